Source: an optimization exercise on an open RTL-to-GDS flow (aim: small area, a short achievable clock period and few clock cycles per item). Production flows keep margins and buffers that such runs may drop. The RTL was checked by simulation tests, not by an equivalence proof against the original design. Order is by start time. A run may have started before the one above it ended, and the first run may already hold edits. Not every run is shown, and edits may drop behaviour that the tests do not exercise. No activity file was given, so power comes from the tool's default toggle rates.

$ cat flow/config.mk
export PLATFORM = sky130hd
export DESIGN_NAME = muldiv_unit
export DESIGN_NICKNAME = muldiv_unit
export VERILOG_FILES = /design/flow/design.v
export SDC_FILE = /design/flow/constraint.sdc
export NUM_CORES = 4
export LEC_CHECK = 0
export CAP_MARGIN = 20
export CORE_MARGIN = 2
export CORE_UTILIZATION = 40
export SLEW_MARGIN = 20
$ cat flow/constraint.sdc
create_clock -name core_clock -period 10.5 [get_ports {clk}]
set_input_delay 2.1000 -clock core_clock [delete_from_list [all_inputs] [get_ports {clk}]]
set_output_delay 2.1000 -clock core_clock [all_outputs]
set_load 0.01 [all_outputs]
$ cat flow/design.v
module muldiv_unit #(
    parameter int WIDTH   = 32,
    parameter int MUL_LAT = 2
) (
    input  logic             clk,
    input  logic             rst,
    input  logic             start_i,
    input  logic [1:0]       op_i,
    input  logic [WIDTH-1:0] a_i,
    input  logic [WIDTH-1:0] b_i,
    input  logic             cancel_i,
    output logic             busy_o,
    output logic             done_o,
    output logic [WIDTH-1:0] hi_o,
    output logic [WIDTH-1:0] lo_o,
    output logic             divzero_o
);
    localparam int CNT_W = $clog2(WIDTH + MUL_LAT + 1);
    typedef enum logic [1:0] {IDLE = 2'd0, MUL = 2'd1, DIV = 2'd2} state_e;
    state_e           state_q;
    logic [CNT_W-1:0] cnt_q;
    logic [WIDTH-1:0] opa_q, opb_q, rem_q, hi_q, lo_q;
    logic             sgn_q, negq_q, negr_q, done_q, dz_q;
    logic             accept_s, finishing_s, ge_s;
    logic [WIDTH:0]   rem_sh_s, diff_s;
    logic [WIDTH-1:0] rem_d, quo_d, quo_fix_s, rem_fix_s;
    logic [2*WIDTH-1:0] prod_s;
    function automatic logic [2*WIDTH-1:0] mul_full(input logic [WIDTH-1:0] a,
                                                    input logic [WIDTH-1:0] b,
                                                    input logic sgn);
        logic [2*WIDTH-1:0] ae, be;
        ae = sgn ? {{WIDTH{a[WIDTH-1]}}, a} : {{WIDTH{1'b0}}, a};
        be = sgn ? {{WIDTH{b[WIDTH-1]}}, b} : {{WIDTH{1'b0}}, b};
        mul_full = ae * be;
    endfunction
    function automatic logic [WIDTH-1:0] neg(input logic [WIDTH-1:0] x);
        neg = ~x + WIDTH'(1);
    endfunction
    function automatic logic [WIDTH-1:0] mag(input logic [WIDTH-1:0] x, input logic sgn);
        mag = (sgn && x[WIDTH-1]) ? neg(x) : x;
    endfunction
    always_comb begin
        accept_s    = (state_q == IDLE) && start_i && !cancel_i;
        finishing_s = (state_q != IDLE) && (cnt_q == CNT_W'(1));
    end
    assign busy_o    = !cancel_i && (start_i || (state_q != IDLE));
    assign done_o    = done_q;
    assign divzero_o = dz_q;
    assign hi_o      = hi_q;
    assign lo_o      = lo_q;
    always_comb begin
        rem_sh_s = {rem_q, opa_q[WIDTH-1]};
        diff_s   = rem_sh_s - {1'b0, opb_q};
        ge_s     = ~diff_s[WIDTH];
        if (ge_s) begin
            rem_d = diff_s[WIDTH-1:0];
        end else begin
            rem_d = rem_sh_s[WIDTH-1:0];
        end
        quo_d     = {opa_q[WIDTH-2:0], ge_s};
        quo_fix_s = negq_q ? neg(quo_d) : quo_d;
        rem_fix_s = negr_q ? neg(rem_d) : rem_d;
        prod_s    = mul_full(opa_q, opb_q, sgn_q);
    end
    always_ff @(posedge clk) begin
        if (rst) begin
            state_q <= IDLE;
            cnt_q   <= CNT_W'(0);
            opa_q   <= {WIDTH{1'b0}};
            opb_q   <= {WIDTH{1'b0}};
            rem_q   <= {WIDTH{1'b0}};
            hi_q    <= {WIDTH{1'b0}};
            lo_q    <= {WIDTH{1'b0}};
            sgn_q   <= 1'b0;
            negq_q  <= 1'b0;
            negr_q  <= 1'b0;
            done_q  <= 1'b0;
            dz_q    <= 1'b0;
        end else begin
            done_q <= 1'b0;
            dz_q   <= 1'b0;
            case (state_q)
                IDLE: begin
                    if (!accept_s) begin
                        state_q <= IDLE;
                    end else if (!op_i[1]) begin
                        if (MUL_LAT == 1) begin
                            {hi_q, lo_q} <= mul_full(a_i, b_i, !op_i[0]);
                            done_q       <= 1'b1;
                        end else begin
                            state_q <= MUL;
                            cnt_q   <= CNT_W'(MUL_LAT - 1);
                            opa_q   <= a_i;
                            opb_q   <= b_i;
                            sgn_q   <= !op_i[0];
                        end
                    end else if (b_i == {WIDTH{1'b0}}) begin
                        hi_q   <= a_i;
                        lo_q   <= {WIDTH{1'b1}};
                        done_q <= 1'b1;
                        dz_q   <= 1'b1;
                    end else begin
                        state_q <= DIV;
                        cnt_q   <= CNT_W'(WIDTH);
                        opa_q   <= mag(a_i, !op_i[0]);
                        opb_q   <= mag(b_i, !op_i[0]);
                        rem_q   <= {WIDTH{1'b0}};
                        negq_q  <= !op_i[0] && (a_i[WIDTH-1] ^ b_i[WIDTH-1]);
                        negr_q  <= !op_i[0] && a_i[WIDTH-1];
                    end
                end
                MUL: begin
                    if (cancel_i) begin
                        state_q <= IDLE;
                        cnt_q   <= CNT_W'(0);
                    end else if (finishing_s) begin
                        {hi_q, lo_q} <= prod_s;
                        done_q       <= 1'b1;
                        state_q      <= IDLE;
                        cnt_q        <= CNT_W'(0);
                    end else begin
                        cnt_q <= cnt_q - CNT_W'(1);
                    end
                end
                DIV: begin
                    if (cancel_i) begin
                        state_q <= IDLE;
                        cnt_q   <= CNT_W'(0);
                    end else if (finishing_s) begin
                        lo_q    <= quo_fix_s;
                        hi_q    <= rem_fix_s;
                        done_q  <= 1'b1;
                        state_q <= IDLE;
                        cnt_q   <= CNT_W'(0);
                    end else begin
                        rem_q <= rem_d;
                        opa_q <= quo_d;
                        cnt_q <= cnt_q - CNT_W'(1);
                    end
                end
                default: begin
                    state_q <= IDLE;
                    cnt_q   <= CNT_W'(0);
                end
            endcase
        end
    end
endmodule
$ cat flow/run.sh
#!/bin/bash
# synth_recipe.tcl (not shown) runs the flow's synth.tcl, then flattens the netlist and writes it again
# the make line also repeats each setting of config.mk as NAME=value (left out here)
make -C /OpenROAD-flow-scripts/flow DESIGN_CONFIG=/design/flow/config.mk WORK_HOME=/design/flow/orfs CLKGATE_MAP_FILE= SYNTH_SCRIPT=/design/flow/synth_recipe.tcl finish
==> notes.md, run 1 <==
run status timing/DRC/antenna clean; highest fanout seen on the critical path 18; final hold vios 0; portion of netlist area occupied by mux cells 0.597%; share of synthesized cell area in full adder, half adder and majority cells 54.4%; Synthesized Nets 8681; Initial DRT Pass Iterations 6; largest net degree at the start of global routing 91; post-synthesis compound-gate area fraction 8.24%; class of the tightest hold or removal check register to register; violation count after the first detailed-routing iteration 3966; kind of start point of the critical path register; Buffers on Ports 136; first-pass GRT wire length 317000 µm; via count of the routed design 46700; Worst path slowest cell sky130_fd_sc_hd__dfxtp_1; x dimension of the die 392 µm; cell at the root of the clock tree sky130_fd_sc_hd__clkbuf_16; post-detailed-placement half-perimeter wirelength 175000 µm; Max transition margin 26.2%; netlist area before placement 0.0604 mm²; critical path's top delay family adder cells; gr ovfl total 0; number of max-capacitance violations reported 0; routed wirelength normalized by instance count 23.4 µm; final worst clock skew 20.9 ps; Synth Flop Type sky130_fd_sc_hd__dfxtp_1; post-synthesis xor/xnor area fraction 3.67%; die area 0.154 mm²; layout cell share with drive strength beyond 1 4.29%; register clock-pin slew on the reported worst setup and hold paths 90 ps; synthesis-stage register bit count 173; timing-limited maximum frequency 98.9 MHz; CTS HTree Levels 4; unique cell type count in the Yosys netlist 84; most repeated library cell on the critical path sky130_fd_sc_hd__fa_1; P per Cell Area 58.7 mW/mm²; final design instance area without fill 0.0648 mm²; Required @ worst endpoint 10880 ps; clk latency of the worst-skew pair 530 ps; DR vias/cell 5.29; floorplan die height 392 µm; Synth Instances 6839; time the final worst path needs with I/O delays and setup 10110 ps; maximum ir drop on the vdd rail 0.0000846 V; sum of negative setup slack 0 ps; global placement routability congestion 0.973; Core Footprint 0.150 mm²; Max Root-Sink Buffers 2; number of global-route vias before repair 50100; post-detailed-routing wire length 207000 µm; number of buffers inserted during clock tree synthesis 17; Final Net Count 8636; starting utilization of the core area 40.3%; # Post-CTS Setup Buffers 0; standby leakage power 0.0323 µW; largest cells by area after synthesis sky130_fd_sc_hd__fa_1 (47%), sky130_fd_sc_hd__inv_1 (9.9%), sky130_fd_sc_hd__ha_1 (7.3%); number of placement rows 142; TritonCTS sink count 173; cts-stage hold buffer count 0; Yosys warnings 1; category of the most critical setup path register to register; CTS tree built; remaining design rule violation count 0; Critical Path AT 10490 ps; antenna-violating nets left 0; Synth top area share 47.1%; fraction of the yosys area taken by sequential cells 5.74%; share of synthesized registers carrying an async set or reset 0%; share of the clock period used by the worst path after layout 96.3%; number of enable flip-flop cells after synthesis 0; Area growth, synth to finish 7.36%; worst path bufs/invs 8; initial antenna violation count 14; total routing resource utilization after global routing 27.8%; share of synthesized cell area in and, or, nand and nor gates 15.0%; dominant combinational cell family by area after synthesis adder cells; RSZ-0062 raised after global routing no; endpoint kind of the worst setup timing path register; count of endpoints failing setup in the final report 0; Max Slew Vio Count 0; Synth Area per Inst 8.83 µm²; Post-Place Cell Area 0.0642 mm²; Slew @ Worst Pin 1110 ps; I/O pins 137; delay of the slowest critical-path stage 930 ps; cell type contributing the most total cell area after synthesis sky130_fd_sc_hd__fa_1
through the flow:
| stage | hold slack [ps] | instances | setup WS [ps] | utilization (%) | power (µW) |
|---|---|---|---|---|---|
| after global placement | 444 | 8791 | 336 | 42.9 | 3080 |
| after floorplan | 449 | 6839 | 1210 | - | 2160 |
| after detailed placement | 448 | 8791 | 306 | 42.9 | 3090 |
| after global routing | 487 | 8823 | 5.37 | 43.3 | 4050 |
| final | 461 | 8827 | 391 | 43.3 | 3800 |
| after CTS | 462 | 8822 | 269 | 43.3 | 3790 |
area by class of cell:
type	instances	area [µm²]
clock buffers	20	467
repair buffers	320	2770
multi-input cells	4688	49500
diodes	5	12.5
flip-flops and latches	173	3480
inverters	1594	5980
clock inverters	11	101
fillers	14800	85000
well taps	2016	2520
routing by layer:
layer / track usage [%] / share of wire (%) / vias up
met5: 0 / 0.014 / -
met4: 9.09 / 3.7 / 6
met3: 6.28 / 9.3 / 305
met2: 44.1 / 46 / 1759
met1: 37.4 / 41 / 24300
li1: - / - / 20400
registers in the layout, indices dropped and copies added, names as in the netlist, 2 cells and up:
name / cells
hi_q: 32
lo_q: 32
opa_q: 32
opb_q: 32
rem_q: 32
cnt_q: 6
state_q: 2
cell usage after synthesis (29+ instances only):
master	count
sky130_fd_sc_hd__a211oi_1	48
sky130_fd_sc_hd__a21o_1	56
sky130_fd_sc_hd__a21oi_1	222
sky130_fd_sc_hd__a221oi_1	43
sky130_fd_sc_hd__and2_1	518
sky130_fd_sc_hd__and3_1	31
sky130_fd_sc_hd__buf_1	29
sky130_fd_sc_hd__clkbuf_1	332
sky130_fd_sc_hd__dfxtp_1	173
sky130_fd_sc_hd__fa_1	1420
sky130_fd_sc_hd__ha_1	352
sky130_fd_sc_hd__inv_1	1593
sky130_fd_sc_hd__nand2_1	689
sky130_fd_sc_hd__nand3_1	58
sky130_fd_sc_hd__nor2_1	357
sky130_fd_sc_hd__nor3_1	51
sky130_fd_sc_hd__o21ai_0	150
sky130_fd_sc_hd__o31ai_1	34
sky130_fd_sc_hd__or3_1	40
sky130_fd_sc_hd__xnor2_1	173
sky130_fd_sc_hd__xor2_1	80
power by group:
part | internal (µW) | switching [µW] | total [µW]
combinational | 809 | 1500 | 2310
clock | 328 | 355 | 683
sequential | 695 | 116 | 811
total | 1830 | 1970 | 3800
what timing repair did:
| item | CTS | global route |
|---|---|---|
| resized for setup | 0 | 4 |
| setup endpoints to repair | 0 | 5 |
| hold endpoints to repair | 0 | 0 |
cell families after synthesis:
logic type | after synthesis
flip-flops | 173
buffers and inverters | 1978
multiplexers | 35
AO/OA/AOI/OAI | 756
adder cells (fa/ha/maj) | 1775
AND/OR/NAND/NOR | 1869
XOR/XNOR | 253
cells in the final DEF (no fill, tap or decap), types with 17 or more instances in the layout:
master / n
sky130_fd_sc_hd__dfxtp_1: 157
sky130_fd_sc_hd__a221oi_1: 43
sky130_fd_sc_hd__or3_1: 40
sky130_fd_sc_hd__nand2_1: 687
sky130_fd_sc_hd__buf_4: 182
sky130_fd_sc_hd__inv_1: 1593
sky130_fd_sc_hd__nor2_1: 357
sky130_fd_sc_hd__and2_1: 518
sky130_fd_sc_hd__mux2i_1: 27
sky130_fd_sc_hd__a31oi_1: 23
sky130_fd_sc_hd__a21oi_1: 222
sky130_fd_sc_hd__nor4_1: 18
sky130_fd_sc_hd__a211oi_1: 48
sky130_fd_sc_hd__nor2b_1: 17
sky130_fd_sc_hd__nand3_1: 58
sky130_fd_sc_hd__fa_1: 1420
sky130_fd_sc_hd__o21ai_0: 150
sky130_fd_sc_hd__nor3_1: 51
sky130_fd_sc_hd__a22oi_1: 19
sky130_fd_sc_hd__clkbuf_16: 17
sky130_fd_sc_hd__ha_1: 350
sky130_fd_sc_hd__a21o_1: 55
sky130_fd_sc_hd__and3_1: 30
sky130_fd_sc_hd__clkdlybuf4s50_1: 135
sky130_fd_sc_hd__xnor2_1: 173
sky130_fd_sc_hd__nand2b_1: 24
sky130_fd_sc_hd__nand4_1: 18
sky130_fd_sc_hd__o31ai_1: 34
sky130_fd_sc_hd__xor2_1: 80
sky130_fd_sc_hd__o21a_1: 22
tightest hold or removal path, cell delays in order, from the launching register on:
cell and delay, ps:
sky130_fd_sc_hd__dfxtp_1 310, sky130_fd_sc_hd__nand2_1 50, sky130_fd_sc_hd__a21oi_1 50
path summary, 6_finish.rpt:
kind	start	end	slack (ps)	depth (start not counted)
min	hi_q[18]$_SDFFE_PP0P_	hi_q[18]$_SDFFE_PP0P_	460	2
max reg2reg	opa_q[13]$_SDFFE_PP0P_	hi_q[27]$_SDFFE_PP0P_	390	32
max	opa_q[13]$_SDFFE_PP0P_	hi_q[27]$_SDFFE_PP0P_	390	32
min reg2reg	hi_q[18]$_SDFFE_PP0P_	hi_q[18]$_SDFFE_PP0P_	460	2
Testbench counts, summed over its fixed seeds: cycles 32,646, items 2,400.
==> inputs of run 2 (changes only) <==
==> flow/design.v (replaced) <==
module muldiv_unit (
    input  logic        clk,
    input  logic        rst,
    input  logic        start_i,
    input  logic [1:0]  op_i,
    input  logic [31:0] a_i,
    input  logic [31:0] b_i,
    input  logic        cancel_i,
    output logic        busy_o,
    output logic        done_o,
    output logic [31:0] hi_o,
    output logic [31:0] lo_o,
    output logic        divzero_o
);
    typedef enum logic [2:0] {IDLE = 3'd0, MUL = 3'd1, NORM = 3'd2, DIV = 3'd3, FIX = 3'd4} state_e;
    state_e       state_q;
    logic [5:0]   cnt_q;      
    logic [1:0]   last_q;     
    logic         hx_q;       
    logic [31:0]  hi_q, lo_q;
    logic [32:0]  d_q;        
    logic         sgn_q, negq_q, negr_q, done_q, dz_q;
    assign busy_o    = !cancel_i && (start_i || (state_q != IDLE));
    assign done_o    = done_q;
    assign divzero_o = dz_q;
    assign hi_o      = hi_q;
    assign lo_o      = lo_q;
    function automatic logic [1:0] last_chunk(input logic [31:0] x, input logic ext);
        logic [31:0] e;
        e = x ^ {32{ext}};
        if (e[31:7] == '0)       last_chunk = 2'd0;
        else if (e[31:15] == '0) last_chunk = 2'd1;
        else if (e[31:23] == '0) last_chunk = 2'd2;
        else                     last_chunk = 2'd3;
    endfunction
    function automatic logic [5:0] clz(input logic [31:0] x);
        clz = 6'd32;
        for (int i = 0; i < 32; i++) if (x[i]) clz = 6'(31 - i);
    endfunction
    logic        sgn_s;
    logic [1:0]  la_s, lb_s;
    always_comb begin
        sgn_s = !op_i[0];
        la_s  = last_chunk(a_i, sgn_s & a_i[31]);
        lb_s  = last_chunk(b_i, sgn_s & b_i[31]);
    end
    logic               mlast_s;
    logic signed [8:0]  chunk_s;
    logic signed [32:0] acc_s, mcand_s;
    logic signed [41:0] macc_s;
    logic [64:0]        mfull_s;
    logic [63:0]        mres_s;
    always_comb begin
        mlast_s = (cnt_q[1:0] == last_q);
        chunk_s = {mlast_s & sgn_q & lo_q[7], lo_q[7:0]};
        acc_s   = {hx_q, hi_q};
        mcand_s = d_q;
        macc_s  = acc_s + mcand_s * chunk_s;
        mfull_s = {macc_s[40:0], lo_q[31:8]};
        case (last_q)
            2'd3:    mres_s = mfull_s[63:0];
            2'd2:    mres_s = {{7{mfull_s[64]}}, mfull_s[64:8]};
            2'd1:    mres_s = {{15{mfull_s[64]}}, mfull_s[64:16]};
            default: mres_s = {{23{mfull_s[64]}}, mfull_s[64:24]};
        endcase
    end
    logic [31:0] ma_s, mb_s, mbs_s, negin_s, neg_s;
    logic [5:0]  za_s, zb_s;
    logic [5:0]  sh_s;
    logic        small_s;
    always_comb begin
        negin_s = (state_q == FIX) ? lo_q : d_q[31:0];
        neg_s   = ~negin_s + 32'd1;
        ma_s    = negr_q ? (~hi_q + 32'd1) : hi_q;
        mb_s    = (sgn_q && d_q[31]) ? neg_s : d_q[31:0];
        za_s    = clz(ma_s);
        zb_s    = clz(mb_s);
        small_s = za_s > zb_s;
        sh_s    = zb_s - za_s;
        mbs_s   = mb_s << sh_s[4:0];
    end
    logic [32:0] df1_s, df2_s;
    logic [31:0] r1_s, r2_s, d1_s;
    logic        ge1_s, ge2_s, one_s;
    always_comb begin
        one_s = (cnt_q == 6'd1);
        df1_s = {1'b0, hi_q} - {1'b0, d_q[31:0]};
        ge1_s = !df1_s[32];
        r1_s  = ge1_s ? df1_s[31:0] : hi_q;
        d1_s  = d_q[31:0] >> 1;
        df2_s = {1'b0, r1_s} - {1'b0, d1_s};
        ge2_s = !df2_s[32];
        r2_s  = ge2_s ? df2_s[31:0] : r1_s;
    end
    always_ff @(posedge clk) begin
        if (rst) begin
            state_q <= IDLE;
            done_q  <= 1'b0;
            dz_q    <= 1'b0;
        end else begin
            done_q <= 1'b0;
            dz_q   <= 1'b0;
            case (state_q)
                IDLE: begin
                    if (start_i && !cancel_i) begin
                        sgn_q <= sgn_s;
                        if (!op_i[1]) begin
                            state_q <= MUL;
                            cnt_q   <= '0;
                            hx_q    <= 1'b0;
                            hi_q    <= '0;
                            if (lb_s <= la_s) begin
                                last_q <= lb_s;
                                lo_q   <= b_i;
                                d_q    <= {sgn_s & a_i[31], a_i};
                            end else begin
                                last_q <= la_s;
                                lo_q   <= a_i;
                                d_q    <= {sgn_s & b_i[31], b_i};
                            end
                        end else if (b_i == '0) begin
                            hi_q   <= a_i;
                            lo_q   <= '1;
                            done_q <= 1'b1;
                            dz_q   <= 1'b1;
                        end else begin
                            state_q <= NORM;
                            hi_q    <= a_i;
                            d_q     <= {1'b0, b_i};
                            negq_q  <= sgn_s && (a_i[31] ^ b_i[31]);
                            negr_q  <= sgn_s && a_i[31];
                        end
                    end
                end
                MUL: begin
                    if (cancel_i) begin
                        state_q <= IDLE;
                    end else if (mlast_s) begin
                        {hi_q, lo_q} <= mres_s;
                        done_q       <= 1'b1;
                        state_q      <= IDLE;
                    end else begin
                        {hx_q, hi_q} <= macc_s[40:8];
                        lo_q         <= {macc_s[7:0], lo_q[31:8]};
                        cnt_q        <= cnt_q + 6'd1;
                    end
                end
                NORM: begin
                    if (cancel_i) begin
                        state_q <= IDLE;
                    end else if (small_s) begin
                        lo_q    <= '0;
                        done_q  <= 1'b1;
                        state_q <= IDLE;
                    end else begin
                        hi_q    <= ma_s;
                        lo_q    <= '0;
                        d_q     <= {1'b0, mbs_s};
                        cnt_q   <= sh_s + 6'd1;
                        state_q <= DIV;
                    end
                end
                DIV: begin
                    if (cancel_i) begin
                        state_q <= IDLE;
                    end else begin
                        if (one_s) begin
                            hi_q <= r1_s;
                            lo_q <= {lo_q[30:0], ge1_s};
                        end else begin
                            hi_q <= r2_s;
                            lo_q <= {lo_q[29:0], ge1_s, ge2_s};
                        end
                        d_q   <= {1'b0, d_q[31:0] >> 2};
                        cnt_q <= cnt_q - (one_s ? 6'd1 : 6'd2);
                        if (cnt_q <= 6'd2) begin
                            if (negq_q || negr_q) begin
                                state_q <= FIX;
                            end else begin
                                done_q  <= 1'b1;
                                state_q <= IDLE;
                            end
                        end
                    end
                end
                FIX: begin
                    if (cancel_i) begin
                        state_q <= IDLE;
                    end else begin
                        if (negr_q) hi_q <= ma_s;
                        if (negq_q) lo_q <= neg_s;
                        done_q  <= 1'b1;
                        state_q <= IDLE;
                    end
                end
                default: state_q <= IDLE;
            endcase
        end
    end
endmodule
==> run 2 against run 1 <==
  * Still clean on timing, DRC and antenna
  * Critical path depth shrank 10
  * Synthesized area shrank 52%
  * Worst hold slack gained 140 ps
  * Final cell count shrank 47%
  * Wire length shrank 33%
  * Sequential share of layout area grew 5.2 points
  * Clock skew shrank 8.7 ps
  * Worst setup slack gained 520 ps
  * Fmax grew 5.5%
  * Design area shrank 51%
  * Critical path type unchanged
==> notes.md, run 2 <==
largest registers d_q (33), hi_q (32), lo_q (32); Slew @ Worst Pin 1320 ps (+213 ps); largest net degree at the start of global routing 58 (-36%); cts-stage hold buffer count 0 (unchanged); clk latency of the worst-skew pair 510 ps (-20 ps); top-count cell post-synth sky130_fd_sc_hd__nand2_1; via count of the routed design 30900 (-34%); initial antenna violation count 8 (-6); fraction of the yosys area taken by sequential cells 11.6% (+5.9 points); Synthesized Nets 4230 (-51%); run status timing/DRC/antenna clean; leading cell type in the layout, fill and taps excluded sky130_fd_sc_hd__nand2_1; Required @ worst endpoint 10720 ps (-160 ps); post-detailed-routing wire length 139000 µm (-33%); global placement routability congestion 1.04 (+6.5%); count of endpoints failing setup in the final report 0 (unchanged); Max transition margin 11.3% (-15 points); # resized after CTS 0 (unchanged); total routing resource utilization after global routing 36.7% (+9.0 points); number of max-capacitance violations reported 0 (unchanged); RSZ-0062 raised after global routing no; class of the tightest hold or removal check register to register; floorplan die height 273 µm (-30%); register containing the most flip-flops in the final layout d_q; sum of negative setup slack 0 ps (unchanged); number of global-route vias before repair 29300 (-41%); category of the most critical setup path register to register; starting utilization of the core area 40.5% (+0.19 points); placed cell count 4642 (-47%); DR vias/cell 6.60 (+25%); highest fanout seen on the critical path 18 (unchanged); Max Root-Sink Buffers 2 (unchanged); Initial DRT Pass Iterations 8 (+2); remaining design rule violation count 0 (unchanged); Synth Flop Type sky130_fd_sc_hd__edfxtp_1; CTS tree built; number of placement rows 98 (-31%); Area growth, synth to finish 10.0%; non-filler cells in the finished layout 4681 (-47%); Critical Path AT 9800 ps (-690 ps); share of synthesized registers carrying an async set or reset 0% (unchanged); routed wirelength normalized by instance count 29.7 µm (+27%); post-detailed-placement half-perimeter wirelength 109000 µm (-38%); Buffers on Ports 136 (unchanged); # Post-CTS Setup Buffers 0 (unchanged); endpoint kind of the worst setup timing path register; number of flip-flops in the largest register 33; Core Footprint 0.0717 mm² (-52%); antenna-violating nets left 0 (unchanged); Synth top area share 19.0% (-28 points); die area 0.0748 mm² (-51%); most frequent cells after synthesis sky130_fd_sc_hd__nand2_1 (552), sky130_fd_sc_hd__inv_1 (307), sky130_fd_sc_hd__fa_1 (275); timing-limited maximum frequency 104 MHz (+5.5%); Final Net Count 4227 (-51%); cell at the root of the clock tree sky130_fd_sc_hd__clkbuf_16; synthesis-stage register bit count 114 (-34%); cell type contributing the most total cell area after synthesis sky130_fd_sc_hd__fa_1; gr ovfl total 0 (unchanged); netlist area before placement 0.0290 mm² (-52%); Synth Instances 3714 (-46%); violation count after the first detailed-routing iteration 4831 (+22%); number of enable flip-flop cells after synthesis 109 (+109); TritonCTS sink count 114 (-34%); Yosys warnings 1 (unchanged); register clock-pin slew on the reported worst setup and hold paths 60 ps (-30 ps); CTS HTree Levels 4 (unchanged); first-pass GRT wire length 201000 µm (-37%); layout cell share with drive strength beyond 1 5.88% (+1.6 points); final hold vios 0 (unchanged); number of buffers inserted during clock tree synthesis 17 (unchanged); final worst clock skew 12.2 ps (-8.74 ps); share of the clock period used by the worst path after layout 91.3% (-5.0 points); Synth Area per Inst 7.82 µm² (-11%); Max Slew Vio Count 0 (unchanged); x dimension of the die 273 µm (-30%); largest cells by area after synthesis sky130_fd_sc_hd__fa_1 (19%), sky130_fd_sc_hd__edfxtp_1 (11%), sky130_fd_sc_hd__ha_1 (7.4%); I/O pins 137 (unchanged); most frequent cells in the layout sky130_fd_sc_hd__nand2_1 (551), sky130_fd_sc_hd__inv_1 (307), sky130_fd_sc_hd__fa_1 (275), sky130_fd_sc_hd__a21oi_1 (251), sky130_fd_sc_hd__nor2_1 (236); kind of start point of the critical path register; unique cell type count in the Yosys netlist 103 (+23%); time the final worst path needs with I/O delays and setup 9590 ps (-524 ps)
## run 2: logic make-up (layout without fill, tap and decap cells)
group	after synthesis	count (layout)	share of synthesized area [%]
adders and majority gates	446	446	26.3
and+or+nand+nor	1273	1273	20.5
buffers and inverters	549	559	7.21
muxes	153	153	5.91
other	0	7	0
xor gates and xnor gates	173	173	5.22
AOI/OAI and AO/OA	1006	1006	23.3
DFF	114	114	11.6
## run 2: path summary, 6_finish.rpt
check,startpoint,endpoint,slack [ps],cells after the start
min reg2reg,negq_q$_DFFE_PP_,state_q[2]$_SDFFE_PP0P_,600,1
max,cnt_q[0]$_DFFE_PP_,hi_q[31]$_DFFE_PP_,910,22
min,negq_q$_DFFE_PP_,state_q[2]$_SDFFE_PP0P_,600,1
max reg2reg,cnt_q[0]$_DFFE_PP_,hi_q[31]$_DFFE_PP_,910,22
## run 2: metal layers
metal,GRT usage (%),share of wire [%],up-vias
met3,11.2,13,543
met4,21.1,7.0,4
met5,0,0.025,-
li1,-,-,13200
met1,48.6,39,14900
met2,52.7,41,2276
## run 2: cell type report
class	count	area (µm²)
Multi-Input combinational cell	3051	23700
Antenna cell	7	17.5
Tap cell	950	1190
Fill cell	7340	39800
Clock inverter	10	133
Timing Repair Buffer	217	1970
Sequential cell	114	3370
Inverter	310	1160
Clock buffer	22	464
## run 2: stage by stage
| step | hold slack (ps) | area (µm²) | util, % | worst slack (ps) |
|---|---|---|---|---|
| CTS | 600 | 31900 | 44.5 | 1260 |
| global route | 623 | 31900 | 44.5 | 983 |
| floorplan | 530 | 29000 | - | 3450 |
| finish | 604 | 32000 | 44.6 | 914 |
| detailed placement | 586 | 31400 | 43.7 | 1320 |
| global placement | 588 | 31300 | 43.7 | 1380 |
## run 2: worst max-delay path, stage by stage, from the launching register on
cell,delay (ps)
sky130_fd_sc_hd__edfxtp_1,440
sky130_fd_sc_hd__xnor2_1,220
sky130_fd_sc_hd__and2_1,150
sky130_fd_sc_hd__buf_4,270
sky130_fd_sc_hd__and3_1,840
sky130_fd_sc_hd__buf_4,430
sky130_fd_sc_hd__nand2_1,120
sky130_fd_sc_hd__fa_1,520
sky130_fd_sc_hd__fa_1,430
sky130_fd_sc_hd__fa_1,460
sky130_fd_sc_hd__fa_1,490
sky130_fd_sc_hd__inv_1,50
sky130_fd_sc_hd__fa_1,440
sky130_fd_sc_hd__ha_1,400
sky130_fd_sc_hd__a2111oi_0,1050
sky130_fd_sc_hd__o2111ai_1,420
sky130_fd_sc_hd__a211oi_1,780
sky130_fd_sc_hd__nor2_1,240
sky130_fd_sc_hd__a211oi_1,310
sky130_fd_sc_hd__xnor2_1,280
sky130_fd_sc_hd__a31o_2,300
sky130_fd_sc_hd__a211oi_1,460
sky130_fd_sc_hd__o211ai_1,160
Testbench counts for the RTL of run 2, summed over its fixed seeds: cycles 10,110, items 2,400.
Power of run 2 is not shown: the default activity estimate is doubtful for this run.
==> inputs of run 3 (changes only) <==
==> flow/design.v (replaced) <==
module muldiv_unit (
    input  logic        clk,
    input  logic        rst,
    input  logic        start_i,
    input  logic [1:0]  op_i,
    input  logic [31:0] a_i,
    input  logic [31:0] b_i,
    input  logic        cancel_i,
    output logic        busy_o,
    output logic        done_o,
    output logic [31:0] hi_o,
    output logic [31:0] lo_o,
    output logic        divzero_o
);
    typedef enum logic [2:0] {IDLE = 3'd0, MUL = 3'd1, NORM = 3'd2, DIV = 3'd3, FIX = 3'd4} state_e;
    state_e       state_q;
    logic [5:0]   cnt_q;      
    logic [1:0]   last_q;     
    logic         hx_q;       
    logic         pb_q;       
    logic [31:0]  hi_q, lo_q;
    logic [32:0]  d_q;        
    logic         sgn_q, negq_q, negr_q, done_q, dz_q;
    assign busy_o    = !cancel_i && (start_i || (state_q != IDLE));
    assign done_o    = done_q;
    assign divzero_o = dz_q;
    assign hi_o      = hi_q;
    assign lo_o      = lo_q;
    function automatic logic [1:0] last_chunk(input logic [31:0] x, input logic sgn);
        logic [31:0] e;
        e = sgn ? (x ^ {32{x[31]}}) : x;
        if (e[31:8] == '0 && !(sgn && e[7]))        last_chunk = 2'd0;
        else if (e[31:16] == '0 && !(sgn && e[15])) last_chunk = 2'd1;
        else if (e[31:24] == '0 && !(sgn && e[23])) last_chunk = 2'd2;
        else                                        last_chunk = 2'd3;
    endfunction
    function automatic logic [5:0] clz(input logic [31:0] x);
        clz = 6'd32;
        for (int i = 0; i < 32; i++) if (x[i]) clz = 6'(31 - i);
    endfunction
    function automatic logic [5:0] mag_clz(input logic [31:0] x, input logic sgn);
        logic neg, pow2;
        neg  = sgn && x[31];
        pow2 = (x[30:0] & ~x[31:1]) == '0;
        mag_clz = clz(neg ? ~x : x) - 6'(neg && pow2);
    endfunction
    function automatic logic [83:0] csa(input logic [41:0] x, input logic [41:0] y,
                                        input logic [41:0] z);
        logic [41:0] c;
        c   = (x & y) | (x & z) | (y & z);
        csa = {c[40:0], 1'b0, x ^ y ^ z};
    endfunction
    function automatic logic [31:0] neg(input logic [31:0] x);
        neg = ~x + 32'd1;
    endfunction
    logic        sgn_s, swap_s, small_s;
    logic [1:0]  la_s, lb_s;
    logic [5:0]  za_s, zb_s, sh_s;
    always_comb begin
        sgn_s   = !op_i[0];
        la_s    = last_chunk(a_i, sgn_s);
        lb_s    = last_chunk(b_i, sgn_s);
        swap_s  = la_s < lb_s;
        za_s    = mag_clz(a_i, sgn_s);
        zb_s    = mag_clz(b_i, sgn_s);
        small_s = za_s > zb_s;
        sh_s    = zb_s - za_s;
    end
    logic               mlast_s;
    logic signed [34:0] row_s [4];
    logic [3:0]         rneg_s;
    logic signed [41:0] macc_s;
    logic [64:0]        mfull_s;
    logic [63:0]        mres_s;
    logic [8:0]         bw_s;
    logic [41:0]        op_s [6];
    logic [41:0]        ss_s [4];
    logic [41:0]        cs_s [4];
    always_comb begin
        mlast_s = (cnt_q[1:0] == last_q);
        bw_s    = {lo_q[7:0], pb_q};
        for (int i = 0; i < 4; i++) begin
            logic [2:0] t;
            logic [34:0] m;
            t = bw_s[2*i +: 3];
            rneg_s[i] = t[2] & ~(t[1] & t[0]);
            case (t)
                3'b001, 3'b010, 3'b101, 3'b110: m = {{2{d_q[32]}}, d_q};
                3'b011, 3'b100:                 m = {d_q[32], d_q, 1'b0};
                default:                        m = '0;
            endcase
            row_s[i] = m ^ {35{rneg_s[i]}};
        end
        op_s[0] = {{9{hx_q}}, hi_q};
        op_s[1] = {{7{row_s[0][34]}}, row_s[0]};
        op_s[2] = {{5{row_s[1][34]}}, row_s[1], 2'b00};
        op_s[3] = {{3{row_s[2][34]}}, row_s[2], 4'b0000};
        op_s[4] = {{1{row_s[3][34]}}, row_s[3], 6'b000000};
        op_s[5] = ((mlast_s && !sgn_q && lo_q[7]) ? {{1{d_q[32]}}, d_q, 8'd0} : 42'd0)
                | {35'd0, rneg_s[3], 1'b0, rneg_s[2], 1'b0, rneg_s[1], 1'b0, rneg_s[0]};
        {cs_s[0], ss_s[0]} = csa(op_s[0], op_s[1], op_s[2]);
        {cs_s[1], ss_s[1]} = csa(op_s[3], op_s[4], op_s[5]);
        {cs_s[2], ss_s[2]} = csa(ss_s[0], cs_s[0], ss_s[1]);
        {cs_s[3], ss_s[3]} = csa(ss_s[2], cs_s[2], cs_s[1]);
        macc_s = ss_s[3] + cs_s[3];
        mfull_s = {macc_s[40:0], lo_q[31:8]};
        case (mlast_s ? last_q : 2'd3)
            2'd3:    mres_s = mfull_s[63:0];
            2'd2:    mres_s = {{7{mfull_s[64]}}, mfull_s[64:8]};
            2'd1:    mres_s = {{15{mfull_s[64]}}, mfull_s[64:16]};
            default: mres_s = {{23{mfull_s[64]}}, mfull_s[64:24]};
        endcase
    end
    logic [31:0] nhi_s, nlo_s, mb_s;
    always_comb begin
        nhi_s = neg(hi_q);
        nlo_s = neg((state_q == FIX) ? lo_q : d_q[31:0]);
        mb_s  = (sgn_q && d_q[31]) ? nlo_s : d_q[31:0];
    end
    logic [32:0] df1_s, df2_s;
    logic [31:0] r1_s, r2_s;
    logic        ge1_s, ge2_s;
    always_comb begin
        df1_s = {1'b0, hi_q} - {1'b0, d_q[31:0]};
        ge1_s = !df1_s[32];
        r1_s  = ge1_s ? df1_s[31:0] : hi_q;
        df2_s = {1'b0, r1_s} - {2'b0, d_q[31:1]};
        ge2_s = !df2_s[32];
        r2_s  = ge2_s ? df2_s[31:0] : r1_s;
    end
    always_ff @(posedge clk) begin
        if (rst) begin
            state_q <= IDLE;
            done_q  <= 1'b0;
            dz_q    <= 1'b0;
        end else begin
            done_q <= 1'b0;
            dz_q   <= 1'b0;
            case (state_q)
                IDLE: begin
                    if (start_i && !cancel_i) begin
                        sgn_q <= sgn_s;
                        if (!op_i[1]) begin
                            state_q <= MUL;
                            cnt_q   <= '0;
                            hx_q    <= 1'b0;
                            pb_q    <= 1'b0;
                            hi_q    <= '0;
                            if (swap_s) begin
                                last_q <= la_s;
                                lo_q   <= a_i;
                                d_q    <= {sgn_s & b_i[31], b_i};
                            end else begin
                                last_q <= lb_s;
                                lo_q   <= b_i;
                                d_q    <= {sgn_s & a_i[31], a_i};
                            end
                        end else begin
                            hi_q   <= a_i;
                            lo_q   <= (b_i == '0) ? '1 : '0;
                            d_q    <= {1'b0, b_i};
                            cnt_q  <= sh_s;
                            negq_q <= sgn_s && (a_i[31] ^ b_i[31]);
                            negr_q <= sgn_s && a_i[31];
                            if (b_i == '0 || small_s) begin
                                done_q <= 1'b1;
                                dz_q   <= (b_i == '0);
                            end else begin
                                state_q <= NORM;
                            end
                        end
                    end
                end
                MUL: begin
                    if (cancel_i) begin
                        state_q <= IDLE;
                    end else begin
                        {hi_q, lo_q} <= mres_s;
                        hx_q         <= macc_s[40];
                        pb_q         <= lo_q[7];
                        cnt_q        <= cnt_q + 6'd1;
                        if (mlast_s) begin
                            done_q  <= 1'b1;
                            state_q <= IDLE;
                        end
                    end
                end
                NORM: begin
                    if (cancel_i) begin
                        state_q <= IDLE;
                    end else begin
                        if (negr_q) hi_q <= nhi_s;
                        d_q     <= {1'b0, mb_s << cnt_q[4:0]};
                        state_q <= DIV;
                    end
                end
                DIV: begin
                    if (cancel_i) begin
                        state_q <= IDLE;
                    end else begin
                        if (cnt_q == 6'd0) begin
                            hi_q <= r1_s;
                            lo_q <= {lo_q[30:0], ge1_s};
                        end else begin
                            hi_q <= r2_s;
                            lo_q <= {lo_q[29:0], ge1_s, ge2_s};
                        end
                        d_q   <= {3'b0, d_q[31:2]};
                        cnt_q <= cnt_q - 6'd2;
                        if (cnt_q <= 6'd1) begin
                            if (negq_q || negr_q) begin
                                state_q <= FIX;
                            end else begin
                                done_q  <= 1'b1;
                                state_q <= IDLE;
                            end
                        end
                    end
                end
                FIX: begin
                    if (cancel_i) begin
                        state_q <= IDLE;
                    end else begin
                        if (negr_q) hi_q <= nhi_s;
                        if (negq_q) lo_q <= nlo_s;
                        done_q  <= 1'b1;
                        state_q <= IDLE;
                    end
                end
                default: state_q <= IDLE;
            endcase
        end
    end
endmodule
==> run 3 against run 2 <==
  * Final cell count decreased by 1.2%
  * Sequential share of layout area up 0.56 points
  * Clock skew rose by 5.3 ps
  * First-iteration DRC count is 7.5% lower
  * Wire length decreased by 2.0%
  * Largest cell class unchanged
==> notes.md, run 3 <==
RSZ-0062 raised after global routing no; most frequent cells in the layout sky130_fd_sc_hd__a21oi_1 (282), sky130_fd_sc_hd__nand2_1 (282), sky130_fd_sc_hd__nor2_1 (277), sky130_fd_sc_hd__inv_1 (251); number of placement rows 97 (-1.0%); clk latency of the worst-skew pair 480 ps (-30 ps); number of global-route vias before repair 29100 (-0.83%); via count of the routed design 30900 (+0.12%); antenna-violating nets left 0 (unchanged); Yosys warnings 5 (+4); run status timing/DRC/antenna clean; CTS tree built; Max Root-Sink Buffers 2 (unchanged); Synthesized Nets 4104 (-3.0%); Initial DRT Pass Iterations 7 (-1); count of endpoints failing setup in the final report 0 (unchanged); class of the tightest hold or removal check register to register; Required @ worst endpoint 10800 ps (+80 ps); post-detailed-placement half-perimeter wirelength 103000 µm (-5.9%); Area growth, synth to finish 9.29%; share of synthesized registers carrying an async set or reset 0% (unchanged); I/O pins 137 (unchanged); timing-limited maximum frequency 116 MHz (+11%); DR vias/cell 6.69 (+1.4%); unique cell type count in the Yosys netlist 96 (-6.8%); Critical Path AT 8900 ps (-900 ps); slack of the worst reg-to-reg path 1900 ps (+990 ps); register containing the most flip-flops in the final layout d_q; most frequent cells after synthesis sky130_fd_sc_hd__a21oi_1 (283), sky130_fd_sc_hd__nand2_1 (283), sky130_fd_sc_hd__nor2_1 (283); Synth Instances 3748 (+0.92%); floorplan die height 269 µm (-1.7%); share of the clock period used by the worst path after layout 81.9% (-9.4 points); cell at the root of the clock tree sky130_fd_sc_hd__clkbuf_16; initial antenna violation count 7 (-1); final worst clock skew 17.4 ps (+5.25 ps); remaining design rule violation count 0 (unchanged); sum of negative setup slack 0 ps (unchanged); fraction of the yosys area taken by sequential cells 12.1% (+0.53 points); die area 0.0722 mm² (-3.5%); largest cells by area after synthesis sky130_fd_sc_hd__edfxtp_1 (12%), sky130_fd_sc_hd__fa_1 (10%), sky130_fd_sc_hd__xnor2_1 (7.7%); Synth Area per Inst 7.48 µm² (-4.4%); endpoint kind of the worst setup timing path register; cts-stage hold buffer count 0 (unchanged); violation count after the first detailed-routing iteration 4470 (-7.5%); Max transition margin 17.5% (+6.2 points); highest fanout seen on the critical path 25 (+7); placed cell count 4588 (-1.2%); synthesis-stage register bit count 115 (+0.88%); Buffers on Ports 136 (unchanged); starting utilization of the core area 40.2% (-0.26 points); first-pass GRT wire length 198000 µm (-1.2%); Final WS setup 1900 ps (+986 ps); Max Slew Vio Count 0 (unchanged); register clock-pin slew on the reported worst setup and hold paths 60 ps (about the same); time the final worst path needs with I/O delays and setup 8600 ps (-986 ps); post-detailed-routing wire length 136000 µm (-2.0%); kind of start point of the critical path register; TritonCTS sink count 115 (+0.88%); total routing resource utilization after global routing 37.3% (+0.59 points); largest registers d_q (33), hi_q (32), lo_q (32); largest net degree at the start of global routing 74 (+28%); number of buffers inserted during clock tree synthesis 17 (unchanged); CTS HTree Levels 4 (unchanged); x dimension of the die 269 µm (-1.7%); layout cell share with drive strength beyond 1 5.54% (-0.34 points); gr ovfl total 0 (unchanged); global placement routability congestion 1.04 (+0.12%); Post-Place Cell Area 0.0301 mm² (-4.1%); Core Footprint 0.0697 mm² (-2.9%); # resized after CTS 0 (unchanged); category of the most critical setup path register to register; Synth top area share 11.8% (-7.2 points); number of enable flip-flop cells after synthesis 110 (+0.92%); # Post-CTS Setup Buffers 0 (unchanged); routed wirelength normalized by instance count 29.5 µm (-0.73%); number of flip-flops in the largest register 33 (unchanged); non-filler cells in the finished layout 4623 (-1.2%); Synth Flop Type sky130_fd_sc_hd__edfxtp_1; final design instance area without fill 0.0306 mm² (-4.2%); Slew @ Worst Pin 1220 ps (-94.5 ps); netlist area before placement 0.0280 mm² (-3.5%); cell type contributing the most total cell area after synthesis sky130_fd_sc_hd__edfxtp_1; number of max-capacitance violations reported 0 (unchanged); worst setup slack before clock tree synthesis 1900 ps (+572 ps); Final Net Count 4024 (-4.8%); final hold vios 0 (unchanged)
## run 3: cell type report
class	instances	area, µm²
clock buffer	17	425
timing repair buffer	220	1990
antenna	2	5.00
multi-input combinational	3059	22500
fill	7172	39000
sequential	115	3400
clock inverter	15	134
inverter	255	957
tap	940	1180
## run 3: routing by layer
| layer | vias to the layer above | global-route usage, % | routed length [µm] |
|---|---|---|---|
| met3 | 520 | 9.21 | 16500 |
| met1 | 14700 | 46.4 | 50200 |
| li1 | 13500 | - | - |
| met2 | 2212 | 55.6 | 57500 |
| met4 | 6 | 28.2 | 12300 |
| met5 | - | 0 | 38 |
## run 3: kinds of logic after synthesis
kind of cell	Yosys count	synth area share, %
simple gates	1064	18.3
compound gates	1238	29.2
xor+xnor	306	9.56
mux	165	6.39
buf+inv	574	7.83
fa+ha+maj	286	16.5
flops	115	12.1
## run 3: metrics by stage
step / hold WS [ps] / util, %
3_3_place_gp: 657 / 43.2
2_1_floorplan: 611 / -
6_report: 688 / 44.0
3_5_place_dp: 665 / 43.2
4_1_cts: 682 / 44.0
5_1_grt: 753 / 44.0
## run 3: path summary, 6_finish.rpt
path                                         from                 endpoint  cells after the start
worst min register to register   negq_q$_DFFE_PP_  state_q[2]$_SDFFE_PP0P_                      2
worst max register to register  lo_q[1]$_DFFE_PP_       hi_q[18]$_DFFE_PP_                     25
worst max-delay path            lo_q[1]$_DFFE_PP_       hi_q[18]$_DFFE_PP_                     25
worst min-delay path             negq_q$_DFFE_PP_  state_q[2]$_SDFFE_PP0P_                      2
## run 3: worst max-delay path, cell delays in order (launching register included)
cell and delay, ps:
sky130_fd_sc_hd__edfxtp_1 590, sky130_fd_sc_hd__inv_1 80, sky130_fd_sc_hd__ha_1 980, sky130_fd_sc_hd__nand2_1 140, sky130_fd_sc_hd__xor2_1 200, sky130_fd_sc_hd__fa_1 530, sky130_fd_sc_hd__inv_1 50, sky130_fd_sc_hd__fa_1 490
sky130_fd_sc_hd__inv_1 40, sky130_fd_sc_hd__ha_1 270, sky130_fd_sc_hd__ha_1 160, sky130_fd_sc_hd__inv_1 60, sky130_fd_sc_hd__fa_1 450, sky130_fd_sc_hd__nor2b_1 130, sky130_fd_sc_hd__o21ai_0 150, sky130_fd_sc_hd__a21boi_0 410
sky130_fd_sc_hd__o2111ai_1 290, sky130_fd_sc_hd__a211oi_1 650, sky130_fd_sc_hd__o2111ai_1 300, sky130_fd_sc_hd__a2111oi_0 540, sky130_fd_sc_hd__buf_4 230, sky130_fd_sc_hd__or2_2 140, sky130_fd_sc_hd__xor2_1 100, sky130_fd_sc_hd__a21oi_1 770
sky130_fd_sc_hd__o21ai_0 430, sky130_fd_sc_hd__o211ai_1 210
Testbench counts for the RTL of run 3, summed over its fixed seeds: cycles 9,632, items 2,400.
Power of run 3 is left out: the tool's default activity adds up to more than one toggle a clock period on the data nets, which glitch-free logic cannot reach.
==> inputs of run 4 (changes only) <==
--- a/flow/config.mk
+++ b/flow/config.mk
@@ -8,4 +8,5 @@
 export CAP_MARGIN = 20
 export CORE_MARGIN = 2
-export CORE_UTILIZATION = 40
+export CORE_UTILIZATION = 55
+export SETUP_SLACK_MARGIN = 4
 export SLEW_MARGIN = 20
==> run 4 against run 3 <==
  * Clock skew grew 3.1 ps
  * Fmax grew 25%
  * Flip-flop and latch count is the same
  * Register-to-register slack gained 1700 ps
  * Sequential share of layout area shrank 0.84 points
  * Utilization grew 22 points
  * Wire length grew 8.3%
  * Synthesized area is the same
  * First-iteration DRC count grew 29%
  * Clock-buffer cell count grew 4
  * Worst setup slack gained 1700 ps
  * Worst hold slack gained 76 ps
  * Critical path type unchanged
==> notes.md, run 4 <==
via count of the routed design 34000 (+9.8%); synthesis-stage register bit count 115 (unchanged); TritonCTS sink count 115 (unchanged); unique cell type count in the Yosys netlist 96 (unchanged); kind of start point of the critical path register; Required @ worst endpoint 10730 ps (-70 ps); timing-limited maximum frequency 145 MHz (+25%); total routing resource utilization after global routing 52.5% (+15 points); gr ovfl total 0 (unchanged); Max Root-Sink Buffers 2 (unchanged); highest fanout seen on the critical path 6 (-76%); Initial DRT Pass Iterations 8 (+1); largest net degree at the start of global routing 65 (-12%); critical register-to-register path startpoint lo_q[1]$_DFFE_PP_; Buffers on Ports 136 (unchanged); starting utilization of the core area 55.8% (+16 points); share of the clock period used by the worst path after layout 65.6% (-16 points); violation count after the first detailed-routing iteration 5756 (+29%); Synthesized Nets 4104 (unchanged); RSZ-0062 raised after global routing yes; I/O pins 137 (unchanged); slack of the worst reg-to-reg path 3610 ps (+1710 ps); DR vias/cell 7.53 (+12%); final worst clock skew 20.5 ps (+3.10 ps); worst reg2reg endpoint hi_q[7]$_DFFE_PP_; class of the tightest hold or removal check register to register; cells along the critical path buf_6 > ha_4 > mux2_4 > a22oi_2 > xnor2_1 > fa_1 > fa_1 > inv_2 > fa_1 > ha_4 > a21oi_2 > o21ai_1 > a21o_1 > a21o_1 > a2111o_1 > a31oi_4 > o31a_1 > o211ai_1 > a21oi_2 > xnor2_4 > a22oi_2 > o211ai_1; clk latency of the worst-skew pair 520 ps (+40 ps); largest registers d_q (33), hi_q (32), lo_q (32); CTS HTree Levels 4 (unchanged); initial antenna violation count 8 (+1); register clock-pin slew on the reported worst setup and hold paths 70 ps (about the same); Final WS setup 3610 ps (+1710 ps); most repeated library cell on the critical path sky130_fd_sc_hd__fa_1; number of flip-flops in the largest register 33 (unchanged); cell type contributing the most total cell area after synthesis sky130_fd_sc_hd__edfxtp_1; post-detailed-routing wire length 148000 µm (+8.3%); die area 0.0528 mm² (-27%); sum of negative setup slack 0 ps (unchanged); logic depth of the worst register-to-register path 22 (-12%); number of placement rows 82 (-15%); first-pass GRT wire length 206000 µm (+4.1%); Worst path slowest cell sky130_fd_sc_hd__fa_1; netlist area before placement 0.0280 mm² (unchanged); x dimension of the die 230 µm (-14%); CTS tree built; Max transition margin 25.5% (+7.9 points); layout cell share with drive strength beyond 1 14.9% (+9.3 points); cell at the root of the clock tree sky130_fd_sc_hd__clkbuf_16; cell depth of the worst min-delay path 2 (unchanged); most frequent cells in the layout sky130_fd_sc_hd__nand2_1 (279), sky130_fd_sc_hd__nor2_1 (274), sky130_fd_sc_hd__a21oi_1 (260), sky130_fd_sc_hd__inv_1 (239), sky130_fd_sc_hd__xnor2_1 (234); routed wirelength normalized by instance count 32.7 µm (+11%); Filler cells 4240 (-41%); number of global-route vias before repair 31300 (+7.7%); Synth Area per Inst 7.48 µm² (unchanged); Area growth, synth to finish 18.3%; Worst Hold Launch negq_q$_DFFE_PP_; floorplan die height 230 µm (-14%); Yosys warnings 5 (unchanged); most frequent cells after synthesis sky130_fd_sc_hd__a21oi_1 (283), sky130_fd_sc_hd__nand2_1 (283), sky130_fd_sc_hd__nor2_1 (283); Synth Flop Type sky130_fd_sc_hd__edfxtp_1; antenna-violating nets left 0 (unchanged); leading cell type in the layout, fill and taps excluded sky130_fd_sc_hd__nand2_1; Synth Instances 3748 (unchanged); global placement routability congestion 1.09 (+5.0%); delay of the slowest critical-path stage 570 ps (-410 ps); Synth top area share 11.8% (unchanged); number of enable flip-flop cells after synthesis 110 (unchanged); category of the most critical setup path register to register; fraction of the yosys area taken by sequential cells 12.1% (unchanged); number of buffers inserted during clock tree synthesis 17 (unchanged); Critical Path AT 7110 ps (-1790 ps); Core Footprint 0.0503 mm² (-28%); time the final worst path needs with I/O delays and setup 6890 ps (-1710 ps); share of synthesized registers carrying an async set or reset 0% (unchanged); number of max-capacitance violations reported 0 (unchanged); count of endpoints failing setup in the final report 0 (unchanged); Final Net Count 4174 (+3.7%); largest cells by area after synthesis sky130_fd_sc_hd__edfxtp_1 (12%), sky130_fd_sc_hd__fa_1 (10%), sky130_fd_sc_hd__xnor2_1 (7.7%); Hold EP state_q[2]$_SDFFE_PP0P_; final hold vios 0 (unchanged); worst setup slack before clock tree synthesis 2110 ps (+218 ps); endpoint kind of the worst setup timing path register; register containing the most flip-flops in the final layout d_q; remaining design rule violation count 0 (unchanged); post-detailed-placement half-perimeter wirelength 101000 µm (-1.1%); Max Slew Vio Count 0 (unchanged); Slew @ Worst Pin 1110 ps (-114 ps); run status timing/DRC/antenna clean
-- run 4: cell counts after synthesis --
Identical to the previous run, type by type.
-- run 4: cell families (layout without fill, tap and decap cells) --
family | after synthesis | after routing | share of synthesized area (%)
AOI/OAI and AO/OA | 1238 | 1240 | 29.2
and+or+nand+nor | 1064 | 1066 | 18.3
buffers and inverters | 574 | 645 | 7.83
xor gates and xnor gates | 306 | 306 | 9.56
adders and majority gates | 286 | 286 | 16.5
muxes | 165 | 173 | 6.39
DFF | 115 | 115 | 12.1
other | 0 | 9 | 0
-- run 4: metal layers --
metal / global-route usage [%] / share of wire [%] / routed length [µm] / vias up
met1: 61.1 / 33 / 48400 / 15900
met5: 0.276 / 0.074 / 109 / -
met4: 41.8 / 11 / 16100 / 10
met2: 76.1 / 40 / 59100 / 3256
met3: 21.5 / 16 / 24100 / 999
li1: - / - / - / 13800
-- run 4: worst max-delay path: cells and delay by family (launching register included) --
family          cells  cell delay (ps)
fa+ha+maj           5             2020
flops               1              500
buf+inv             2              220
compound gates     12             3210
mux                 1              380
xor+xnor            2              290
-- run 4: through the flow --
stage	utilization (%)	instances	instance area, µm²	hold slack [ps]
2_1_floorplan	-	3748	28000	611
3_3_place_gp	58.8	4301	29600	724
3_5_place_dp	58.9	4301	29600	741
4_1_cts	62.3	4412	31300	741
5_1_grt	65.9	4503	33100	771
6_report	65.9	4512	33100	764
-- run 4: timing repair --
action / 4_1_cts / 5_1_grt
endpoints found under the setup margin: 106 / 58
pin swaps: 27 / 95
gates resized for setup: 162 / 294
hold buffers: 0 / 0
setup buffers: 69 / 82
gates cloned: 10 / 8
-- run 4: area by class of cell --
| cell class | count | area (µm²) | share of cell area (%) |
|---|---|---|---|
| clock inverter | 11 | 88.8 | 0.268 |
| multi-input combinational | 3071 | 24100 | 72.7 |
| inverter | 255 | 976 | 2.94 |
| sequential | 115 | 3400 | 10.3 |
| tap | 672 | 841 | 2.54 |
| timing repair inverter | 1 | 5.00 | 0.0151 |
| timing repair buffer | 357 | 3260 | 9.83 |
| clock buffer | 21 | 440 | 1.33 |
| antenna | 9 | 22.5 | 0.0679 |
-- run 4: how the worst max path moves through the flow --
stage | startpoint | end | slack, ps | cells after the start
final | lo_q[1]$_DFFE_PP_ | hi_q[7]$_DFFE_PP_ | 3610 | 22
after CTS | lo_q[6]$_DFFE_PP_ | hi_q[28]$_DFFE_PP_ | 4000 | 24
after detailed placement | lo_q[0]$_DFFE_PP_ | hi_q[12]$_DFFE_PP_ | 2110 | 24
after floorplan | lo_q[1]$_DFFE_PP_ | hi_q[28]$_DFFE_PP_ | 4050 | 26
after global routing | lo_q[5]$_DFFE_PP_ | hi_q[7]$_DFFE_PP_ | 3660 | 23
after global placement | op_i[0] | done_q$_SDFF_PP0_ | 2300 | 26
Power of run 4 is left out for the same reason.
==> inputs of run 5 (changes only) <==
==> flow/design.v (replaced) <==
module muldiv_unit (
    input  logic        clk,
    input  logic        rst,
    input  logic        start_i,
    input  logic [1:0]  op_i,
    input  logic [31:0] a_i,
    input  logic [31:0] b_i,
    input  logic        cancel_i,
    output logic        busy_o,
    output logic        done_o,
    output logic [31:0] hi_o,
    output logic [31:0] lo_o,
    output logic        divzero_o
);
    typedef enum logic [1:0] {IDLE = 2'd0, MUL = 2'd1, NORM = 2'd2, DIV = 2'd3} state_e;
    state_e       state_q;
    logic [4:0]   cnt_q;      
    logic [1:0]   last_q;     
    logic         hx_q;       
    logic [3:0]   one_q, two_q, bneg_q;   
    logic         ux_q;       
    logic         mlast_q;    
    logic [31:0]  hi_q, lo_q;
    logic [32:0]  d_q;        
    logic         sgn_q, negq_q, negr_q, negb_q, nsel_q, done_q, dz_q;
    function automatic logic [1:0] last_chunk(input logic [31:0] x, input logic sgn);
        logic [31:0] e;
        e = sgn ? (x ^ {32{x[31]}}) : x;
        if (e[31:8] == '0 && !(sgn && e[7]))        last_chunk = 2'd0;
        else if (e[31:16] == '0 && !(sgn && e[15])) last_chunk = 2'd1;
        else if (e[31:24] == '0 && !(sgn && e[23])) last_chunk = 2'd2;
        else                                        last_chunk = 2'd3;
    endfunction
    function automatic logic [5:0] clz(input logic [31:0] x);
        clz = 6'd32;
        for (int i = 0; i < 32; i++) if (x[i]) clz = 6'(31 - i);
    endfunction
    function automatic logic [5:0] mag_clz(input logic [31:0] x, input logic sgn);
        logic neg, pow2;
        neg  = sgn && x[31];
        pow2 = (x[30:0] & ~x[31:1]) == '0;
        mag_clz = clz(neg ? ~x : x) - 6'(neg && pow2);
    endfunction
    function automatic logic [31:0] cneg(input logic [31:0] x, input logic n);
        cneg = (x ^ {32{n}}) + 32'(n);
    endfunction
    function automatic logic [11:0] booth(input logic [8:0] x);
        logic [3:0] o, t, n;
        for (int i = 0; i < 4; i++) begin
            o[i] = x[2*i] ^ x[2*i+1];
            t[i] = (x[2*i+2] & ~x[2*i+1] & ~x[2*i]) | (~x[2*i+2] & x[2*i+1] & x[2*i]);
            n[i] = x[2*i+2] & ~(x[2*i+1] & x[2*i]);
        end
        booth = {o, t, n};
    endfunction
    function automatic logic [83:0] csa(input logic [41:0] x, input logic [41:0] y,
                                        input logic [41:0] z);
        logic [41:0] c;
        c   = (x & y) | (x & z) | (y & z);
        csa = {c[40:0], 1'b0, x ^ y ^ z};
    endfunction
    logic        sgn_s, div_s, swap_s, small_s, dz_s, accept_s;
    logic [1:0]  la_s, lb_s, lq_s;
    logic [5:0]  za_s, zb_s, sh_s;
    logic [31:0] q_s;
    always_comb begin
        accept_s = start_i && !cancel_i;
        sgn_s    = !op_i[0];
        div_s    = op_i[1];
        la_s     = last_chunk(a_i, sgn_s);
        lb_s     = last_chunk(b_i, sgn_s);
        swap_s   = la_s < lb_s;
        q_s      = swap_s ? a_i : b_i;
        lq_s     = swap_s ? la_s : lb_s;
        za_s     = mag_clz(a_i, sgn_s);
        zb_s     = mag_clz(b_i, sgn_s);
        small_s  = za_s > zb_s;
        sh_s     = zb_s - za_s;
        dz_s     = b_i == '0;
    end
    logic [41:0] op_s [6];
    logic [41:0] ss_s [4];
    logic [41:0] cs_s [4];
    logic [41:0] macc_s;
    logic [64:0] mfull_s;
    logic [63:0] mres_s;
    logic [34:0] row_s [4];
    always_comb begin
        for (int i = 0; i < 4; i++) begin
            row_s[i] = ((one_q[i] ? {{2{d_q[32]}}, d_q} : 35'd0)
                      | (two_q[i] ? {d_q[32], d_q, 1'b0} : 35'd0)) ^ {35{bneg_q[i]}};
        end
        op_s[0] = {{9{hx_q}}, hi_q};
        op_s[1] = {{7{row_s[0][34]}}, row_s[0]};
        op_s[2] = {{5{row_s[1][34]}}, row_s[1], 2'b00};
        op_s[3] = {{3{row_s[2][34]}}, row_s[2], 4'b0000};
        op_s[4] = {{1{row_s[3][34]}}, row_s[3], 6'b000000};
        op_s[5] = (ux_q ? {{1{d_q[32]}}, d_q, 8'd0} : 42'd0)
                | {35'd0, bneg_q[3], 1'b0, bneg_q[2], 1'b0, bneg_q[1], 1'b0, bneg_q[0]};
        {cs_s[0], ss_s[0]} = csa(op_s[0], op_s[1], op_s[2]);
        {cs_s[1], ss_s[1]} = csa(op_s[3], op_s[4], op_s[5]);
        {cs_s[2], ss_s[2]} = csa(ss_s[0], cs_s[0], ss_s[1]);
        {cs_s[3], ss_s[3]} = csa(ss_s[2], cs_s[2], cs_s[1]);
        macc_s  = ss_s[3] + cs_s[3];
        mfull_s = {macc_s[40:0], lo_q[31:8]};
        case (mlast_q ? last_q : 2'd3)
            2'd3:    mres_s = mfull_s[63:0];
            2'd2:    mres_s = {{7{mfull_s[64]}}, mfull_s[64:8]};
            2'd1:    mres_s = {{15{mfull_s[64]}}, mfull_s[64:16]};
            default: mres_s = {{23{mfull_s[64]}}, mfull_s[64:24]};
        endcase
    end
    logic [31:0] nhi_s, nlo_s;
    logic [32:0] mbs_s;
    always_comb begin
        nhi_s = cneg(hi_q, negr_q);
        nlo_s = nsel_q ? cneg(d_q[31:0], negb_q) : cneg(lo_q, negq_q);
        mbs_s = {nlo_s, 1'b0} << {cnt_q[4:1], 1'b0};
    end
    logic [33:0] df1_s, df2_s;
    logic [31:0] r1_s, r2_s;
    logic        ge1_s, ge2_s;
    always_comb begin
        df1_s = {2'b0, hi_q} - {1'b0, d_q};
        ge1_s = !df1_s[33];
        r1_s  = ge1_s ? df1_s[31:0] : hi_q;
        df2_s = {2'b0, r1_s} - {2'b0, d_q[32:1]};
        ge2_s = !df2_s[33];
        r2_s  = ge2_s ? df2_s[31:0] : r1_s;
    end
    assign busy_o    = !cancel_i && (start_i || (state_q != IDLE));
    assign done_o    = done_q;
    assign divzero_o = dz_q;
    assign hi_o      = nhi_s;
    assign lo_o      = nlo_s;
    always_ff @(posedge clk) begin
        if (rst) begin
            state_q <= IDLE;
            done_q  <= 1'b0;
            dz_q    <= 1'b0;
        end else begin
            done_q <= 1'b0;
            dz_q   <= 1'b0;
            case (state_q)
                IDLE: begin
                    if (accept_s) begin
                        if (!div_s) begin
                            state_q <= MUL;
                        end else if (dz_s || small_s) begin
                            done_q <= 1'b1;
                            dz_q   <= dz_s;
                        end else begin
                            state_q <= NORM;
                        end
                    end
                end
                MUL: begin
                    if (cancel_i) begin
                        state_q <= IDLE;
                    end else if (mlast_q) begin
                        done_q  <= 1'b1;
                        state_q <= IDLE;
                    end
                end
                NORM: begin
                    state_q <= cancel_i ? IDLE : DIV;
                end
                DIV: begin
                    if (cancel_i) begin
                        state_q <= IDLE;
                    end else if (cnt_q == 5'd1) begin
                        done_q  <= 1'b1;
                        state_q <= IDLE;
                    end
                end
                default: state_q <= IDLE;
            endcase
        end
    end
    always_ff @(posedge clk) begin
        case (state_q)
            IDLE: begin
                sgn_q   <= sgn_s;
                negb_q  <= sgn_s && b_i[31];
                negq_q  <= div_s && sgn_s && (a_i[31] ^ b_i[31]) && !small_s && !dz_s;
                negr_q  <= div_s && sgn_s && a_i[31] && !small_s && !dz_s;
                nsel_q  <= div_s && !small_s && !dz_s;
                hx_q    <= 1'b0;
                hi_q    <= div_s ? a_i : '0;
                lo_q    <= div_s ? {32{dz_s}} : q_s;
                d_q     <= div_s ? {1'b0, b_i}
                         : swap_s ? {sgn_s & b_i[31], b_i} : {sgn_s & a_i[31], a_i};
                last_q  <= lq_s;
                cnt_q   <= div_s ? (sh_s[4:0] | 5'd1) : 5'(lq_s);
                mlast_q <= lq_s == 2'd0;
                ux_q    <= lq_s == 2'd0 && !sgn_s && q_s[7];
                {one_q, two_q, bneg_q} <= booth({q_s[7:0], 1'b0});
            end
            MUL: begin
                {hi_q, lo_q} <= mres_s;
                hx_q         <= macc_s[40];
                cnt_q        <= cnt_q - 5'd1;
                mlast_q      <= cnt_q == 5'd1;
                ux_q         <= cnt_q == 5'd1 && !sgn_q && lo_q[15];
                {one_q, two_q, bneg_q} <= booth(lo_q[15:7]);
            end
            NORM: begin
                hi_q   <= nhi_s;
                d_q    <= mbs_s;
                nsel_q <= 1'b0;
            end
            DIV: begin
                hi_q  <= r2_s;
                lo_q  <= {lo_q[29:0], ge1_s, ge2_s};
                d_q   <= {2'b0, d_q[32:2]};
                cnt_q <= cnt_q - 5'd2;
            end
            default: ;
        endcase
    end
endmodule
--- a/flow/config.mk
+++ b/flow/config.mk
@@ -8,5 +8,5 @@
 export CAP_MARGIN = 20
 export CORE_MARGIN = 2
-export CORE_UTILIZATION = 55
-export SETUP_SLACK_MARGIN = 4
+export CORE_UTILIZATION = 50
+export SETUP_SLACK_MARGIN = 4.5
 export SLEW_MARGIN = 20
==> run 5 against run 4 <==
  * Global-route usage down 5.9 points
  * Register-to-register slack better by 950 ps
  * Sequential share of layout area up 0.35 points
  * Flip-flop and latch count up 13
  * Utilization down 7.9 points
  * Worst setup slack better by 890 ps
==> notes.md, run 5 <==
Slew @ Worst Pin 1210 ps (+101 ps); worst hold-check slack 680 ps (-84.1 ps); final worst clock skew 16.7 ps (-3.84 ps); number of max-capacitance violations reported 0 (unchanged); Yosys warnings 5 (unchanged); endpoint kind of the worst setup timing path primary output; leading cell type in the layout, fill and taps excluded sky130_fd_sc_hd__nand2_1; RSZ-0062 raised after global routing yes; layout cell share with drive strength beyond 1 13.0% (-1.9 points); post-detailed-placement half-perimeter wirelength 105000 µm (+3.6%); Synth Instances 3776 (+0.75%); unique cell type count in the Yosys netlist 94 (-2.1%); Area growth, synth to finish 14.8%; Final WS setup 4500 ps (+886 ps); gr ovfl total 0 (unchanged); starting utilization of the core area 50.6% (-5.2 points); count of endpoints failing setup in the final report 0 (unchanged); total routing resource utilization after global routing 46.6% (-5.9 points); cts-stage hold buffer count 0 (unchanged); I/O pins 137 (unchanged); category of the most critical setup path register to primary output; floorplan die height 243 µm (+5.8%); register containing the most flip-flops in the final layout d_q; Filler cells 5256 (+24%); highest fanout seen on the critical path 9 (+3); cell type contributing the most total cell area after synthesis sky130_fd_sc_hd__fa_1; Max Slew Vio Count 0 (unchanged); via count of the routed design 32800 (-3.3%); number of enable flip-flop cells after synthesis 92 (-16%); run status timing/DRC/antenna clean; Max transition margin 18.4% (-7.1 points); die area 0.0591 mm² (+12%); DR vias/cell 7.22 (-4.0%); kind of start point of the critical path register; Core Footprint 0.0565 mm² (+12%); Synth Flop Type sky130_fd_sc_hd__edfxtp_1; Initial DRT Pass Iterations 14 (+6); Required @ worst endpoint 8400 ps (-2330 ps); timing-limited maximum frequency 167 MHz (+15%); cell at the root of the clock tree sky130_fd_sc_hd__clkbuf_16; Buffers on Ports 136 (unchanged); routed wirelength normalized by instance count 31.4 µm (-4.0%); number of global-route vias before repair 31100 (-0.72%); synthesis-stage register bit count 128 (+11%); global placement routability congestion 1.09 (-0.12%); share of the clock period used by the worst path after layout 57.1% (-8.4 points); placed cell count 4414 (+2.6%); worst setup slack before clock tree synthesis 2400 ps (+285 ps); netlist area before placement 0.0286 mm² (+2.0%); Synthesized Nets 4138 (+0.83%); violation count after the first detailed-routing iteration 5283 (-8.2%); number of buffers inserted during clock tree synthesis 17 (unchanged); time the final worst path needs with I/O delays and setup 6000 ps (-886 ps); share of synthesized registers carrying an async set or reset 0% (unchanged); Synth top area share 9.87% (-1.9 points); number of placement rows 87 (+6.1%); most frequent cells after synthesis sky130_fd_sc_hd__clkbuf_1 (282), sky130_fd_sc_hd__inv_1 (270), sky130_fd_sc_hd__nand2_1 (262); area of the multi-input gates 0.0239 mm² (-0.79%); top-count cell post-synth sky130_fd_sc_hd__clkbuf_1; clk latency of the worst-skew pair 490 ps (-30 ps); x dimension of the die 243 µm (+5.8%); Max Root-Sink Buffers 2 (unchanged); largest registers d_q (33), hi_q (32), lo_q (32); Critical Path AT 3900 ps (-3210 ps); final hold vios 0 (unchanged); register clock-pin slew on the reported worst setup and hold paths 70 ps (about the same); CTS HTree Levels 4 (unchanged); post-detailed-routing wire length 143000 µm (-3.2%); antenna-violating nets left 0 (unchanged); most frequent cells in the layout sky130_fd_sc_hd__nand2_1 (256), sky130_fd_sc_hd__inv_1 (252), sky130_fd_sc_hd__xnor2_1 (235), sky130_fd_sc_hd__a21oi_1 (233), sky130_fd_sc_hd__nor2_1 (225); TritonCTS sink count 128 (+11%); class of the tightest hold or removal check register to register; initial antenna violation count 1 (-7); Synth Area per Inst 7.57 µm² (+1.2%); largest net degree at the start of global routing 58 (-11%); sum of negative setup slack 0 ps (unchanged); fraction of the yosys area taken by sequential cells 12.2% (+0.044 points); Final Net Count 4138 (-0.86%); CTS tree built; remaining design rule violation count 0 (unchanged); first-pass GRT wire length 206000 µm (-0.18%); number of flip-flops in the largest register 33 (unchanged); non-filler cells in the finished layout 4546 (+0.75%); FF+latch area 0.00349 mm² (+2.4%); largest cells by area after synthesis sky130_fd_sc_hd__fa_1 (9.9%), sky130_fd_sc_hd__edfxtp_1 (9.7%), sky130_fd_sc_hd__xnor2_1 (7.7%)
run 5: changes by cell type after synthesis, moves of 32 or more:
cell	delta
sky130_fd_sc_hd__nor2_1	-49
sky130_fd_sc_hd__a21o_1	-34
sky130_fd_sc_hd__o21ai_0	-32
sky130_fd_sc_hd__nor3_1	-40
sky130_fd_sc_hd__o22ai_1	+36
sky130_fd_sc_hd__xor2_1	+35
run 5: area by class of cell:
class	instances	share of cell area, %
antenna	1	0.00763
multi-input combinational	3042	72.9
timing repair buffer	306	8.32
inverter	279	3.37
tap	756	2.88
timing repair inverter	2	0.0381
clock buffer	18	1.31
sequential	128	10.6
clock inverter	14	0.549
run 5: per-layer routing:
metal / global-route usage [%] / vias to the layer above / wire length (µm)
met1: 54.7 / 15700 / 49500
met5: 0 / - / 0
met3: 13.8 / 718 / 18300
met4: 37.7 / 0 / 14800
met2: 70.7 / 2615 / 60400
li1: - / 13900 / -
run 5: logic make-up (layout without fill, tap and decap cells):
logic type	after synthesis	count (layout)	synth area share, %
simple gates	1014	1016	17.9
buf+inv	608	619	8.07
other cells	0	1	0
xor+xnor	347	347	10.6
flops	128	128	12.2
fa+ha+maj	292	292	16.5
compound gates	1243	1243	29.4
mux	144	144	5.36
run 5: through the flow:
stage / util (%) / area, µm²
global route: 58.1 / 32800
detailed placement: 53.6 / 30300
global placement: 53.6 / 30300
finish: 58.1 / 32800
CTS: 56.5 / 31900
floorplan: - / 28600
run 5: repair_timing:
item / in CTS / in global routing
endpoints found under the setup margin: 159 / 93
pin swaps: 16 / 33
hold endpoints to repair: 0 / 0
cloned: 4 / 1
setup buffers: 51 / 43
gates resized for setup: 223 / 223
run 5: final timing paths:
path                      start                  to  slack, ps  depth (start not counted)
max           lo_q[8]$_DFFE_PP_            lo_o[20]       4500                          9
min          cnt_q[0]$_DFFE_PP_  cnt_q[0]$_DFFE_PP_        680                          1
max reg2reg   d_q[23]$_DFFE_PP_     hi_q[9]$_DFF_P_       4560                         19
min reg2reg  cnt_q[0]$_DFFE_PP_  cnt_q[0]$_DFFE_PP_        680                          1
run 5: worst max-delay path, cell delays in order, from the launching register on:
cell and delay, ps:
sky130_fd_sc_hd__edfxtp_1 390, sky130_fd_sc_hd__buf_8 170, sky130_fd_sc_hd__or4_4 560, sky130_fd_sc_hd__or4_4 520
sky130_fd_sc_hd__a221o_1 380, sky130_fd_sc_hd__buf_4 160, sky130_fd_sc_hd__xnor2_1 290, sky130_fd_sc_hd__nor2_1 120
sky130_fd_sc_hd__a21o_2 300, sky130_fd_sc_hd__clkdlybuf4s50_1 510
Testbench counts for the RTL of run 5, summed over its fixed seeds: cycles 9,455, items 2,400.
Power of run 5 is left out for the same reason.
==> inputs of run 6 (changes only) <==
--- a/flow/config.mk
+++ b/flow/config.mk
@@ -6,4 +6,5 @@
 export NUM_CORES = 4
 export LEC_CHECK = 0
+export ABC_AREA = 1
 export CAP_MARGIN = 20
 export CORE_MARGIN = 2
==> run 6 against run 5 <==
  * Design area decreased by 1.6%
  * Utilization up 1.9 points
  * Worst hold slack got worse by 80 ps
  * Register-to-register slack gained 110 ps
  * Non-clock buffer count increased by 12
  * Via count down 6.5%
  * First-iteration DRC count is 24% lower
  * Fmax shrank 1.9%
==> notes.md, run 6 <==
register clock-pin slew on the reported worst setup and hold paths 70 ps (about the same); count of endpoints failing setup in the final report 0 (unchanged); CTS tree built; TritonCTS sink count 128 (unchanged); Area growth, synth to finish 18.9%; clk latency of the worst-skew pair 480 ps (about the same); global placement routability congestion 1.01 (-7.2%); delay of the slowest critical-path stage 750 ps (+190 ps); Critical Path AT 6540 ps (+2640 ps); endpoint kind of the worst setup timing path register; remaining design rule violation count 0 (unchanged); placed cell count 4769 (+8.0%); cell at the root of the clock tree sky130_fd_sc_hd__clkbuf_16; post-detailed-placement half-perimeter wirelength 95800 µm (-8.8%); fraction of the yosys area taken by sequential cells 12.8% (+0.64 points); share of the clock period used by the worst path after layout 58.2% (+1.1 points); highest fanout seen on the critical path 5 (-4); Core Footprint 0.0538 mm² (-4.7%); number of enable flip-flop cells after synthesis 92 (unchanged); class of the tightest hold or removal check register to register; largest cells by area after synthesis sky130_fd_sc_hd__nand2_1 (12%), sky130_fd_sc_hd__fa_1 (10%), sky130_fd_sc_hd__edfxtp_1 (10%); layout cell share with drive strength beyond 1 12.6% (-0.40 points); die area 0.0562 mm² (-4.9%); antenna-violating nets left 0 (unchanged); floorplan die height 237 µm (-2.5%); synthesis-stage register bit count 128 (unchanged); time the final worst path needs with I/O delays and setup 6110 ps (+115 ps); Synth Instances 4055 (+7.4%); kind of start point of the critical path input port; Max Root-Sink Buffers 2 (unchanged); starting utilization of the core area 50.5% (-0.13 points); violation count after the first detailed-routing iteration 4034 (-24%); number of max-capacitance violations reported 0 (unchanged); Synthesized Nets 4417 (+6.7%); Yosys warnings 5 (unchanged); category of the most critical setup path input port to register; non-filler cells in the finished layout 4938 (+8.6%); Required @ worst endpoint 10920 ps (+2520 ps); Synth Area per Inst 6.70 µm² (-12%); worst hold-check slack 600 ps (-79.6 ps); most frequent cells after synthesis sky130_fd_sc_hd__nand2_1 (840), sky130_fd_sc_hd__inv_1 (555), sky130_fd_sc_hd__nor2_1 (281), sky130_fd_sc_hd__o21ai_0 (281), sky130_fd_sc_hd__xor2_1 (269); Post-Place Cell Area 0.0291 mm² (-4.0%); CTS HTree Levels 4 (unchanged); run status timing/DRC/antenna clean; Initial DRT Pass Iterations 7 (-7); RSZ-0062 raised after global routing yes; Synth top area share 11.6% (+1.7 points); largest net degree at the start of global routing 70 (+21%); number of placement rows 85 (-2.3%); final design instance area without fill 0.0323 mm² (-1.6%); largest registers d_q (33), hi_q (32), lo_q (32); Final Net Count 4590 (+11%); final worst clock skew 16.5 ps (-0.189 ps); register containing the most flip-flops in the final layout d_q; via count of the routed design 30700 (-6.5%); leading cell type in the layout, fill and taps excluded sky130_fd_sc_hd__nand2_1; number of global-route vias before repair 27700 (-11%); number of flip-flops in the largest register 33 (unchanged); number of buffers inserted during clock tree synthesis 17 (unchanged); routed wirelength normalized by instance count 25.6 µm (-19%); initial antenna violation count 4 (+3); Max transition margin 32.3% (+14 points); share of synthesized registers carrying an async set or reset 0% (unchanged); Worst path slowest cell sky130_fd_sc_hd__clkdlybuf4s50_1; first-pass GRT wire length 179000 µm (-13%); Synth Flop Type sky130_fd_sc_hd__edfxtp_1; post-detailed-routing wire length 126000 µm (-12%); total routing resource utilization after global routing 42.9% (-3.7 points); Max Slew Vio Count 0 (unchanged); timing-limited maximum frequency 164 MHz (-1.9%); unique cell type count in the Yosys netlist 77 (-18%); cts-stage hold buffer count 0 (unchanged); x dimension of the die 237 µm (-2.5%); DR vias/cell 6.22 (-14%); most frequent cells in the layout sky130_fd_sc_hd__nand2_1 (810), sky130_fd_sc_hd__inv_1 (532), sky130_fd_sc_hd__nor2_1 (268), sky130_fd_sc_hd__xor2_1 (253), sky130_fd_sc_hd__o21ai_0 (250); Buffers on Ports 136 (unchanged); sum of negative setup slack 0 ps (unchanged); most repeated library cell on the critical path sky130_fd_sc_hd__nand2_1; top-count cell post-synth sky130_fd_sc_hd__nand2_1; final hold vios 0 (unchanged); cell type contributing the most total cell area after synthesis sky130_fd_sc_hd__nand2_1; Slew @ Worst Pin 1010 ps (-206 ps); gr ovfl total 0 (unchanged); I/O pins 137 (unchanged); netlist area before placement 0.0272 mm² (-5.0%)
-- run 6: path summary, 6_finish.rpt --
path	from	endpoint	slack [ps]	cells after the start
worst max-delay path	b_i[10]	dz_q$_SDFF_PP0_	4390	40
worst min-delay path	lo_q[5]$_DFFE_PP_	lo_q[7]$_DFFE_PP_	600	2
worst max register to register	one_q[2]$_DFFE_PN_	hi_q[7]$_DFF_P_	4670	23
worst min register to register	lo_q[5]$_DFFE_PP_	lo_q[7]$_DFFE_PP_	600	2
-- run 6: cells by family (layout without fill, tap and decap cells) --
family	count (synthesis)	after routing	synth area share [%]
simple gates	1428	1432	22.4
compound gates	1006	1008	22.2
buf+inv	781	961	11.5
xor+xnor	416	416	13.6
fa+ha+maj	292	292	17.3
flops	128	128	12.8
mux	4	4	0.147
other cells	0	1	0
-- run 6: area by class of cell --
type                    instances  area [µm²]
flip-flops and latches        128        3480
inverters                     610        2370
multi-input cells            3152       21800
diodes                          1        2.50
fillers                      5287       21500
repair buffers                318        3160
repair inverters                1        5.00
well taps                     696         871
clock buffers                  17         425
clock inverters                15         190
-- run 6: stage by stage --
step | util, % | worst slack (ps)
finish | 60.0 | 4390
detailed placement | 54.0 | 2540
global placement | 54.0 | 2660
floorplan | - | 4460
CTS | 57.4 | 4490
global route | 60.0 | 3940
-- run 6: metal layers --
metal	up-vias	wire length [µm]	global-route usage [%]
li1	13900	-	-
met3	331	17000	11.8
met1	14400	51500	60.8
met5	-	27	0
met2	2043	50700	60.3
met4	4	7000	19.6
-- run 6: timing repair --
| action | 4_1_cts | 5_1_grt |
|---|---|---|
| setup buffers | 47 | 72 |
| pin swaps | 32 | 67 |
| hold endpoints to repair | 0 | 0 |
| setup endpoints to repair | 144 | 93 |
| cloned | 9 | 8 |
| resized for setup | 201 | 182 |
-- run 6: worst max-delay path, delay by kind of cell --
family,cells,cell delay (ps)
AND/OR/NAND/NOR,29,2270
XOR/XNOR,1,250
buffers and inverters,4,940
AO/OA/AOI/OAI,4,530
adder cells (fa/ha/maj),2,480
Power of run 6 is left out for the same reason.
==> inputs of run 7 (changes only) <==
--- a/flow/config.mk
+++ b/flow/config.mk
@@ -6,8 +6,7 @@
 export NUM_CORES = 4
 export LEC_CHECK = 0
-export ABC_AREA = 1
 export CAP_MARGIN = 20
 export CORE_MARGIN = 2
 export CORE_UTILIZATION = 50
-export SETUP_SLACK_MARGIN = 4.5
+export SETUP_SLACK_MARGIN = 4.25
 export SLEW_MARGIN = 20
==> run 7 against run 6 <==
  * Still clean
  * Register-to-register slack got worse by 380 ps
  * Synthesized area increased by 5.3%
  * Clock skew increased by 3.1 ps
  * Sequential share of layout area about the same
  * Worst hold slack improved by 93 ps
  * Critical path depth decreased by 19
==> notes.md, run 7 <==
run status timing/DRC/antenna clean; remaining design rule violation count 0 (unchanged); die area 0.0591 mm² (+5.2%); number of max-capacitance violations reported 0 (unchanged); number of buffers inserted during clock tree synthesis 17 (unchanged); Post-Place Cell Area 0.0302 mm² (+3.9%); I/O pins 137 (unchanged); most frequent cells after synthesis sky130_fd_sc_hd__clkbuf_1 (282), sky130_fd_sc_hd__inv_1 (270), sky130_fd_sc_hd__nand2_1 (262); sum of negative setup slack 0 ps (unchanged); Synth Area per Inst 7.57 µm² (+13%); RSZ-0062 raised after global routing yes; largest cells by area after synthesis sky130_fd_sc_hd__fa_1 (9.9%), sky130_fd_sc_hd__edfxtp_1 (9.7%), sky130_fd_sc_hd__xnor2_1 (7.7%); number of enable flip-flop cells after synthesis 92 (unchanged); x dimension of the die 243 µm (+2.5%); timing-limited maximum frequency 161 MHz (-1.5%); dominant combinational cell family by area after synthesis compound AO/OA/AOI/OAI gates; Final Net Count 4122 (-10%); share of the clock period used by the worst path after layout 59.1% (+0.90 points); kind of start point of the critical path register; cell type contributing the most total cell area after synthesis sky130_fd_sc_hd__fa_1; unique cell type count in the Yosys netlist 94 (+22%); leading cell type in the layout, fill and taps excluded sky130_fd_sc_hd__inv_1; Core Footprint 0.0565 mm² (+5.0%); floorplan die height 243 µm (+2.5%); endpoint kind of the worst setup timing path register; Slew @ Worst Pin 1190 ps (+181 ps); Worst path slowest cell sky130_fd_sc_hd__fa_1; final design instance area without fill 0.0324 mm² (+0.21%); gr ovfl total 0 (unchanged); Initial DRT Pass Iterations 9 (+2); antenna-violating nets left 0 (unchanged); worst path bufs/invs 5 (+1); starting utilization of the core area 50.6% (+0.13 points); Max Slew Vio Count 0 (unchanged); initial antenna violation count 9 (+5); highest fanout seen on the critical path 14 (+9); global placement routability congestion 1.09 (+8.1%); Area growth, synth to finish 13.2%; post-detailed-placement half-perimeter wirelength 106000 µm (+11%); CTS HTree Levels 4 (unchanged); first-pass GRT wire length 208000 µm (+16%); Max transition margin 20.7% (-12 points); routed wirelength normalized by instance count 31.7 µm (+24%); Synth Flop Type sky130_fd_sc_hd__edfxtp_1; number of placement rows 87 (+2.4%); delay of the slowest critical-path stage 550 ps (-200 ps); Buffers on Ports 136 (unchanged); Max Root-Sink Buffers 2 (unchanged); most frequent cells in the layout sky130_fd_sc_hd__inv_1 (260), sky130_fd_sc_hd__nand2_1 (259), sky130_fd_sc_hd__a21oi_1 (244), sky130_fd_sc_hd__xnor2_1 (240), sky130_fd_sc_hd__nor2_1 (227); number of global-route vias before repair 31400 (+13%); critical path's top delay family compound AO/OA/AOI/OAI gates; clk latency of the worst-skew pair 500 ps (+20 ps); fraction of the yosys area taken by sequential cells 12.2% (-0.64 points); final worst clock skew 19.6 ps (+3.09 ps); cts-stage hold buffer count 0 (unchanged); register containing the most flip-flops in the final layout d_q; Synth Instances 3776 (-6.9%); share of synthesized cell area in and, or, nand and nor gates 17.9% (-4.5 points); Yosys warnings 5 (unchanged); layout cell share with drive strength beyond 1 10.4% (-2.3 points); class of the tightest hold or removal check register to register; violation count after the first detailed-routing iteration 5154 (+28%); post-synthesis compound-gate area fraction 29.4% (+7.2 points); TritonCTS sink count 128 (unchanged); Required @ worst endpoint 10850 ps (-70 ps); DR vias/cell 7.24 (+16%); via count of the routed design 32800 (+6.8%); share of synthesized registers carrying an async set or reset 0% (unchanged); final hold vios 0 (unchanged); time the final worst path needs with I/O delays and setup 6210 ps (+94.4 ps); top-count cell post-synth sky130_fd_sc_hd__clkbuf_1; netlist area before placement 0.0286 mm² (+5.3%); largest net degree at the start of global routing 58 (-17%); cell at the root of the clock tree sky130_fd_sc_hd__clkbuf_16; synthesis-stage register bit count 128 (unchanged); post-detailed-routing wire length 144000 µm (+14%); Final Util 57.3% (-2.7 points); count of endpoints failing setup in the final report 0 (unchanged); category of the most critical setup path register to register; Synth top area share 9.87% (-1.7 points); share of synthesized cell area in full adder, half adder and majority cells 16.5% (-0.87 points); Critical Path AT 6560 ps (+20 ps); Synthesized Nets 4138 (-6.3%); worst hold-check slack 693 ps (+93.1 ps); total routing resource utilization after global routing 47.2% (+4.2 points); largest registers d_q (33), hi_q (32), lo_q (32); CTS tree built; register clock-pin slew on the reported worst setup and hold paths 80 ps (about the same); cells along the critical path buf_4 > buf_4 > a22oi_1 > xnor2_1 > fa_1 > inv_1 > fa_1 > fa_1 > inv_1 > ha_1 > a2111oi_1 > o21ai_1 > nand4_1 > buf_4 > a21oi_1 > o211ai_1 > a21o_1 > o21ai_0 > xor2_2 > a211oi_1 > o21ai_1; post-synthesis xor/xnor area fraction 10.6% (-3.0 points); number of flip-flops in the largest register 33 (unchanged); portion of netlist area occupied by mux cells 5.36% (+5.2 points)
-- run 7: worst paths after layout --
path / start / to / slack [ps] / cells after the start
worst max-delay path: d_q[4]$_DFFE_PP_ / hi_q[21]$_DFF_P_ / 4290 / 21
worst min-delay path: sgn_q$_DFFE_PP_ / ux_q$_DFFE_PN_ / 690 / 1
worst max register to register: d_q[4]$_DFFE_PP_ / hi_q[21]$_DFF_P_ / 4290 / 21
worst min register to register: sgn_q$_DFFE_PP_ / ux_q$_DFFE_PN_ / 690 / 1
-- run 7: stage by stage --
| stage | worst slack (ps) | std cells |
|---|---|---|
| 6_report | 4290 | 4531 |
| 3_5_place_dp | 2220 | 4407 |
| 5_1_grt | 4190 | 4529 |
| 2_1_floorplan | 4270 | 3776 |
| 3_3_place_gp | 2420 | 4407 |
| 4_1_cts | 4180 | 4484 |
-- run 7: timing repair --
| action | in CTS | in global routing |
|---|---|---|
| setup buffers | 43 | 43 |
| pin swaps | 11 | 18 |
| resized for setup | 113 | 180 |
| cloned | 2 | 2 |
| hold endpoints to repair | 0 | 0 |
| endpoints found under the setup margin | 151 | 92 |
-- run 7: per-layer routing --
| metal | GRT usage, % | routed length (µm) | vias up |
|---|---|---|---|
| met4 | 39.5 | 15200 | 10 |
| met2 | 69.8 | 59800 | 2697 |
| met1 | 55.7 | 49700 | 15500 |
| met3 | 14.6 | 19000 | 749 |
| li1 | - | - | 13800 |
| met5 | 0 | 77 | - |
-- run 7: layout make-up --
cell class / instances / area, µm²
antenna: 2 / 5.00
clock buffer: 17 / 425
clock inverter: 15 / 164
fill: 5270 / 24100
inverter: 279 / 1080
multi-input combinational: 3041 / 23500
sequential: 128 / 3480
tap: 756 / 946
timing repair buffer: 292 / 2720
timing repair inverter: 1 / 7.51
-- run 7: kinds of logic (layout without fill, tap and decap cells) --
kind of cell	after synthesis	count (layout)
simple gates	1014	1015
compound gates	1243	1243
mux	144	144
buf+inv	608	604
flops	128	128
fa+ha+maj	292	292
other cells	0	2
xor+xnor	347	347
-- run 7: worst register-to-register path, stage by stage (launching register included) --
cell and delay (ps):
sky130_fd_sc_hd__edfxtp_1 440, sky130_fd_sc_hd__buf_4 180, sky130_fd_sc_hd__buf_4 190, sky130_fd_sc_hd__a22oi_1 280, sky130_fd_sc_hd__xnor2_1 140, sky130_fd_sc_hd__fa_1 550
sky130_fd_sc_hd__inv_1 50, sky130_fd_sc_hd__fa_1 480, sky130_fd_sc_hd__fa_1 550, sky130_fd_sc_hd__inv_1 40, sky130_fd_sc_hd__ha_1 450, sky130_fd_sc_hd__a2111oi_1 140
sky130_fd_sc_hd__o21ai_1 170, sky130_fd_sc_hd__nand4_1 300, sky130_fd_sc_hd__buf_4 240, sky130_fd_sc_hd__a21oi_1 310, sky130_fd_sc_hd__o211ai_1 190, sky130_fd_sc_hd__a21o_1 220
sky130_fd_sc_hd__o21ai_0 310, sky130_fd_sc_hd__xor2_2 220, sky130_fd_sc_hd__a211oi_1 510, sky130_fd_sc_hd__o21ai_1 110
Power of run 7 is left out for the same reason.
==> inputs of run 8 (changes only) <==
--- a/flow/config.mk
+++ b/flow/config.mk
@@ -6,7 +6,7 @@
 export NUM_CORES = 4
 export LEC_CHECK = 0
-export CAP_MARGIN = 20
+export CAP_MARGIN = 10
 export CORE_MARGIN = 2
 export CORE_UTILIZATION = 50
-export SETUP_SLACK_MARGIN = 4.25
-export SLEW_MARGIN = 20
+export SETUP_SLACK_MARGIN = 4.5
+export SLEW_MARGIN = 10
==> run 8 against run 7 <==
  * Via count rose by 0.21%
  * Synthesized area is the same
  * Worst hold slack lost 8.5 ps
  * Utilization up 1.0 points
  * First-iteration DRC count increased by 3.9%
  * Clock-buffer cell count unchanged
  * Clock skew is 2.8 ps higher
  * Flip-flop and latch count did not move
  * Wire length barely moved
  * Still clean
  * Register-to-register slack better by 100 ps
  * Highest routed layer unchanged
  * Worst setup slack improved by 100 ps
  * Design area is 1.8% higher
  * Critical endpoint is now hi_q[19]$_DFF_P_
==> notes.md, run 8 <==
run status timing/DRC/antenna clean; Max transition margin 19.5% (-1.2 points); logic depth of the worst register-to-register path 20 (-4.8%); non-filler cells in the finished layout 4563 (+0.71%); first-pass GRT wire length 206000 µm (-1.1%); leading cell type in the layout, fill and taps excluded sky130_fd_sc_hd__nand2_1; share of synthesized cell area in and, or, nand and nor gates 17.9% (unchanged); total routing resource utilization after global routing 46.7% (-0.44 points); Synth Flop Type sky130_fd_sc_hd__edfxtp_1; Core Footprint 0.0565 mm² (unchanged); Synth Area per Inst 7.57 µm² (unchanged); remaining design rule violation count 0 (unchanged); placed cell count 4413 (+0.14%); timing-limited maximum frequency 164 MHz (+1.6%); RSZ-0062 raised after global routing yes; starting utilization of the core area 50.6% (unchanged); Final Net Count 4149 (+0.66%); portion of netlist area occupied by mux cells 5.36% (unchanged); post-detailed-placement half-perimeter wirelength 105000 µm (-1.1%); cts-stage hold buffer count 0 (unchanged); synthesis-stage register bit count 128 (unchanged); largest registers d_q (33), hi_q (32), lo_q (32); global placement routability congestion 1.09 (-0.24%); netlist area before placement 0.0286 mm² (unchanged); critical register-to-register path startpoint one_q[2]$_DFFE_PN_; die area 0.0591 mm² (unchanged); top-count cell post-synth sky130_fd_sc_hd__clkbuf_1; Critical Path AT 6460 ps (-100 ps); Hold EP ux_q$_DFFE_PN_; I/O pins 137 (unchanged); initial antenna violation count 3 (-6); Yosys warnings 5 (unchanged); highest fanout seen on the critical path 34 (+20); x dimension of the die 243 µm (unchanged); most frequent cells after synthesis sky130_fd_sc_hd__clkbuf_1 (282), sky130_fd_sc_hd__inv_1 (270), sky130_fd_sc_hd__nand2_1 (262); post-detailed-routing wire length 144000 µm (about the same); cell type contributing the most total cell area after synthesis sky130_fd_sc_hd__fa_1; gr ovfl total 0 (unchanged); number of flip-flops in the largest register 33 (unchanged); DR vias/cell 7.20 (-0.50%); post-synthesis xor/xnor area fraction 10.6% (unchanged); share of the clock period used by the worst path after layout 58.2% (-0.96 points); count of endpoints failing setup in the final report 0 (unchanged); share of synthesized cell area in full adder, half adder and majority cells 16.5% (unchanged); floorplan die height 243 µm (unchanged); Initial DRT Pass Iterations 13 (+4); largest net degree at the start of global routing 58 (unchanged); final worst clock skew 22.4 ps (+2.82 ps); dominant combinational cell family by area after synthesis compound AO/OA/AOI/OAI gates; violation count after the first detailed-routing iteration 5353 (+3.9%); Slew @ Worst Pin 1200 ps (+16.1 ps); sum of negative setup slack 0 ps (unchanged); class of the tightest hold or removal check register to register; most frequent cells in the layout sky130_fd_sc_hd__nand2_1 (254), sky130_fd_sc_hd__inv_1 (247), sky130_fd_sc_hd__xnor2_1 (233), sky130_fd_sc_hd__a21oi_1 (232), sky130_fd_sc_hd__nor2_1 (225); layout cell share with drive strength beyond 1 13.4% (+3.0 points); Max Slew Vio Count 0 (unchanged); worst reg2reg endpoint hi_q[19]$_DFF_P_; Max Root-Sink Buffers 2 (unchanged); Synth Instances 3776 (unchanged); post-synthesis compound-gate area fraction 29.4% (unchanged); final hold vios 0 (unchanged); unique cell type count in the Yosys netlist 94 (unchanged); clk latency of the worst-skew pair 500 ps (about the same); endpoint kind of the worst setup timing path register; number of global-route vias before repair 30800 (-1.8%); time the final worst path needs with I/O delays and setup 6110 ps (-101 ps); Worst Hold Launch sgn_q$_DFFE_PP_; register clock-pin slew on the reported worst setup and hold paths 70 ps (about the same); Area growth, synth to finish 15.2%; CTS HTree Levels 4 (unchanged); number of placement rows 87 (unchanged); category of the most critical setup path register to register; cell depth of the worst min-delay path 1 (unchanged); Required @ worst endpoint 10850 ps (about the same); fraction of the yosys area taken by sequential cells 12.2% (unchanged); register containing the most flip-flops in the final layout d_q; routed wirelength normalized by instance count 31.5 µm (-0.71%); number of max-capacitance violations reported 0 (unchanged); number of enable flip-flop cells after synthesis 92 (unchanged); number of buffers inserted during clock tree synthesis 17 (unchanged); Synthesized Nets 4138 (unchanged); antenna-violating nets left 0 (unchanged); TritonCTS sink count 128 (unchanged); cell at the root of the clock tree sky130_fd_sc_hd__clkbuf_16; CTS tree built; Buffers on Ports 136 (unchanged); kind of start point of the critical path register; Synth top area share 9.87% (unchanged); slack of the worst reg-to-reg path 4390 ps (+100 ps); largest cells by area after synthesis sky130_fd_sc_hd__fa_1 (9.9%), sky130_fd_sc_hd__edfxtp_1 (9.7%), sky130_fd_sc_hd__xnor2_1 (7.7%); via count of the routed design 32900 (+0.21%); share of synthesized registers carrying an async set or reset 0% (unchanged)
[run 8: changes by cell type in the layout (fill, tap and decap cells not counted), sizes merged]
cell	delta
dlygate4sd2	+19
dlymetal6s2s	-21
bufbuf	+1
clkbuf	-1
nor2b	+1
clkinv	+5
buf	+33
clkdlybuf4s50	-5
diode	+5
inv	-6
clkinvlp	+1
[run 8: critical path: stages (launching register included)]
cell and delay, ps:
sky130_fd_sc_hd__edfxtp_1 410, sky130_fd_sc_hd__clkbuf_8 280, sky130_fd_sc_hd__a22oi_1 290, sky130_fd_sc_hd__xnor2_1 120, sky130_fd_sc_hd__fa_1 550, sky130_fd_sc_hd__inv_1 50
sky130_fd_sc_hd__fa_1 490, sky130_fd_sc_hd__fa_1 550, sky130_fd_sc_hd__inv_1 70, sky130_fd_sc_hd__ha_1 460, sky130_fd_sc_hd__a2111oi_2 120, sky130_fd_sc_hd__o21ai_1 180
sky130_fd_sc_hd__nand4_1 330, sky130_fd_sc_hd__a21oi_1 390, sky130_fd_sc_hd__o22ai_2 200, sky130_fd_sc_hd__o21ai_0 360, sky130_fd_sc_hd__xnor2_2 160, sky130_fd_sc_hd__buf_4 240
sky130_fd_sc_hd__o22ai_1 110, sky130_fd_sc_hd__o21ai_1 420, sky130_fd_sc_hd__nand3_1 140
[run 8: routing by layer]
metal  part of all wire (%)  track usage, %
met1                     34            54.8
met2                     42            70.9
met3                     13            13.9
met4                     10            37.5
met5                  0.033               0
[run 8: logic make-up after synthesis]
family,count (synthesis)
XOR/XNOR,347
buffers and inverters,608
flip-flops,128
AO/OA/AOI/OAI,1243
multiplexers,144
adder cells (fa/ha/maj),292
AND/OR/NAND/NOR,1014
[run 8: worst max path at each step]
stage                       end  slack, ps               start  depth (start not counted)
6_report       hi_q[19]$_DFF_P_       4390  one_q[2]$_DFFE_PN_                         20
5_1_grt        hi_q[19]$_DFF_P_       4350  one_q[2]$_DFFE_PN_                         20
4_1_cts                lo_o[18]       4500    negq_q$_DFFE_PP_                         11
3_5_place_dp   negq_q$_DFFE_PP_       2410             b_i[31]                         24
3_3_place_gp   negq_q$_DFFE_PP_       2470             op_i[0]                         23
2_1_floorplan  negq_q$_DFFE_PP_       4500             op_i[0]                         24
[run 8: cell type report]
type                       instances  area, µm²
multi-input combinational       3042      23900
fill                            5317      23600
sequential                       128       3490
timing repair buffer             318       2900
inverter                         279       1100
tap                              756        946
clock buffer                      17        425
clock inverter                    15        128
antenna                            7       17.5
timing repair inverter             1       7.51
[run 8: stage by stage]
| step | util (%) | setup WS [ps] | instance area, µm² | hold WS (ps) |
|---|---|---|---|---|
| floorplan | - | 4500 | 28600 | 546 |
| global placement | 53.6 | 2470 | 30300 | 653 |
| detailed placement | 53.6 | 2410 | 30300 | 643 |
| CTS | 56.5 | 4500 | 31900 | 656 |
| finish | 58.3 | 4390 | 32900 | 685 |
| global route | 58.2 | 4350 | 32900 | 692 |
[run 8: timing repair]
item | 4_1_cts | 5_1_grt
setup buffers | 56 | 50
pin swaps | 17 | 45
gates resized for setup | 223 | 222
gates cloned | 3 | 2
endpoints found under the hold margin | 0 | 0
endpoints found under the setup margin | 160 | 98
Power of run 8 is left out for the same reason.
==> inputs of run 9 (changes only) <==
--- a/flow/config.mk
+++ b/flow/config.mk
@@ -6,7 +6,8 @@
 export NUM_CORES = 4
 export LEC_CHECK = 0
-export CAP_MARGIN = 10
+export CAP_MARGIN = 20
 export CORE_MARGIN = 2
 export CORE_UTILIZATION = 50
+export PLACE_DENSITY = 0.72
 export SETUP_SLACK_MARGIN = 4.5
-export SLEW_MARGIN = 10
+export SLEW_MARGIN = 20
==> run 9 against run 8 <==
  * Still clean on timing, DRC and antenna
  * Via count down 1.5%
  * Clock skew down 5.6 ps
  * Fmax down 0.22%
  * Wire length down 6.2%
  * Register-to-register slack better by 120 ps
  * Worst setup slack worse by 13 ps
  * Largest cell class unchanged
  * Highest routed layer is now met4
==> notes.md, run 9 <==
register clock-pin slew on the reported worst setup and hold paths 70 ps (about the same); Max Root-Sink Buffers 2 (unchanged); clk latency of the worst-skew pair 500 ps (about the same); cell type contributing the most total cell area after synthesis sky130_fd_sc_hd__fa_1; Required @ worst endpoint 8400 ps (-2450 ps); time the final worst path needs with I/O delays and setup 6120 ps (+13.2 ps); Final Net Count 4136 (-0.31%); most frequent cells after synthesis sky130_fd_sc_hd__clkbuf_1 (282), sky130_fd_sc_hd__inv_1 (270), sky130_fd_sc_hd__nand2_1 (262); layout cell share with drive strength beyond 1 11.9% (-1.5 points); worst path bufs/invs 5 (+1); category of the most critical setup path register to primary output; Synth top area share 9.87% (unchanged); unique cell type count in the Yosys netlist 94 (unchanged); Critical Path AT 4020 ps (-2440 ps); first-pass GRT wire length 197000 µm (-4.4%); sum of negative setup slack 0 ps (unchanged); netlist area before placement 0.0286 mm² (unchanged); worst setup slack before clock tree synthesis 2500 ps (+98.4 ps); register containing the most flip-flops in the final layout d_q; cell at the root of the clock tree sky130_fd_sc_hd__clkbuf_16; number of global-route vias before repair 29600 (-3.9%); Max Slew Vio Count 0 (unchanged); Area growth, synth to finish 14.2%; Yosys warnings 5 (unchanged); Worst path slowest cell sky130_fd_sc_hd__clkdlybuf4s50_1; TritonCTS sink count 128 (unchanged); Core Footprint 0.0565 mm² (unchanged); critical path's top delay family buffers and inverters; post-detailed-placement half-perimeter wirelength 98900 µm (-5.8%); most frequent cells in the layout sky130_fd_sc_hd__nand2_1 (259), sky130_fd_sc_hd__inv_1 (257), sky130_fd_sc_hd__a21oi_1 (235), sky130_fd_sc_hd__xnor2_1 (235), sky130_fd_sc_hd__nor2_1 (226); Buffers on Ports 136 (unchanged); largest net degree at the start of global routing 61 (+5.2%); routed wirelength normalized by instance count 29.7 µm (-5.8%); Synthesized Nets 4138 (unchanged); Max transition margin 27.5% (+7.9 points); die area 0.0591 mm² (unchanged); Slew @ Worst Pin 1090 ps (-117 ps); via count of the routed design 32400 (-1.5%); share of synthesized registers carrying an async set or reset 0% (unchanged); cells along the critical path buf_6 > and4_1 > nand4_1 > buf_4 > a221oi_4 > buf_4 > buf_4 > nand2_1 > xnor2_1 > a21o_1 > clkdlybuf4s50_1; gr ovfl total 0 (unchanged); kind of start point of the critical path register; number of placement rows 87 (unchanged); RSZ-0062 raised after global routing yes; highest fanout seen on the critical path 12 (-65%); count of endpoints failing setup in the final report 0 (unchanged); share of the clock period used by the worst path after layout 58.3% (+0.13 points); number of flip-flops in the largest register 33 (unchanged); final worst clock skew 16.8 ps (-5.57 ps); Synth Area per Inst 7.57 µm² (unchanged); leading cell type in the layout, fill and taps excluded sky130_fd_sc_hd__nand2_1; remaining design rule violation count 0 (unchanged); floorplan die height 243 µm (unchanged); Synth Instances 3776 (unchanged); DR vias/cell 7.13 (-1.1%); delay of the slowest critical-path stage 590 ps (+40 ps); fraction of the yosys area taken by sequential cells 12.2% (unchanged); Final Util 57.8% (-0.47 points); largest cells by area after synthesis sky130_fd_sc_hd__fa_1 (9.9%), sky130_fd_sc_hd__edfxtp_1 (9.7%), sky130_fd_sc_hd__xnor2_1 (7.7%); number of buffers inserted during clock tree synthesis 17 (unchanged); class of the tightest hold or removal check register to register; antenna-violating nets left 0 (unchanged); synthesis-stage register bit count 128 (unchanged); most repeated library cell on the critical path sky130_fd_sc_hd__buf_4; x dimension of the die 243 µm (unchanged); worst hold-check slack 653 ps (-32.3 ps); CTS tree built; final hold vios 0 (unchanged); Final WS setup 4380 ps (-13.2 ps); Initial DRT Pass Iterations 10 (-3); CTS HTree Levels 4 (unchanged); starting utilization of the core area 50.6% (unchanged); Synth Flop Type sky130_fd_sc_hd__edfxtp_1; violation count after the first detailed-routing iteration 5280 (-1.4%); run status timing/DRC/antenna clean; global placement routability congestion 1.05 (-3.4%); top-count cell post-synth sky130_fd_sc_hd__clkbuf_1; endpoint kind of the worst setup timing path primary output; post-detailed-routing wire length 135000 µm (-6.2%); number of max-capacitance violations reported 0 (unchanged); timing-limited maximum frequency 163 MHz (-0.22%); I/O pins 137 (unchanged); number of enable flip-flop cells after synthesis 92 (unchanged); total routing resource utilization after global routing 44.4% (-2.4 points); initial antenna violation count 3 (unchanged); largest registers d_q (33), hi_q (32), lo_q (32)
run 9: cell counts after synthesis:
No cell type changed its count.
run 9: area by class of cell:
class	count	area [µm²]
flip-flops and latches	128	3480
inverters	279	1090
clock buffers	18	429
repair inverters	1	7.51
diodes	3	7.51
fillers	5279	23800
multi-input cells	3042	23700
clock inverters	13	141
well taps	756	946
repair buffers	305	2830
run 9: final timing paths:
| kind | start | to | slack (ps) | depth (start not counted) |
|---|---|---|---|---|
| worst max register to register | d_q[1]$_DFFE_PP_ | hi_q[7]$_DFF_P_ | 4510 | 25 |
| worst min-delay path | sgn_q$_DFFE_PP_ | ux_q$_DFFE_PN_ | 650 | 1 |
| worst max-delay path | d_q[11]$_DFFE_PP_ | lo_o[20] | 4380 | 11 |
| worst min register to register | sgn_q$_DFFE_PP_ | ux_q$_DFFE_PN_ | 650 | 1 |
run 9: routing by layer:
metal | up-vias | share of wire, % | track usage [%]
met5 | - | 0 | 0
met4 | 0 | 9.9 | 34.5
met3 | 625 | 13 | 12.9
met2 | 2670 | 40 | 63.2
met1 | 15200 | 36 | 56.1
li1 | 13900 | - | -
run 9: kinds of logic after synthesis:
group,count (synthesis),synth area share [%]
xor gates and xnor gates,347,10.6
buffers and inverters,608,8.07
and+or+nand+nor,1014,17.9
AOI/OAI and AO/OA,1243,29.4
muxes,144,5.36
DFF,128,12.2
adders and majority gates,292,16.5
run 9: metrics by stage:
| step | area (µm²) | cells |
|---|---|---|
| finish | 32700 | 4545 |
| global route | 32600 | 4542 |
| CTS | 31800 | 4505 |
| detailed placement | 30200 | 4409 |
| global placement | 30200 | 4409 |
| floorplan | 28600 | 3776 |
run 9: repair_timing:
item / in CTS / in global routing
pin swaps: 27 / 35
gates resized for setup: 155 / 203
endpoints found under the setup margin: 155 / 100
hold buffers: 0 / 0
setup buffers: 61 / 36
gates cloned: 4 / 1
Power of run 9 is left out for the same reason.

-- re-timing with driven ports --
How much do the figures lean on ideal ports? The routed layouts below were timed once more, with nothing changed but the port constraints.
Step 1 (the two cells are an assumption about what drives the block):
set clk [get_ports {clk}]
set_driving_cell -lib_cell sky130_fd_sc_hd__clkbuf_16 $clk
set_driving_cell -lib_cell sky130_fd_sc_hd__buf_2 [delete_from_list [all_inputs] $clk]
Step 2 moves the port delays by t, midway between the first and last clock arrival at a register: inputs arrive t later, outputs are due t later. That takes back most of the time a late clock gives input paths.
a / b / c = no drivers / after step 1 / after step 2; a / b = the first two.
run | t, ns | slack for setup (ns) | worst setup path at the end | clock arrival spread, ns | worst slew at a driven data input, ns
run 1 | 0.585 | 0.391 / 0.391 / 0.391 | register to register | 0.023 / 0.023 | 0.13
run 2 | 0.561 | 0.914 / 0.914 / 0.914 | register to register | 0.013 / 0.013 | 0.07
run 3 | 0.532 | 1.900 / 1.900 / 1.747 | input to register | 0.017 / 0.017 | 0.05
run 4 | 0.575 | 3.613 / 3.613 / 3.539 | input to register | 0.020 / 0.021 | 0.20
run 5 | 0.541 | 4.500 / 4.436 / 4.108 | input to register | 0.020 / 0.020 | 0.05
run 6 | 0.529 | 4.385 / 4.359 / 3.890 | input to register | 0.017 / 0.016 | 0.04
run 7 | 0.551 | 4.291 / 4.249 / 3.854 | input to register | 0.020 / 0.020 | 0.06
run 8 | 0.546 | 4.392 / 4.392 / 4.024 | input to register | 0.022 / 0.023 | 0.05
run 9 | 0.546 | 4.378 / 4.324 / 4.024 | input to register | 0.017 / 0.017 | 0.04
After both steps setup and hold are still met in every run listed. The setup slack of run 6, which loses most, moves by -0.026 ns with the drivers and by -0.495 ns with both steps.
